Context: an optimization exercise on an open-source flow, tuned for small area. The choices shown serve that exercise and are no tape-out recipe. In this exercise RTL edits were held to simulation tests only and were not proved equivalent to the original. The runs stand in the order in which they began. Some may have run side by side, so a run need not build on the results above it, and the first need not be the original design. Some runs may be left out. An edit can pass the tests and still lose a function that they never use. No activity file was given, so power comes from the tool's default toggle rates.

--- flow/config.mk ---
export PLATFORM = sky130hd
export DESIGN_NAME = alu_operand_stage
export DESIGN_NICKNAME = alu_operand_stage
export VERILOG_FILES = /design/flow/design.v
export SDC_FILE = /design/flow/constraint.sdc
export NUM_CORES = 4
export LEC_CHECK = 0
export CAP_MARGIN = 20
export CORE_MARGIN = 2
export CORE_UTILIZATION = 40
export SLEW_MARGIN = 20
--- flow/constraint.sdc ---
create_clock -name core_clock -period 7.0 [get_ports {clk}]
set_input_delay 1.4000 -clock core_clock [delete_from_list [all_inputs] [get_ports {clk}]]
set_output_delay 1.4000 -clock core_clock [all_outputs]
set_load 0.01 [all_outputs]
--- flow/design.v ---
`default_nettype none
module alu_operand_stage #(
   parameter int XLEN  = 32,
   parameter int NREGS = 32
) (
   input  logic            clk,
   input  logic            rst_n,
   input  logic            in_valid,
   output logic            in_ready,
   input  logic [31:0]     instr,
   output logic            out_valid,
   input  logic            out_ready,
   output logic [2:0]      fun3,
   output logic [6:0]      func7,
   output logic [XLEN-1:0] ALUin1,
   output logic [XLEN-1:0] ALUin2,
   output logic [4:0]      rd,
   output logic            illegal,
   input  logic            wb_en,
   input  logic [4:0]      wb_rd,
   input  logic [XLEN-1:0] wb_data
);
   localparam logic [6:0] OPC_OP    = 7'b0110011;
   localparam logic [6:0] OPC_OPIMM = 7'b0010011;
   localparam logic [6:0] F7_BASE   = 7'b0000000;
   localparam logic [6:0] F7_ALT    = 7'b0100000;
   localparam logic [2:0] F3_ADD    = 3'b000;
   localparam logic [2:0] F3_SLL    = 3'b001;
   localparam logic [2:0] F3_SR     = 3'b101;
   logic [XLEN-1:0]  rf_q [NREGS];
   logic [NREGS-1:0] busy_q,    busy_d;
   logic             out_valid_q, out_valid_d;
   logic [2:0]       fun3_q,      fun3_d;
   logic [6:0]       func7_q,     func7_d;
   logic [XLEN-1:0]  alu1_q,      alu1_d;
   logic [XLEN-1:0]  alu2_q,      alu2_d;
   logic [4:0]       rd_q,        rd_d;
   logic             illegal_q,   illegal_d;
   logic [6:0] opc;
   logic [4:0] rd_idx;
   logic [2:0] f3;
   logic [4:0] rs1_idx;
   logic [4:0] rs2_idx;
   logic [6:0] f7;
   assign opc     = instr[6:0];
   assign rd_idx  = instr[11:7];
   assign f3      = instr[14:12];
   assign rs1_idx = instr[19:15];
   assign rs2_idx = instr[24:20];
   assign f7      = instr[31:25];
   logic             wb_act;
   logic [NREGS-1:0] wb_clr_mask;
   assign wb_act = wb_en && (wb_rd != 5'd0);
   always_comb begin
      wb_clr_mask = '0;
      if (wb_act) begin
         wb_clr_mask[wb_rd] = 1'b1;
      end
   end
   logic [XLEN-1:0] rs1_val;
   logic [XLEN-1:0] rs2_val;
   always_comb begin
      rs1_val = '0;
      if (rs1_idx != 5'd0) begin
         rs1_val = rf_q[rs1_idx];
      end
   end
   always_comb begin
      rs2_val = '0;
      if (rs2_idx != 5'd0) begin
         rs2_val = rf_q[rs2_idx];
      end
   end
   logic            dec_legal;
   logic            dec_uses_rs2;
   logic [6:0]      dec_func7;
   logic [XLEN-1:0] dec_op2;
   always_comb begin
      dec_legal    = 1'b0;
      dec_uses_rs2 = 1'b0;
      dec_func7    = F7_BASE;
      dec_op2      = '0;
      if (opc == OPC_OP) begin
         dec_uses_rs2 = 1'b1;
         dec_func7    = f7;
         dec_op2      = rs2_val;
         dec_legal    = (f7 == F7_BASE) ||
                        ((f7 == F7_ALT) && ((f3 == F3_ADD) || (f3 == F3_SR)));
      end else if (opc == OPC_OPIMM) begin
         if ((f3 == F3_SLL) || (f3 == F3_SR)) begin
            dec_func7 = f7;
            dec_op2   = {{(XLEN-5){1'b0}}, instr[24:20]};
            dec_legal = (f7 == F7_BASE) || ((f7 == F7_ALT) && (f3 == F3_SR));
         end else begin
            dec_func7 = F7_BASE;
            dec_op2   = {{(XLEN-12){instr[31]}}, instr[31:20]};
            dec_legal = 1'b1;
         end
      end
   end
   logic [NREGS-1:0] busy_eff;
   logic             hazard;
   always_comb begin
      busy_eff = busy_q;
      busy_eff[0] = 1'b0;
   end
   assign hazard = dec_legal &&
                   (busy_eff[rs1_idx] ||
                    (dec_uses_rs2 && busy_eff[rs2_idx]) ||
                    busy_eff[rd_idx]);
   logic accept;
   assign in_ready = (!out_valid_q || out_ready) && !hazard;
   assign accept   = in_valid && in_ready;
   logic [NREGS-1:0] set_mask;
   always_comb begin
      set_mask = '0;
      if (accept && dec_legal && (rd_idx != 5'd0)) begin
         set_mask[rd_idx] = 1'b1;
      end
      busy_d = (busy_q & ~wb_clr_mask) | set_mask;
   end
   always_comb begin
      out_valid_d = out_valid_q;
      fun3_d      = fun3_q;
      func7_d     = func7_q;
      alu1_d      = alu1_q;
      alu2_d      = alu2_q;
      rd_d        = rd_q;
      illegal_d   = illegal_q;
      if (accept) begin
         out_valid_d = 1'b1;
         fun3_d      = f3;
         illegal_d   = !dec_legal;
         if (dec_legal) begin
            func7_d = dec_func7;
            alu1_d  = rs1_val;
            alu2_d  = dec_op2;
            rd_d    = rd_idx;
         end else begin
            func7_d = F7_BASE;
            alu1_d  = '0;
            alu2_d  = '0;
            rd_d    = 5'd0;
         end
      end else if (out_ready) begin
         out_valid_d = 1'b0;
      end
   end
   always_ff @(posedge clk or negedge rst_n) begin
      if (!rst_n) begin
         out_valid_q <= 1'b0;
         fun3_q      <= '0;
         func7_q     <= '0;
         alu1_q      <= '0;
         alu2_q      <= '0;
         rd_q        <= '0;
         illegal_q   <= 1'b0;
         busy_q      <= '0;
      end else begin
         out_valid_q <= out_valid_d;
         fun3_q      <= fun3_d;
         func7_q     <= func7_d;
         alu1_q      <= alu1_d;
         alu2_q      <= alu2_d;
         rd_q        <= rd_d;
         illegal_q   <= illegal_d;
         busy_q      <= busy_d;
      end
   end
   always_ff @(posedge clk or negedge rst_n) begin
      if (!rst_n) begin
         for (int i = 0; i < NREGS; i++) begin
            rf_q[i] <= '0;
         end
      end else if (wb_act) begin
         rf_q[wb_rd] <= wb_data;
      end
   end
   assign out_valid = out_valid_q;
   assign fun3      = fun3_q;
   assign func7     = func7_q;
   assign ALUin1    = alu1_q;
   assign ALUin2    = alu2_q;
   assign rd        = rd_q;
   assign illegal   = illegal_q;
endmodule
`default_nettype wire
--- flow/run.sh ---
#!/bin/bash
# synth_recipe.tcl (not shown) runs the flow's synth.tcl, then flattens the netlist and writes it again
# the make line also repeats each setting of config.mk as NAME=value (left out here)
make -C /OpenROAD-flow-scripts/flow DESIGN_CONFIG=/design/flow/config.mk WORK_HOME=/design/flow/orfs CLKGATE_MAP_FILE= SYNTH_SCRIPT=/design/flow/synth_recipe.tcl finish
==> impl_metrics.ini, run 1 <==
[grt]
overflow = 0
grt_max_degree = 159
grt_util_all_layers_pct = 38.7
antenna_found_initial = 26
grt_pass1_vias = 47400
grt_pass1_wl_um = 385000

[logic_synthesis]
synth_top_area_cell = dfrtp_1
yosysWarnings = 2
synthCells = 4741
ys_async_sr_fraction_pct = 100
synth_ff_type = dfrtp_1
ys_seq_area_share_pct = 49.9
postSynthAreaPerCell_um2 = 11.7
synth_edf_count = 0
ys_ff_latch = 1104
ys_types = 65
synth.area.top_cells = dfrtp_1 (50%), mux2_2 (20%), a22oi_1 (9.9%)
syn_area_um2 = 55400
yosys.area.top_type_share_pct = 49.9

[critical_path]
path_cells = clkdlybuf4s50_1, mux4_1, nand3_1, o21ai_0, a2111oi_0, and3_1, o21a_1, clkdlybuf4s50_1
required_ps = 5600
endpoint_kind = output port
startpoint_type = input port
path_max_fanout = 13
critPathMostFrequentCell = clkdlybuf4s50_1
crit_type = in2out
slowest_delay_ps = 820
slowest_stage = clkdlybuf4s50_1
arrival_ps = 4740

[clock_tree]
cts_tree = done
insertion_delay_ps = 780
postCtsSetupRepairBufs = 0
cts_hold_buf = 0
clk_path_buf_depth = 3
cts.sinks = 1104
h-tree-depth = 3
cts-resized-gates = 0
cts_made_buffers = 118
cts-root-buf = clkbuf_16
clk_pin_slew_ps = 70

[routing]
first_iter_violations = 10500
viasPerCell = 7.45
route.detailed.drc = 0
vias = 49600
wl_um = 280000
wl_per_cell_um = 42.1
ant_nets = 0
drt_pre_antenna_iters = 10

[floorplan]
fp.dieW_um = 376
core_area_um2 = 137000
io_pins = 156
rows = 136
initial_core_util_pct = 40.3
fp.dieArea_um2 = 141000
die-height_um = 376

[min_path]
min_path_type = reg2reg

[sta]
finalSetupViolations = 0
slew_headroom_pct = 12.0
finClkSkew_ps = 38.2
worst_slew_pin_slew_ps = 1320
setup_tns_ps = 0
timing.fmax_mhz = 163
hold_viol = 0
rsz0062_at_grt = false
period_needed_ps = 6140
slew_violations = 0
finalCritPeriodShare_pct = 87.7

[placed_design]
port_buffers = 155
placed_area_um2 = 59400
hpwl_um = 165000
gp_congestion = 0.999
placed_cells_incl_taps = 6415

[layout]
fin_cells = 6655
final_common_cell = dfrtp_1
drive_gt1_share_pct = 31.9
layout_common_cells = dfrtp_1 (1104), mux2_2 (997), a22oi_1 (730), and3_1 (240), nand2_1 (219)
area.growth.synth_to_final_pct = 14.6
final_nets = 4827
fin_util_pct = 46.2
stdcell_area_um2 = 63500

[pwr]
p_leak_nw = 28.8
p_total_mw = 17.5
peakVddDrop_v = 0.000227
powerDensity_nw_per_um2 = 276

[run]
maxCapViolCount = 0

[status]
status = complete, no violations
==> Yosys cell counts (18+ instances only) <==
master and instances:
dfrtp_1 1104, mux2_2 997, a22oi_1 730, clkbuf_1 314, and3_1 240, nand2_1 235
nand3_1 146, a2111oi_0 86, buf_1 76, nand4_1 74, nor2_1 74, buf_2 72
o21ai_0 62, a21oi_1 56, a22o_1 47, and2_1 43, nor4_1 40, or4_1 38
a32o_1 31, o31ai_1 23, o2bb2ai_1 21, a221oi_1 20, buf_6 19, inv_1 18
mux2i_1 18
==> per-stage QoR <==
| stage | hold slack, ps | worst slack [ps] |
|---|---|---|
| detailed placement | 474 | 861 |
| global route | 505 | 643 |
| global placement | 469 | 776 |
| CTS | 496 | 843 |
| floorplan | 479 | 2460 |
| finish | 489 | 861 |
==> cell families after synthesis <==
family / synth area share [%]
buf+inv: 3.88
xor+xnor: 0.0791
fa+ha+maj: 0.226
simple gates: 9.41
compound gates: 15.3
flops: 49.9
mux: 21.3
==> worst max-delay path: cells and delay by family <==
family | cells | cell delay, ps
simple gates | 2 | 590
mux | 1 | 630
buf+inv | 2 | 1340
compound gates | 3 | 770
==> cell type report <==
type,count,area (um^2)
clock buffers,176,3500
diodes,22,55.1
repair buffers,369,3390
flip-flops and latches,1104,27600
fillers,12700,74000
multi-input cells,3132,26100
well taps,1794,2240
inverters,18,67.6
clock inverters,40,498
==> final timing paths <==
| kind | slack, ps | cells after the start | to | startpoint |
|---|---|---|---|---|
| setup / recovery | 860 | 8 | in_ready | instr[15] |
| hold / removal | 490 | 1 | alu2_q[20] | alu2_q[20] |
| setup reg to reg | 3440 | 8 | alu2_q[24] | busy_q[22] |
| hold reg to reg | 490 | 1 | alu2_q[20] | alu2_q[20] |
| max in group asynchronous | 4660 | 2 | rf_q[13][29] | rst_n |
| min in group asynchronous | 660 | 1 | rf_q[18][7] | rst_n |
==> where the power goes <==
part           switching [mW]  internal [mW]  total [mW]
registers                1.13           7.51        8.64
logic                    1.15           1.10        2.25
clock network            2.82           3.78        6.60
==> per-layer routing <==
| metal | share of wire (%) | global-route usage [%] | up-vias | routed length [um] |
|---|---|---|---|---|
| met3 | 15 | 17.5 | 1609 | 43200 |
| li1 | - | - | 18200 | - |
| met2 | 39 | 52.2 | 4863 | 110000 |
| met4 | 8.9 | 26.7 | 22 | 24900 |
| met1 | 36 | 49.0 | 24900 | 102000 |
| met5 | 0.12 | 0.892 | - | 344 |
==> state kept, by name (all words and copies together) (netlist names) <==
register / count
alu1_q: 32
rd_q: 5
illegal_q: 1
fun3_q: 3
out_valid_q: 1
busy_q: 31
rf_q: 992
func7_q: 7
alu2_q: 32
==> run 2, diff against run 1 <==
==> flow/design.v (replaced) <==
`default_nettype none
module alu_operand_stage (
   input  logic        clk,
   input  logic        rst_n,
   input  logic        in_valid,
   output logic        in_ready,
   input  logic [31:0] instr,
   output logic        out_valid,
   input  logic        out_ready,
   output logic [2:0]  fun3,
   output logic [6:0]  func7,
   output logic [31:0] ALUin1,
   output logic [31:0] ALUin2,
   output logic [4:0]  rd,
   output logic        illegal,
   input  logic        wb_en,
   input  logic [4:0]  wb_rd,
   input  logic [31:0] wb_data
);
   logic [6:0] opc;
   logic [4:0] rd_idx;
   logic [2:0] f3;
   logic [4:0] rs1_idx;
   logic [4:0] rs2_idx;
   logic [6:0] f7;
   assign opc     = instr[6:0];
   assign rd_idx  = instr[11:7];
   assign f3      = instr[14:12];
   assign rs1_idx = instr[19:15];
   assign rs2_idx = instr[24:20];
   assign f7      = instr[31:25];
   logic [31:0] rf_q [32];       
   logic [31:0] wrt_q;           
   logic [31:0] busy_q;
   logic        out_valid_q;
   logic [2:0]  fun3_q;
   logic [6:0]  func7_q;
   logic [31:0] alu1_q;
   logic [31:0] alu2_q;
   logic [4:0]  rd_q;
   logic        illegal_q;
   logic is_op, is_opimm, is_shift, f7_base, f7_alt;
   logic dec_legal, dec_uses_rs2;
   assign is_op    = (opc == 7'b0110011);
   assign is_opimm = (opc == 7'b0010011);
   assign is_shift = (f3[1:0] == 2'b01);           
   assign f7_base  = (f7 == 7'b0000000);
   assign f7_alt   = (f7 == 7'b0100000);
   always_comb begin
      dec_legal = 1'b0;
      if (is_op)
         dec_legal = f7_base || (f7_alt && (f3 == 3'b000 || f3 == 3'b101));
      else if (is_opimm)
         dec_legal = !is_shift || f7_base || (f7_alt && f3[2]);
   end
   assign dec_uses_rs2 = is_op;
   logic hazard, accept, acc_legal;
   assign hazard = dec_legal &&
                   (busy_q[rs1_idx] ||
                    (dec_uses_rs2 && busy_q[rs2_idx]) ||
                    busy_q[rd_idx]);
   assign in_ready  = (!out_valid_q || out_ready) && !hazard;
   assign accept    = in_valid && in_ready;
   assign acc_legal = accept && dec_legal;
   logic [31:0] wb_dec, rd_dec, rs1_dec, rs2_dec;
   always_comb begin
      for (int i = 0; i < 32; i++) begin
         wb_dec[i]  = wb_en && (wb_rd == i[4:0]) && (i != 0);
         rd_dec[i]  = (rd_idx == i[4:0]) && (i != 0);
         rs1_dec[i] = (rs1_idx == i[4:0]) && (i != 0);
         rs2_dec[i] = (rs2_idx == i[4:0]) && (i != 0);
      end
   end
   always_ff @(posedge clk or negedge rst_n) begin
      if (!rst_n) begin
         busy_q <= '0;
         wrt_q  <= '0;
      end else begin
         busy_q <= (busy_q & ~wb_dec) | (rd_dec & {32{acc_legal}});
         wrt_q  <= wrt_q | wb_dec;
      end
   end
   always_ff @(posedge clk) begin
      for (int i = 1; i < 32; i++)
         if (wb_dec[i]) rf_q[i] <= wb_data;
   end
   logic [31:0] sel1, sel2;
   assign sel1 = rs1_dec & wrt_q;
   assign sel2 = rs2_dec & wrt_q;
   logic [31:0] r1, r2;
   always_comb begin
      r1 = '0;
      r2 = '0;
      for (int i = 1; i < 32; i++) begin
         r1 = r1 | (rf_q[i] & {32{sel1[i]}});
         r2 = r2 | (rf_q[i] & {32{sel2[i]}});
      end
   end
   logic [31:0] op2;
   always_comb begin
      if (is_op)           op2 = r2;
      else if (is_shift)   op2 = {27'b0, instr[24:20]};
      else                 op2 = {{20{instr[31]}}, instr[31:20]};
   end
   logic [31:0] rd1, rd2;
   assign rd1 = accept ? (dec_legal ? r1 : 32'b0) : alu1_q;
   assign rd2 = accept ? (dec_legal ? op2 : 32'b0) : alu2_q;
   always_ff @(posedge clk or negedge rst_n) begin
      if (!rst_n) begin
         out_valid_q <= 1'b0;
         fun3_q      <= '0;
         func7_q     <= '0;
         alu1_q      <= '0;
         alu2_q      <= '0;
         rd_q        <= '0;
         illegal_q   <= 1'b0;
      end else begin
         alu1_q <= rd1;
         alu2_q <= rd2;
         if (accept) begin
            out_valid_q <= 1'b1;
            fun3_q      <= f3;
            illegal_q   <= !dec_legal;
            func7_q     <= (dec_legal && (is_op || is_shift)) ? f7 : 7'b0;
            rd_q        <= dec_legal ? rd_idx : 5'd0;
         end else if (out_ready) begin
            out_valid_q <= 1'b0;
         end
      end
   end
   assign out_valid = out_valid_q;
   assign fun3      = fun3_q;
   assign func7     = func7_q;
   assign ALUin1    = alu1_q;
   assign ALUin2    = alu2_q;
   assign rd        = rd_q;
   assign illegal   = illegal_q;
endmodule
`default_nettype wire
==> impl_metrics.ini, run 2 <==
[critical_path]
path_cells = clkdlybuf4s50_1, nand2b_1, o311ai_0, or4_4, nand3_2, a21oi_1, clkdlybuf4s50_1
required_ps = 5600
critPathMostFrequentCell = clkdlybuf4s50_1
slowest_stage = clkdlybuf4s50_1
path_max_fanout = 12
slowest_delay_ps = 960
startpoint_type = input port
arrival_ps = 4710
crit_type = in2out
endpoint_kind = output port

[layout]
area.growth.synth_to_final_pct = 15.5
layout_common_cells = edfxtp_1 (992), a22oi_1 (596), a22o_1 (213), nand3_1 (176), clkdlybuf4s50_1 (154)
largest-register = rf_q
final_nets = 3435
largest_register_ffs = 992
drive_gt1_share_pct = 12.8
final_common_cell = edfxtp_1
reg_top3 = rf_q: 992 flops, alu1_q: 32 flops, alu2_q: 32 flops
fillers = 10100

[logic_synthesis]
ys_async_sr_fraction_pct = 12.6
yosysMostFrequentCell = edfxtp_1
yosysWarnings = 2
ys_types = 49
synthCells = 3250
synth_ff_type = edfxtp_1
postSynthAreaPerCell_um2 = 14.7
synth.area.top_cells = edfxtp_1 (62%), a22oi_1 (9.4%), dfrtp_1 (7.5%)
yosys-top-cells-count = edfxtp_1 (992), a22oi_1 (596), a22o_1 (213), clkbuf_1 (213), nand3_1 (176)
synth_edf_count = 992
ys_ff_latch = 1135
yosys.area.top_type_share_pct = 62.4
syn_area_um2 = 47800
ys_seq_area_share_pct = 69.9
synth_top_area_cell = edfxtp_1

[clock_tree]
cts-root-buf = clkbuf_16
cts_made_buffers = 115
h-tree-depth = 3
clk_pin_slew_ps = 60
cts_hold_buf = 0
cts-resized-gates = 0
insertion_delay_ps = 740
postCtsSetupRepairBufs = 0
cts_tree = done
clk_path_buf_depth = 3
cts.sinks = 1135

[placed_design]
port_buffers = 155
hpwl_um = 124000
dp_slack_ps = 1100
gp_congestion = 0.980

[grt]
groute.layer.met1.usage_pct = 46.4
overflow = 0
met3_usage_pct = 17.5
grt_util_all_layers_pct = 36.9
grt_max_degree = 62
grt.busiest_layer = met2
met2_usage_pct = 51.3
antenna_found_initial = 20
grt_pass1_wl_um = 309000
grt_pass1_vias = 36700

[status]
status = complete, no violations

[sta]
slew_headroom_pct = 11.2
finalSetupViolations = 0
slew_violations = 0
rsz0062_at_grt = false
finClkSkew_ps = 30.4
setup_tns_ps = 0
timing.fmax_mhz = 164
worst_slew_pin_slew_ps = 1330
finalCritPeriodShare_pct = 87.3
period_needed_ps = 6110
setup_ws_ps = 887
hold_viol = 0

[floorplan]
io_pins = 156
rows = 126
fp.dieW_um = 350
die-height_um = 350
core_area_um2 = 118000
fp.dieArea_um2 = 122000
initial_core_util_pct = 40.4

[pwr]
seq_power_share_pct = 51.4
peakVddDrop_v = 0.000186
p_switching_mw = 3.49
pwr-share-comb_pct = 5.1
p_int_mw = 11.4
pwr-share-clk_pct = 43.5
p_leak_nw = 18.2
sw_frac_of_total_pct = 23.4
powerDensity_nw_per_um2 = 270

[routing]
wl_um = 232000
ant_nets = 0
wl_per_cell_um = 46.2
viasPerCell = 7.91
route.detailed.drc = 0
vias = 39700
drt_pre_antenna_iters = 11
first_iter_violations = 10500

[run]
maxCapViolCount = 0

[min_path]
min_path_type = reg2reg
run 2: area by class of cell:
cell class | instances | area [um^2] | share of cell area, %
sequential | 1135 | 33400 | 60.5
multi-input combinational | 1816 | 13400 | 24.3
clock buffer | 157 | 3190 | 5.78
timing repair buffer | 275 | 2450 | 4.45
tap | 1536 | 1920 | 3.48
clock inverter | 63 | 746 | 1.35
inverter | 18 | 68.8 | 0.125
antenna | 16 | 40.0 | 0.0726
run 2: metrics by stage:
step / area [um^2] / instances / hold WS (ps) / utilization [%] / power [mW]
after floorplan: 47800 / 3250 / 440 / - / 8.00
after detailed placement: 51200 / 4780 / 474 / 43.3 / 8.47
final: 55200 / 5016 / 484 / 46.7 / 14.9
after global routing: 55100 / 5003 / 499 / 46.6 / 15.1
after global placement: 51200 / 4780 / 468 / 43.3 / 8.47
after CTS: 55100 / 5000 / 491 / 46.6 / 14.8
run 2: cells by family after synthesis:
family | Yosys count | share of synthesized area (%)
flip-flops | 1135 | 69.9
AO/OA/AOI/OAI | 1110 | 18.2
AND/OR/NAND/NOR | 673 | 8.13
buffers and inverters | 299 | 2.58
multiplexers | 33 | 1.25
run 2: critical path, delay by kind of cell:
family          cells  cell delay [ps]
compound gates      2              800
buf+inv             2             1520
simple gates        3              960
run 2: worst paths after layout:
check	startpoint	end	slack (ps)	cells after the start
hold / removal	func7_q[3]	func7_q[3]	480	1
max in group asynchronous	rst_n	alu2_q[30]	5190	2
setup / recovery	instr[22]	in_ready	890	7
setup reg to reg	wrt_q[9]	alu2_q[5]	3530	6
hold reg to reg	func7_q[3]	func7_q[3]	480	1
min in group asynchronous	rst_n	alu2_q[5]	570	1
run 2: power by group through the flow:
stage	combinational, mW	clock (mW)	sequential (mW)
6_report	0.766	6.47	7.64
5_1_grt	0.774	6.73	7.63
4_1_cts	0.717	6.45	7.62
3_5_place_dp	0.715	0	7.76
3_3_place_gp	0.711	0	7.76
2_1_floorplan	0.315	0	7.68
run 2: per-layer routing:
layer | vias to the layer above | wire length, um | part of all wire [%]
li1 | 14000 | - | -
met1 | 19300 | 76200 | 33
met2 | 5014 | 92200 | 40
met3 | 1364 | 44000 | 19
met4 | 10 | 19400 | 8.3
met5 | - | 84 | 0.036
==> run 3, diff against run 2 <==
--- a/flow/config.mk
+++ b/flow/config.mk
@@ -10,2 +10,4 @@
 export CORE_UTILIZATION = 40
+export CTS_CLUSTER_DIAMETER = 100
+export CTS_CLUSTER_SIZE = 20
 export SLEW_MARGIN = 20
==> impl_metrics.ini, run 3 <==
[critical_path]
crit_type = in2out
slowest_stage = clkdlybuf4s50_1
arrival_ps = 4690
path_delay_family = buffers and inverters
required_ps = 5600
path_max_fanout = 12
worstRegToRegCells = 6
slowest_delay_ps = 970
critPathMostFrequentCell = clkdlybuf4s50_1
path_cells = clkdlybuf4s50_1, nand2b_1, o311ai_0, or4_4, nand3_2, a21oi_1, clkdlybuf4s50_1
reg2reg_to = alu2_q[5]
startpoint_type = input port
path_buf_inv = 2
endpoint_kind = output port
r2r_slack_ps = 3550
timing.rr.start = wrt_q[9]

[floorplan]
rows = 126
initial_core_util_pct = 40.4
core_area_um2 = 118000
io_pins = 156
fp.dieArea_um2 = 122000
die-height_um = 350
fp.dieW_um = 350

[layout]
drive_gt1_share_pct = 10.2
fillers = 10300
ff_latch_area_um2 = 33400
layout_common_cells = edfxtp_1 (992), a22oi_1 (596), a22o_1 (213), nand3_1 (176), clkdlybuf4s50_1 (154)
area.growth.synth_to_final_pct = 11.4
largest_register_ffs = 992
multiInputGateArea_um2 = 13400
stdcell_area_um2 = 53200
reg_top3 = rf_q: 992 flops, alu1_q: 32 flops, alu2_q: 32 flops
largest-register = rf_q
final_nets = 3389
final_common_cell = edfxtp_1

[clock_tree]
postCtsSetupRepairBufs = 0
cts_hold_buf = 0
cts-root-buf = clkbuf_16
clk_path_buf_depth = 3
clk_pin_slew_ps = 80
cts_made_buffers = 67
cts-resized-gates = 0
cts_tree = done
cts.sinks = 1135
h-tree-depth = 3
insertion_delay_ps = 690

[grt]
grt_pass1_vias = 36100
overflow = 0
grt_pass1_wl_um = 306000
grt_util_all_layers_pct = 36.6
antenna_found_initial = 19
grt_max_degree = 62

[min_path]
hold_start = func7_q[0]
min_to = func7_q[0]
hold_depth = 1
min_path_type = reg2reg

[routing]
viasPerCell = 7.96
wl_um = 230000
first_iter_violations = 10100
drt_pre_antenna_iters = 10
ant_nets = 0
route.detailed.drc = 0
vias = 39100
wl_per_cell_um = 46.8

[pwr]
p_int_mw = 9.55
pwr-share-comb_pct = 6.1
seq_power_share_pct = 60.6
pwr-share-clk_pct = 33.3
powerDensity_nw_per_um2 = 236
p_leak_nw = 17.3
peakVddDrop_v = 0.000215
sw_frac_of_total_pct = 24.1
p_switching_mw = 3.04

[logic_synthesis]
yosys.area.top_type_share_pct = 62.4
synth_edf_count = 992
ys_async_sr_fraction_pct = 12.6
ys_seq_area_share_pct = 69.9
synth.area.top_cells = edfxtp_1 (62%), a22oi_1 (9.4%), dfrtp_1 (7.5%)
yosysWarnings = 2
yosysMostFrequentCell = edfxtp_1
syn_area_um2 = 47800
yosys-top-cells-count = edfxtp_1 (992), a22oi_1 (596), a22o_1 (213), clkbuf_1 (213), nand3_1 (176)
postSynthAreaPerCell_um2 = 14.7
ys_ff_latch = 1135
synthCells = 3250
ys_types = 49
synth_ff_type = edfxtp_1
synth_top_area_cell = edfxtp_1

[sta]
rsz0062_at_grt = false
slew_violations = 0
setup_tns_ps = 0
timing.fmax_mhz = 164
finalSetupViolations = 0
slew_headroom_pct = 9.72
finalCritPeriodShare_pct = 87.1
worst_slew_pin_slew_ps = 1350
period_needed_ps = 6090
finClkSkew_ps = 35.7
hold_viol = 0
setup_ws_ps = 905

[placed_design]
port_buffers = 155
gp_congestion = 0.980
placed_area_um2 = 51200
dp_slack_ps = 1100
hpwl_um = 124000

[status]
status = complete, no violations

[run]
maxCapViolCount = 0
-- run 3: final cells by class --
cell class	count	share of cell area, %
clock buffers	113	3.51
flip-flops and latches	1135	62.7
well taps	1536	3.61
repair buffers	277	4.70
inverters	18	0.132
diodes	14	0.0658
clock inverters	10	0.172
multi-input cells	1816	25.1
-- run 3: through the flow --
step	instances	power, mW	hold WS (ps)	utilization, %
after floorplan	3250	8.00	440	-
final	4919	12.6	491	45.0
after global routing	4909	12.8	504	45.0
after detailed placement	4780	8.47	474	43.3
after global placement	4780	8.47	468	43.3
after CTS	4903	12.5	496	45.0
-- run 3: power by group through the flow --
stage	Combinational, mW	Clock [mW]	Sequential (mW)
floorplan	0.315	0	7.68
global placement	0.711	0	7.76
detailed placement	0.715	0	7.76
CTS	0.717	4.17	7.60
global route	0.772	4.42	7.62
finish	0.763	4.20	7.63
-- run 3: cells by family after synthesis --
kind of cell	Yosys count	share of synthesized area, %
flip-flops	1135	69.9
AND/OR/NAND/NOR	673	8.13
buffers and inverters	299	2.58
AO/OA/AOI/OAI	1110	18.2
multiplexers	33	1.25
-- run 3: worst max path at each step --
stage | endpoint | slack (ps) | cells after the start | startpoint
floorplan | in_ready | 2470 | 8 | instr[15]
global placement | in_ready | 930 | 8 | instr[15]
CTS | in_ready | 1080 | 7 | instr[22]
global route | in_ready | 830 | 7 | instr[22]
finish | in_ready | 910 | 7 | instr[22]
detailed placement | in_ready | 1100 | 7 | instr[22]
-- run 3: per-layer routing --
layer  routed length [um]  track usage (%)  up-vias
met1                75800             46.1    19000
met3                43600             17.0     1324
li1                     -                -    13900
met2                91900             51.3     4927
met4                18800             22.0       14
met5                  119            0.314        -
==> run 4, diff against run 3 <==
--- a/flow/design.v
+++ b/flow/design.v
@@ -36,3 +36,3 @@
    logic [2:0]  fun3_q;
-   logic [6:0]  func7_q;
+   logic        f7b5_q;
    logic [31:0] alu1_q;
@@ -86,23 +86,36 @@
    end
-   logic [31:0] sel1, sel2;
-   assign sel1 = rs1_dec & wrt_q;
-   assign sel2 = rs2_dec & wrt_q;
-   logic [31:0] r1, r2;
+   logic [31:0] td1 [33];
+   logic [31:0] td2 [33];
+   logic [32:0] ts1, ts2;
    always_comb begin
-      r1 = '0;
-      r2 = '0;
-      for (int i = 1; i < 32; i++) begin
-         r1 = r1 | (rf_q[i] & {32{sel1[i]}});
-         r2 = r2 | (rf_q[i] & {32{sel2[i]}});
+      for (int i = 0; i < 32; i++) begin
+         td1[i] = rf_q[i];
+         td2[i] = rf_q[i];
+         ts1[i] = (i != 0) && rs1_dec[i] && wrt_q[i] && acc_legal;
+         ts2[i] = (i != 0) && rs2_dec[i] && wrt_q[i] && acc_legal && is_op;
       end
+      td1[0] = alu1_q;
+      td2[0] = alu2_q;
+      ts1[0] = !accept;
+      ts2[0] = !accept;
+      td1[32] = '0;
+      ts1[32] = 1'b0;
+      td2[32] = is_shift ? {27'b0, instr[24:20]} : {{20{instr[31]}}, instr[31:20]};
+      ts2[32] = acc_legal && is_opimm;
    end
-   logic [31:0] op2;
+   logic [31:0] g1 [11];
+   logic [31:0] g2 [11];
+   logic [31:0] rd1, rd2;
    always_comb begin
-      if (is_op)           op2 = r2;
-      else if (is_shift)   op2 = {27'b0, instr[24:20]};
-      else                 op2 = {{20{instr[31]}}, instr[31:20]};
+      for (int k = 0; k < 11; k++) begin
+         g1[k] = '0;
+         g2[k] = '0;
+         for (int j = 0; j < 3; j++) begin
+            g1[k] = g1[k] | (td1[k*3 + j] & {32{ts1[k*3 + j]}});
+            g2[k] = g2[k] | (td2[k*3 + j] & {32{ts2[k*3 + j]}});
+         end
+      end
+      rd1 = ((g1[0] | g1[1] | g1[2] | g1[3]) | (g1[4] | g1[5] | g1[6] | g1[7])) | (g1[8] | g1[9] | g1[10]);
+      rd2 = ((g2[0] | g2[1] | g2[2] | g2[3]) | (g2[4] | g2[5] | g2[6] | g2[7])) | (g2[8] | g2[9] | g2[10]);
    end
-   logic [31:0] rd1, rd2;
-   assign rd1 = accept ? (dec_legal ? r1 : 32'b0) : alu1_q;
-   assign rd2 = accept ? (dec_legal ? op2 : 32'b0) : alu2_q;
    always_ff @(posedge clk or negedge rst_n) begin
@@ -111,3 +124,3 @@
          fun3_q      <= '0;
-         func7_q     <= '0;
+         f7b5_q      <= 1'b0;
          alu1_q      <= '0;
@@ -123,3 +136,3 @@
             illegal_q   <= !dec_legal;
-            func7_q     <= (dec_legal && (is_op || is_shift)) ? f7 : 7'b0;
+            f7b5_q      <= dec_legal && (is_op || is_shift) && f7[5];
             rd_q        <= dec_legal ? rd_idx : 5'd0;
@@ -132,3 +145,3 @@
    assign fun3      = fun3_q;
-   assign func7     = func7_q;
+   assign func7     = {1'b0, f7b5_q, 5'b0};
    assign ALUin1    = alu1_q;
==> flow/flow/run.sh (new file) <==
#!/bin/bash
# Layout flow: the standard ORFS flow (standard.sh) with two changes.
#  1. Synthesis maps the logic with an area-oriented ABC script
#     (flow/abc_area_map.script) in place of ORFS's delay-oriented one. The
#     rest of synthesis (synth_recipe.tcl, dfflibmap, flattening, renaming) is
#     unchanged, so the registers are exactly the standard synthesis's.
#  2. Port buffers use the smallest buffer (buf_1).
# Every tool's full output stays in orfs/logs/ (one log per step) and the
# make output in flow_make.log, all inside this work folder.
set -euo pipefail
W=$PWD
rm -rf "$W/orfs_scripts"
cp -r "$FLOW_HOME/scripts" "$W/orfs_scripts"
cp "$W/flow/abc_area_map.script" "$W/orfs_scripts/abc_speed.script"
export SCRIPTS_DIR="$W/orfs_scripts"
export BUFFER_PORTS_ARGS="-buffer_cell sky130_fd_sc_hd__buf_1"
bash "$W/standard.sh" > "$W/flow_make.log" 2>&1
==> flow/flow/abc_area_map.script (new file) <==
&get -n
&st
&dch
&nf -R 1000 -p
&put
==> flow/standard.sh (new file) <==
#!/bin/bash
# synth_recipe.tcl (not shown) runs the flow's synth.tcl, then flattens the netlist and writes it again
# the make line also repeats each setting of config.mk as NAME=value (left out here)
make -C /OpenROAD-flow-scripts/flow DESIGN_CONFIG=/design/flow/config.mk WORK_HOME=/design/flow/orfs CLKGATE_MAP_FILE= SYNTH_SCRIPT=/design/flow/synth_recipe.tcl "${@:-finish}"
removed: flow/run.sh
==> impl_metrics.ini, run 4 <==
[logic_synthesis]
postSynthAreaPerCell_um2 = 17.2
synth.area.top_cells = edfxtp_1 (67%), a222oi_1 (15%), dfrtp_1 (7.7%)
ys_ff_latch = 1129
synth_ff_type = edfxtp_1
synth_edf_count = 992
ys_types = 36
synth_top_area_cell = edfxtp_1
yosys.area.top_type_share_pct = 67.3
yosys-top-cells-count = edfxtp_1 (992), a222oi_1 (645), nand4_1 (207), dfrtp_1 (137), nor2_1 (100)
yosysWarnings = 6
ys_async_sr_fraction_pct = 12.1
synthCells = 2582
ys_seq_area_share_pct = 75.0
syn_area_um2 = 44300
yosysMostFrequentCell = edfxtp_1

[clock_tree]
cts_made_buffers = 67
clk_path_buf_depth = 3
cts_tree = done
insertion_delay_ps = 660
cts-root-buf = clkbuf_16
cts-resized-gates = 0
cts.sinks = 1129
clk_pin_slew_ps = 80
cts_hold_buf = 0
postCtsSetupRepairBufs = 0
h-tree-depth = 3

[critical_path]
crit_type = in2reg
path_cells = buf_1, nor2b_1, a22o_1, a221oi_1, o22ai_1, a211oi_1, a21oi_1, a21oi_1, a21oi_1, a21oi_1, nand2_4, or2_4, buf_12, nor3_4, buf_4, a222oi_1, nand4_1, or3_1
timing.rr.start = busy_q[10]
arrival_ps = 6420
required_ps = 7530
worstRegToRegCells = 15
critPathMostFrequentCell = a21oi_1
slowest_stage = a222oi_1
endpoint_kind = flip-flop
reg2reg_to = alu2_q[10]
path_max_fanout = 42
startpoint_type = input port
r2r_slack_ps = 2180
slowest_delay_ps = 570

[layout]
stdcell_area_um2 = 50800
drive_gt1_share_pct = 11.0
largest_register_ffs = 992
reg_top3 = rf_q: 992 flops, alu1_q: 32 flops, alu2_q: 32 flops
final_common_cell = edfxtp_1
largest-register = rf_q
area.growth.synth_to_final_pct = 14.7
fillers = 9464
layout_common_cells = edfxtp_1 (992), a222oi_1 (645), nand4_1 (207), dfrtp_1 (137)
fin_cells = 4499
final_nets = 3027

[sta]
finalCritPeriodShare_pct = 84.1
rsz0062_at_grt = false
worst_slew_pin_slew_ps = 1220
setup_tns_ps = 0
setup_ws_ps = 1110
hold_viol = 0
slew_violations = 0
slew_headroom_pct = 18.7
finalSetupViolations = 0
timing.fmax_mhz = 170
period_needed_ps = 5890
finClkSkew_ps = 35.3

[placed_design]
port_buffers = 149
dp_slack_ps = 733
placed_cells_incl_taps = 4371
hpwl_um = 105000
placed_area_um2 = 48800
gp_congestion = 0.996

[floorplan]
fp.dieArea_um2 = 113000
core_area_um2 = 110000
initial_core_util_pct = 40.2
die-height_um = 337
io_pins = 156
rows = 122
fp.dieW_um = 337

[grt]
grt_pass1_vias = 33000
grt_util_all_layers_pct = 30.9
overflow = 0
grt_pass1_wl_um = 248000
grt_max_degree = 57
antenna_found_initial = 10

[pwr]
pwr-share-clk_pct = 34.2
p_switching_mw = 2.60
peakVddDrop_v = 0.000157
powerDensity_nw_per_um2 = 235
seq_power_share_pct = 62.8
sw_frac_of_total_pct = 21.8
pwr-share-comb_pct = 3.0
p_int_mw = 9.35
p_leak_nw = 16.4

[routing]
first_iter_violations = 10600
drt_pre_antenna_iters = 14
wl_um = 180000
viasPerCell = 7.63
wl_per_cell_um = 40.1
route.detailed.drc = 0
ant_nets = 0
vias = 34300

[min_path]
min_to = rd_q[4]
min_path_type = reg2reg
hold_start = rd_q[4]
hold_depth = 2

[status]
status = complete, no violations

[run]
maxCapViolCount = 0
## run 4: through the flow
stage	power [mW]	hold slack, ps	utilization, %
2_1_floorplan	7.74	448	-
5_1_grt	12.2	533	46.1
3_5_place_dp	8.00	467	44.3
6_report	12.0	493	46.1
3_3_place_gp	7.98	468	44.3
4_1_cts	11.9	493	46.1
## run 4: cell type report
cell class | instances | area, um^2 | share of cell area, %
Multi-Input combinational cell | 1428 | 11700 | 23.0
Sequential cell | 1129 | 33200 | 65.4
Clock buffer | 112 | 1850 | 3.63
Inverter | 23 | 86.3 | 0.170
Antenna cell | 6 | 15.0 | 0.0296
Timing Repair Buffer | 304 | 1980 | 3.90
Tap cell | 1488 | 1860 | 3.66
Clock inverter | 9 | 105 | 0.207
## run 4: worst max-delay path by stage
stage / slack, ps / cells after the start / endpoint / start
6_report: 1110 / 18 / alu2_q[9] / instr[21]
5_1_grt: 940 / 17 / alu2_q[9] / instr[20]
4_1_cts: 1410 / 18 / alu2_q[9] / instr[21]
3_5_place_dp: 730 / 17 / alu2_q[10] / instr[20]
3_3_place_gp: 720 / 17 / alu2_q[10] / instr[20]
2_1_floorplan: 130 / 15 / alu1_q[0] / instr[20]
## run 4: cells by family after synthesis
group,after synthesis,synth area share (%)
DFF,1129,75.0
other,1,0.00847
AOI/OAI and AO/OA,829,17.5
buffers and inverters,30,0.314
muxes,3,0.0763
and+or+nand+nor,590,7.14
## run 4: worst max-delay path: cells and delay by family
family	cells	cell delay [ps]
compound gates	9	1690
buf+inv	3	1200
simple gates	6	2100
## run 4: power by group through the flow
stage                     clock network [mW]  logic, mW  registers [mW]
after floorplan                            0      0.107            7.63
after global placement                     0      0.331            7.65
after detailed placement                   0      0.347            7.66
after CTS                               4.09      0.347            7.50
after global routing                    4.32      0.377            7.52
final                                   4.08      0.359            7.51
## run 4: per-layer routing
layer | vias up | GRT usage, % | share of wire, %
met1 | 17100 | 40.3 | 34
met5 | - | 0 | 0.027
met2 | 3528 | 46.7 | 44
met3 | 603 | 9.87 | 16
met4 | 8 | 15.0 | 5.1
li1 | 13100 | - | -
==> run 5, diff against run 4 <==
--- a/flow/design.v
+++ b/flow/design.v
@@ -86,24 +86,8 @@
    end
-   logic [31:0] td1 [33];
-   logic [31:0] td2 [33];
-   logic [32:0] ts1, ts2;
-   always_comb begin
-      for (int i = 0; i < 32; i++) begin
-         td1[i] = rf_q[i];
-         td2[i] = rf_q[i];
-         ts1[i] = (i != 0) && rs1_dec[i] && wrt_q[i] && acc_legal;
-         ts2[i] = (i != 0) && rs2_dec[i] && wrt_q[i] && acc_legal && is_op;
-      end
-      td1[0] = alu1_q;
-      td2[0] = alu2_q;
-      ts1[0] = !accept;
-      ts2[0] = !accept;
-      td1[32] = '0;
-      ts1[32] = 1'b0;
-      td2[32] = is_shift ? {27'b0, instr[24:20]} : {{20{instr[31]}}, instr[31:20]};
-      ts2[32] = acc_legal && is_opimm;
-   end
+   logic [31:0] sel1, sel2;
+   assign sel1 = rs1_dec & wrt_q;
+   assign sel2 = rs2_dec & wrt_q;
    logic [31:0] g1 [11];
    logic [31:0] g2 [11];
-   logic [31:0] rd1, rd2;
+   logic [31:0] r1, r2;
    always_comb begin
@@ -113,9 +97,20 @@
          for (int j = 0; j < 3; j++) begin
-            g1[k] = g1[k] | (td1[k*3 + j] & {32{ts1[k*3 + j]}});
-            g2[k] = g2[k] | (td2[k*3 + j] & {32{ts2[k*3 + j]}});
+            if (k*3 + j >= 1 && k*3 + j < 32) begin
+               g1[k] = g1[k] | (rf_q[k*3 + j] & {32{sel1[k*3 + j]}});
+               g2[k] = g2[k] | (rf_q[k*3 + j] & {32{sel2[k*3 + j]}});
+            end
          end
       end
-      rd1 = ((g1[0] | g1[1] | g1[2] | g1[3]) | (g1[4] | g1[5] | g1[6] | g1[7])) | (g1[8] | g1[9] | g1[10]);
-      rd2 = ((g2[0] | g2[1] | g2[2] | g2[3]) | (g2[4] | g2[5] | g2[6] | g2[7])) | (g2[8] | g2[9] | g2[10]);
+      r1 = ((g1[0] | g1[1] | g1[2] | g1[3]) | (g1[4] | g1[5] | g1[6] | g1[7])) | (g1[8] | g1[9] | g1[10]);
+      r2 = ((g2[0] | g2[1] | g2[2] | g2[3]) | (g2[4] | g2[5] | g2[6] | g2[7])) | (g2[8] | g2[9] | g2[10]);
    end
+   logic [31:0] op2;
+   always_comb begin
+      if (is_op)           op2 = r2;
+      else if (is_shift)   op2 = {27'b0, instr[24:20]};
+      else                 op2 = {{20{instr[31]}}, instr[31:20]};
+   end
+   logic [31:0] rd1, rd2;
+   assign rd1 = accept ? (dec_legal ? r1 : 32'b0) : alu1_q;
+   assign rd2 = accept ? (dec_legal ? op2 : 32'b0) : alu2_q;
    always_ff @(posedge clk or negedge rst_n) begin
--- a/flow/flow/run.sh
+++ b/flow/flow/run.sh
@@ -1,3 +1,3 @@
 #!/bin/bash
-# Layout flow: the standard ORFS flow (standard.sh) with two changes.
+# Layout flow: the standard ORFS flow (standard.sh) with these changes.
 #  1. Synthesis maps the logic with an area-oriented ABC script
@@ -7,2 +7,3 @@
 #  2. Port buffers use the smallest buffer (buf_1).
+#  3. CTS clusters up to 25 sinks per leaf buffer and adds no dummy loads.
 # Every tool's full output stays in orfs/logs/ (one log per step) and the
@@ -16,2 +17,3 @@
 export BUFFER_PORTS_ARGS="-buffer_cell sky130_fd_sc_hd__buf_1"
+export CTS_ARGS="-sink_clustering_enable -repair_clock_nets -sink_clustering_size 25 -sink_clustering_max_diameter 100 -dont_use_dummy_load"
 bash "$W/standard.sh" > "$W/flow_make.log" 2>&1
--- a/flow/config.mk
+++ b/flow/config.mk
@@ -10,4 +10,2 @@
 export CORE_UTILIZATION = 40
-export CTS_CLUSTER_DIAMETER = 100
-export CTS_CLUSTER_SIZE = 20
 export SLEW_MARGIN = 20
==> impl_metrics.ini, run 5 <==
[status]
status = complete, no violations

[critical_path]
path_delay_family = compound AO/OA/AOI/OAI gates
slowest_delay_ps = 620
required_ps = 5600
path_max_fanout = 9
path_cells = buf_1, nor2b_1, a22o_1, a21oi_1, nor3_1, nor4_1, o311ai_0, a21oi_1, buf_1
crit_type = in2out
slowest_stage = nor2b_1
startpoint_type = input port
path_buf_inv = 2
arrival_ps = 4140
endpoint_kind = output port

[sta]
timing.fmax_mhz = 180
period_needed_ps = 5540
rsz0062_at_grt = false
hold_viol = 0
finalSetupViolations = 0
setup_tns_ps = 0
slew_violations = 0
slew_headroom_pct = 19.1
finClkSkew_ps = 99.5
whs_ps = 491
worst_slew_pin_slew_ps = 1210
finalCritPeriodShare_pct = 79.2

[clock_tree]
cts_tree = done
insertion_delay_ps = 720
cts_hold_buf = 0
cts-resized-gates = 0
clk_path_buf_depth = 3
cts.sinks = 1129
clk_pin_slew_ps = 100
cts_made_buffers = 52
postCtsSetupRepairBufs = 0
h-tree-depth = 2
cts-root-buf = clkbuf_16

[floorplan]
fp.dieArea_um2 = 115000
fp.dieW_um = 338
core_area_um2 = 111000
initial_core_util_pct = 40.4
io_pins = 156
die-height_um = 338
rows = 122

[pwr]
p_leak_nw = 15.6
pwr-share-clk_pct = 28.8
powerDensity_nw_per_um2 = 233
sw_frac_of_total_pct = 23.0
p_int_mw = 8.97
p_switching_mw = 2.67
seq_power_share_pct = 64.5
peakVddDrop_v = 0.000216
pwr-share-comb_pct = 6.7

[layout]
drive_gt1_share_pct = 8.29
area.growth.synth_to_final_pct = 11.5
final_nets = 3117
fin_util_pct = 45.0
layout_common_cells = edfxtp_1 (992), a222oi_1 (571), a22oi_1 (155), nand2_1 (150)
reg_top3 = rf_q: 992 flops, alu1_q: 32 flops, alu2_q: 32 flops
fillers = 9750
largest-register = rf_q
final_common_cell = edfxtp_1
largest_register_ffs = 992

[grt]
met3_usage_pct = 6.47
grt_util_all_layers_pct = 29.2
grt.busiest_layer = met2
grt_pass1_wl_um = 242000
grt_max_degree = 75
met2_usage_pct = 44.3
grt_pass1_vias = 32800
groute.layer.met1.usage_pct = 38.8
overflow = 0
antenna_found_initial = 7

[logic_synthesis]
yosysWarnings = 4
ys_ff_latch = 1129
postSynthAreaPerCell_um2 = 16.5
post_synth_xor_area_fraction_pct = 0
synth_top_area_cell = edfxtp_1
synth_mux_area_share_pct = 0.0755
ys_async_sr_fraction_pct = 12.1
synth_comb_area_leader = compound AO/OA/AOI/OAI gates
ys_types = 35
synth_compound_area_share_pct = 18.1
yosysMostFrequentCell = edfxtp_1
syn_area_um2 = 44700
synth_ff_type = edfxtp_1
yosys.area.top_type_share_pct = 66.6
yosys-top-cells-count = edfxtp_1 (992), a222oi_1 (571), a22oi_1 (155), nand2_1 (152), dfrtp_1 (137)
synth_simple_gate_area_share_pct = 7.30
synthAdderAreaFrac_pct = 0
synthCells = 2706
ys_seq_area_share_pct = 74.2
synth_edf_count = 992
synth.area.top_cells = edfxtp_1 (67%), a222oi_1 (13%), dfrtp_1 (7.7%)

[routing]
first_iter_violations = 10000
drt_pre_antenna_iters = 13
ant_nets = 0
vias = 33800
wl_um = 174000
viasPerCell = 7.46
wl_per_cell_um = 38.3
route.detailed.drc = 0

[placed_design]
hpwl_um = 104000
port_buffers = 149
gp_congestion = 0.931

[run]
maxCapViolCount = 0

[min_path]
min_path_type = reg2reg
## run 5: cell types whose count changed in the layout (fill, tap and decap cells not counted), sizes merged, moves of 16 or more
cell / previous run / this run
a22oi: 62 / 155
nand4: 207 / 131
a222oi: 645 / 571
o21ai: 36 / 104
nand2: 86 / 152
clkbuf: 120 / 60
nor3: 55 / 17
and3: 7 / 44
nand3: 33 / 64
a22o: 9 / 30
a221oi: 25 / 6
buf: 296 / 277
inv: 17 / 0
nor4bb: 0 / 16
## run 5: worst reg2reg max path, stage by stage, from the launching register on
cell and delay, ps:
dfrtp_1 410, and3b_1 480, buf_4 430, a222oi_1 400, nand4_1 420, or4_1 760, o21ai_0 310, o21ai_0 150
## run 5: worst paths after layout
| path | cells after the start | from | slack (ps) | to |
|---|---|---|---|---|
| setup / recovery | 9 | instr[20] | 1460 | in_ready |
| hold / removal | 2 | alu1_q[14] | 490 | alu1_q[14] |
| setup reg to reg | 7 | wrt_q[12] | 3510 | alu2_q[2] |
| hold reg to reg | 2 | alu1_q[14] | 490 | alu1_q[14] |
| max in group asynchronous | 2 | rst_n | 4850 | rd_q[0] |
| min in group asynchronous | 1 | rst_n | 750 | busy_q[25] |
## run 5: metal layers
metal	part of all wire [%]	up-vias
met5	0.13	-
met4	6.2	8
met3	15	496
met2	44	3315
met1	35	16800
li1	-	13200
## run 5: power by group through the flow
| stage | Clock [mW] | Combinational, mW | Sequential, mW |
|---|---|---|---|
| 2_1_floorplan | 0 | 0.300 | 7.63 |
| 3_3_place_gp | 0 | 0.744 | 7.65 |
| 3_5_place_dp | 0 | 0.757 | 7.65 |
| 4_1_cts | 3.35 | 0.759 | 7.50 |
| 5_1_grt | 3.58 | 0.804 | 7.52 |
| 6_report | 3.35 | 0.780 | 7.51 |
## run 5: per-stage QoR
stage | cell area [um^2] | instances | power [mW] | setup WS, ps
floorplan | 44800 | 2711 | 7.93 | 1230
global placement | 48600 | 4477 | 8.39 | 1410
detailed placement | 48600 | 4477 | 8.41 | 1450
CTS | 49900 | 4529 | 11.6 | 1450
global route | 49900 | 4529 | 11.9 | 1240
finish | 49900 | 4531 | 11.6 | 1460
## run 5: logic make-up (layout without fill, tap and decap cells)
family | Yosys count | count (layout)
flip-flops | 1129 | 1129
AO/OA/AOI/OAI | 924 | 924
AND/OR/NAND/NOR | 621 | 621
buffers and inverters | 28 | 358
multiplexers | 3 | 3
other | 1 | 8
## run 5: layout make-up
| class | instances | area [um^2] | share of cell area [%] |
|---|---|---|---|
| multi-input combinational | 1554 | 11800 | 23.7 |
| timing repair buffer | 285 | 1600 | 3.20 |
| tap | 1488 | 1860 | 3.73 |
| inverter | 21 | 78.8 | 0.158 |
| sequential | 1129 | 33200 | 66.6 |
| antenna | 2 | 5.00 | 0.0100 |
| clock buffer | 52 | 1300 | 2.61 |
==> run 6, diff against run 5 <==
--- a/flow/design.v
+++ b/flow/design.v
@@ -86,8 +86,24 @@
    end
-   logic [31:0] sel1, sel2;
-   assign sel1 = rs1_dec & wrt_q;
-   assign sel2 = rs2_dec & wrt_q;
+   logic [31:0] td1 [33];
+   logic [31:0] td2 [33];
+   logic [32:0] ts1, ts2;
+   always_comb begin
+      for (int i = 0; i < 32; i++) begin
+         td1[i] = rf_q[i];
+         td2[i] = rf_q[i];
+         ts1[i] = (i != 0) && rs1_dec[i] && wrt_q[i] && acc_legal;
+         ts2[i] = (i != 0) && rs2_dec[i] && wrt_q[i] && acc_legal && is_op;
+      end
+      td1[0] = alu1_q;
+      td2[0] = alu2_q;
+      ts1[0] = !accept;
+      ts2[0] = !accept;
+      td1[32] = '0;
+      ts1[32] = 1'b0;
+      td2[32] = is_shift ? {27'b0, instr[24:20]} : {{20{instr[31]}}, instr[31:20]};
+      ts2[32] = acc_legal && is_opimm;
+   end
    logic [31:0] g1 [11];
    logic [31:0] g2 [11];
-   logic [31:0] r1, r2;
+   logic [31:0] rd1, rd2;
    always_comb begin
@@ -97,20 +113,9 @@
          for (int j = 0; j < 3; j++) begin
-            if (k*3 + j >= 1 && k*3 + j < 32) begin
-               g1[k] = g1[k] | (rf_q[k*3 + j] & {32{sel1[k*3 + j]}});
-               g2[k] = g2[k] | (rf_q[k*3 + j] & {32{sel2[k*3 + j]}});
-            end
+            g1[k] = g1[k] | (td1[k*3 + j] & {32{ts1[k*3 + j]}});
+            g2[k] = g2[k] | (td2[k*3 + j] & {32{ts2[k*3 + j]}});
          end
       end
-      r1 = ((g1[0] | g1[1] | g1[2] | g1[3]) | (g1[4] | g1[5] | g1[6] | g1[7])) | (g1[8] | g1[9] | g1[10]);
-      r2 = ((g2[0] | g2[1] | g2[2] | g2[3]) | (g2[4] | g2[5] | g2[6] | g2[7])) | (g2[8] | g2[9] | g2[10]);
+      rd1 = ((g1[0] | g1[1] | g1[2] | g1[3]) | (g1[4] | g1[5] | g1[6] | g1[7])) | (g1[8] | g1[9] | g1[10]);
+      rd2 = ((g2[0] | g2[1] | g2[2] | g2[3]) | (g2[4] | g2[5] | g2[6] | g2[7])) | (g2[8] | g2[9] | g2[10]);
    end
-   logic [31:0] op2;
-   always_comb begin
-      if (is_op)           op2 = r2;
-      else if (is_shift)   op2 = {27'b0, instr[24:20]};
-      else                 op2 = {{20{instr[31]}}, instr[31:20]};
-   end
-   logic [31:0] rd1, rd2;
-   assign rd1 = accept ? (dec_legal ? r1 : 32'b0) : alu1_q;
-   assign rd2 = accept ? (dec_legal ? op2 : 32'b0) : alu2_q;
    always_ff @(posedge clk or negedge rst_n) begin
==> flow/flow/abc_area_map.script (replaced) <==
&get -n
&st
&dch
&nf -R 1000 -p -C 32
&put
==> impl_metrics.ini, run 6 <==
[sta]
finalCritPeriodShare_pct = 84.9
hold_viol = 0
setup_tns_ps = 0
worst_slew_pin_slew_ps = 1290
finClkSkew_ps = 71.4
slew_violations = 0
period_needed_ps = 5940
finalSetupViolations = 0
rsz0062_at_grt = false
setup_ws_ps = 1060
timing.fmax_mhz = 168
slew_headroom_pct = 14.0

[layout]
final_nets = 2979
reg_top3 = rf_q: 992 flops, alu1_q: 32 flops, alu2_q: 32 flops
layout_common_cells = edfxtp_1 (992), a222oi_1 (647), nand4_1 (206), dfrtp_1 (137), buf_1 (135)
area.growth.synth_to_final_pct = 11.9
drive_gt1_share_pct = 9.75
largest_register_ffs = 992
fillers = 9539
final_common_cell = edfxtp_1
largest-register = rf_q

[logic_synthesis]
yosysWarnings = 6
yosys.area.top_type_share_pct = 67.2
ys_async_sr_fraction_pct = 12.1
yosys-top-cells-count = edfxtp_1 (992), a222oi_1 (647), nand4_1 (206), dfrtp_1 (137), nor2_1 (102)
synth_top_area_cell = edfxtp_1
ys_ff_latch = 1129
synth_ff_type = edfxtp_1
ys_seq_area_share_pct = 75.0
postSynthAreaPerCell_um2 = 17.2
synth.area.top_cells = edfxtp_1 (67%), a222oi_1 (15%), dfrtp_1 (7.7%)
syn_area_um2 = 44300
synthCells = 2576
synth_edf_count = 992
ys_types = 38
yosysMostFrequentCell = edfxtp_1

[grt]
met2_usage_pct = 45.5
grt_pass1_wl_um = 240000
grt.busiest_layer = met2
grt_util_all_layers_pct = 29.6
antenna_found_initial = 13
groute.layer.met1.usage_pct = 39.2
met3_usage_pct = 9.76
overflow = 0
grt_max_degree = 138
grt_pass1_vias = 32400

[routing]
route.detailed.drc = 0
wl_um = 173000
wl_per_cell_um = 39.5
first_iter_violations = 9993
drt_pre_antenna_iters = 13
viasPerCell = 7.67
vias = 33700
ant_nets = 0

[placed_design]
port_buffers = 149
dp_slack_ps = 709
hpwl_um = 100000
gp_congestion = 0.929

[clock_tree]
insertion_delay_ps = 680
cts-root-buf = clkbuf_16
cts-resized-gates = 0
postCtsSetupRepairBufs = 0
cts.sinks = 1129
clk_path_buf_depth = 3
cts_hold_buf = 0
clk_pin_slew_ps = 100
cts_made_buffers = 51
h-tree-depth = 2
cts_tree = done

[run]
maxCapViolCount = 0

[critical_path]
slowest_delay_ps = 1110
path_max_fanout = 32
slowest_stage = and3_2
required_ps = 7560
startpoint_type = input port
crit_type = in2reg
arrival_ps = 6500
endpoint_kind = flip-flop
critPathMostFrequentCell = nand4_1
path_cells = buf_1, and2_0, a22o_1, a221oi_1, o22ai_1, nor4_1, o311ai_0, a21oi_1, and3_1, and3_2, a222oi_1, nand4_1, nor2_1, nand4_1

[pwr]
peakVddDrop_v = 0.000196
pwr-share-clk_pct = 29.7
seq_power_share_pct = 67.2
pwr-share-comb_pct = 3.1
p_int_mw = 8.81
powerDensity_nw_per_um2 = 225
p_switching_mw = 2.36
sw_frac_of_total_pct = 21.1
p_leak_nw = 15.3

[status]
status = complete, no violations

[floorplan]
fp.dieArea_um2 = 113000
core_area_um2 = 110000
die-height_um = 337
initial_core_util_pct = 40.2
fp.dieW_um = 337
io_pins = 156
rows = 122

[min_path]
min_path_type = reg2reg
[run 6: worst paths after layout]
kind	from	to	slack, ps	cells past startpoint
worst max-delay path	instr[20]	alu1_q[1]	1060	14
worst min-delay path	rd_q[4]	rd_q[4]	490	2
worst max register to register	busy_q[6]	alu1_q[1]	2000	12
worst min register to register	rd_q[4]	rd_q[4]	490	2
max in group asynchronous	rst_n	busy_q[15]	5360	2
min in group asynchronous	rst_n	rd_q[2]	860	2
[run 6: power groups by stage]
| stage | combinational (mW) | sequential [mW] | clock, mW |
|---|---|---|---|
| floorplan | 0.105 | 7.63 | 0 |
| global placement | 0.321 | 7.65 | 0 |
| detailed placement | 0.337 | 7.66 | 0 |
| CTS | 0.337 | 7.51 | 3.32 |
| global route | 0.366 | 7.52 | 3.55 |
| finish | 0.347 | 7.51 | 3.32 |
[run 6: cells by family after synthesis]
logic type | Yosys count | synth area share (%)
simple gates | 587 | 7.13
other cells | 1 | 0.00847
flops | 1129 | 75.0
buf+inv | 29 | 0.305
compound gates | 826 | 17.4
mux | 4 | 0.127
[run 6: area by class of cell]
cell class                 instances  area, um^2  share of cell area (%)
antenna                            2        5.00                  0.0101
clock buffer                      51        1280                    2.57
inverter                          22        82.6                   0.167
multi-input combinational       1423       11500                    23.1
sequential                      1129       33200                    67.0
tap                             1488        1860                    3.76
timing repair buffer             278        1650                    3.33
[run 6: worst max-delay path: cells and delay by family]
kind                   cells  cell delay [ps]
buffers and inverters      1              230
AND/OR/NAND/NOR            7             3040
AO/OA/AOI/OAI              6             1730
[run 6: per-stage QoR]
step	cells	power, mW	instance area, um^2	utilization (%)	hold WS [ps]
6_report	4393	11.2	49600	45.0	494
5_1_grt	4391	11.4	49600	45.0	514
4_1_cts	4391	11.2	49500	45.0	482
3_5_place_dp	4340	8.00	48300	43.8	466
3_3_place_gp	4334	7.97	48200	43.7	461
2_1_floorplan	2581	7.74	44400	-	448
[run 6: per-layer routing]
layer	share of wire, %	vias up
met2	45	3382
met5	0.065	-
li1	-	12900
met1	35	16900
met4	3.6	18
met3	16	488
==> run 7, diff against run 6 <==
--- a/flow/design.v
+++ b/flow/design.v
@@ -82,5 +82,17 @@
    end
+   logic [31:0] wb_keep;
+   logic [31:0] rf_d [32];
+   assign wb_keep = ~wb_dec;
+   for (genvar gi = 1; gi < 32; gi++) begin : g_rf
+      alu_operand_stage_rf_next u_next (
+         .q    (rf_q[gi]),
+         .wd   (wb_data),
+         .we   (wb_dec[gi]),
+         .keep (wb_keep[gi]),
+         .d    (rf_d[gi])
+      );
+   end
    always_ff @(posedge clk) begin
       for (int i = 1; i < 32; i++)
-         if (wb_dec[i]) rf_q[i] <= wb_data;
+         rf_q[i] <= rf_d[i];
    end
@@ -151,2 +163,11 @@
 endmodule
+module alu_operand_stage_rf_next (
+   input  logic [31:0] q,
+   input  logic [31:0] wd,
+   input  logic        we,
+   input  logic        keep,
+   output logic [31:0] d
+);
+   assign d = (q & {32{keep}}) | (wd & {32{we}});
+endmodule
 `default_nettype wire
--- a/flow/config.mk
+++ b/flow/config.mk
@@ -11 +11,2 @@
 export SLEW_MARGIN = 20
+export SYNTH_HIERARCHICAL = 1
==> impl_metrics.ini, run 7 <==
[critical_path]
critPathMostFrequentCell = nand4_1
crit_type = in2reg
required_ps = 7610
startpoint_type = input port
endpoint_kind = flip-flop
path_max_fanout = 32
r2r_slack_ps = 2130
slowest_stage = and3_2
path_cells = buf_1, and2_0, a22o_1, a221oi_1, o22ai_1, nor4_1, o31ai_1, a21boi_0, and3_1, buf_4, and3_2, a222oi_1, nand4_1, nor2_1, nand4_1
arrival_ps = 6480
slowest_delay_ps = 1070

[layout]
layout_common_cells = a22o_1 (1002), dfxtp_1 (992), a222oi_1 (646), nand4_1 (204), buf_4 (183)
fillers = 9938
fin_util_pct = 45.6
area.growth.synth_to_final_pct = 13.3
drive_gt1_share_pct = 8.85
largest-register = rf_q
fin_cells = 5369
final_common_cell = a22o_1
multiInputGateArea_um2 = 20100
stdcell_area_um2 = 48800
reg_top3 = rf_q: 992 flops, alu1_q: 32 flops, alu2_q: 32 flops
final_nets = 4041
largest_register_ffs = 992
ff_latch_area_um2 = 23300

[logic_synthesis]
synth_edf_count = 0
synth.area.top_cells = dfxtp_1 (46%), a22o_1 (20%), a222oi_1 (15%)
syn_area_um2 = 43000
ys_types = 35
synthCells = 3572
yosys-top-cells-count = a22o_1 (1002), dfxtp_1 (992), a222oi_1 (646), nand4_1 (204), dfrtp_1 (137)
yosys.area.top_type_share_pct = 46.1
synth_top_area_cell = dfxtp_1
synth_ff_type = dfxtp_1
yosysMostFrequentCell = a22o_1
ys_seq_area_share_pct = 54.1
ys_ff_latch = 1129
ys_async_sr_fraction_pct = 12.1
yosysWarnings = 18
postSynthAreaPerCell_um2 = 12.0

[floorplan]
fp.dieW_um = 332
core_area_um2 = 107000
fp.dieArea_um2 = 110000
rows = 120
initial_core_util_pct = 40.3
die-height_um = 332
io_pins = 156

[clock_tree]
cts_made_buffers = 52
cts_hold_buf = 0
h-tree-depth = 2
cts.sinks = 1129
cts_tree = done
cts-resized-gates = 0
clk_path_buf_depth = 3
cts-root-buf = clkbuf_16
insertion_delay_ps = 690
clk_pin_slew_ps = 100
postCtsSetupRepairBufs = 0

[pwr]
p_switching_mw = 3.64
sw_frac_of_total_pct = 26.9
powerDensity_nw_per_um2 = 278
p_int_mw = 9.92
peakVddDrop_v = 0.000215
pwr-share-clk_pct = 25.5
p_total_mw = 13.6
p_leak_nw = 18.0
seq_power_share_pct = 63.2
pwr-share-comb_pct = 11.3

[sta]
setup_ws_ps = 1140
worst_slew_pin_slew_ps = 1290
slew_headroom_pct = 14.3
finalSetupViolations = 0
rsz0062_at_grt = false
hold_viol = 0
slew_violations = 0
finClkSkew_ps = 55.3
whs_ps = 495
setup_tns_ps = 0
timing.fmax_mhz = 171
finalCritPeriodShare_pct = 83.7
period_needed_ps = 5860

[placed_design]
placed_cells_incl_taps = 5316
gp_congestion = 0.978
hpwl_um = 120000
dp_slack_ps = 813
port_buffers = 149
placed_area_um2 = 47400

[grt]
antenna_found_initial = 7
overflow = 0
grt_util_all_layers_pct = 36.4
grt_max_degree = 68
grt_pass1_wl_um = 297000
grt_pass1_vias = 39800

[routing]
wl_um = 212000
drt_pre_antenna_iters = 13
route.detailed.drc = 0
vias = 42900
wl_per_cell_um = 39.5
ant_nets = 0
first_iter_violations = 12400
viasPerCell = 7.99

[status]
status = complete, no violations

[min_path]
min_path_type = reg2reg

[run]
maxCapViolCount = 0
==> run 7: path summary, 6_finish.rpt <==
path | startpoint | end | cells after the start
min in group asynchronous | rst_n | wrt_q[8] | 1
max in group asynchronous | rst_n | alu2_q[14] | 2
min reg2reg | rd_q[4] | rd_q[4] | 2
max reg2reg | busy_q[26] | alu1_q[26] | 14
min | rd_q[4] | rd_q[4] | 2
max | instr[21] | alu1_q[26] | 15
==> run 7: final cells by class <==
| class | instances | share of cell area (%) |
|---|---|---|
| Clock buffer | 52 | 2.67 |
| Tap cell | 1403 | 3.60 |
| Timing Repair Buffer | 343 | 4.42 |
| Multi-Input combinational cell | 2408 | 41.3 |
| Sequential cell | 1129 | 47.8 |
| Antenna cell | 1 | 0.00513 |
| Inverter | 33 | 0.257 |
==> run 7: metal layers <==
layer	GRT usage (%)	routed length, um
met3	13.6	33000
met2	52.9	88500
met4	20.2	13200
met5	0	37
met1	46.6	77500
==> run 7: cell families (layout without fill, tap and decap cells) <==
kind of cell	after synthesis	count (layout)	share of synthesized area, %
AO/OA/AOI/OAI	1808	1808	38.0
AND/OR/NAND/NOR	592	592	7.37
buffers and inverters	40	428	0.410
multiplexers	2	2	0.0523
flip-flops	1129	1129	54.1
other	1	7	0.00871
==> run 7: critical path, delay by kind of cell <==
kind	cells	cell delay [ps]
AND/OR/NAND/NOR	7	2550
AO/OA/AOI/OAI	6	1990
buffers and inverters	2	460
==> run 7: modules after synthesis (local to each module, per instance) <==
module	times used	cells inside
alu_operand_stage_rf_next	31	32
alu_operand_stage	1	2580
==> run 7: power groups by stage <==
stage	Sequential (mW)	Clock, mW	Combinational [mW]
after floorplan	8.38	0	1.15
after global placement	8.60	0	1.45
after detailed placement	8.62	0	1.50
after CTS	8.49	3.45	1.50
after global routing	8.67	3.67	1.63
final	8.56	3.46	1.53
==> run 8, diff against run 7 <==
--- a/flow/config.mk
+++ b/flow/config.mk
@@ -9,3 +9,3 @@
 export CORE_MARGIN = 2
-export CORE_UTILIZATION = 40
+export CORE_UTILIZATION = 50
 export SLEW_MARGIN = 20
==> impl_metrics.ini, run 8 <==
[sta]
period_needed_ps = 5900
rsz0062_at_grt = false
timing.fmax_mhz = 169
setup_ws_ps = 1100
finalCritPeriodShare_pct = 84.4
finalSetupViolations = 0
setup_tns_ps = 0
slew_headroom_pct = 20.1
worst_slew_pin_slew_ps = 1200
slew_violations = 0
hold_viol = 0
finClkSkew_ps = 59.4

[floorplan]
fp.dieArea_um2 = 88400
core_area_um2 = 85300
fp.dieW_um = 297
die-height_um = 297
io_pins = 156
initial_core_util_pct = 50.5
rows = 107

[pwr]
pwr-share-comb_pct = 11.6
p_leak_nw = 18.0
pwr-share-clk_pct = 25.1
seq_power_share_pct = 63.3
p_switching_mw = 3.68
sw_frac_of_total_pct = 27.1
powerDensity_nw_per_um2 = 278
p_total_mw = 13.6
peakVddDrop_v = 0.000251
p_int_mw = 9.90

[routing]
wl_per_cell_um = 41.1
ant_nets = 0
route.detailed.drc = 0
vias = 43900
wl_um = 210000
first_iter_violations = 12300
viasPerCell = 8.60
drt_pre_antenna_iters = 14

[logic_synthesis]
synth_compound_area_share_pct = 38.0
post_synth_xor_area_fraction_pct = 0
synth.area.top_cells = dfxtp_1 (46%), a22o_1 (20%), a222oi_1 (15%)
synth_comb_area_leader = compound AO/OA/AOI/OAI gates
synth_edf_count = 0
synthCells = 3572
synthAdderAreaFrac_pct = 0
syn_area_um2 = 43000
synth_simple_gate_area_share_pct = 7.37
ys_async_sr_fraction_pct = 12.1
synth_mux_area_share_pct = 0.0523
synth_ff_type = dfxtp_1
yosys.area.top_type_share_pct = 46.1
yosysWarnings = 18
yosysMostFrequentCell = a22o_1
ys_ff_latch = 1129
postSynthAreaPerCell_um2 = 12.0
yosys-top-cells-count = a22o_1 (1002), dfxtp_1 (992), a222oi_1 (646), nand4_1 (204), dfrtp_1 (137)
ys_seq_area_share_pct = 54.1
synth_top_area_cell = dfxtp_1
ys_types = 35

[placed_design]
port_buffers = 149
placed_cells_incl_taps = 5044
hpwl_um = 123000
dp_slack_ps = 752
gp_congestion = 0.928

[critical_path]
path_max_fanout = 45
crit_type = in2reg
path_cells = buf_1, and2_0, a22oi_1, a21oi_1, nor4_1, o31ai_1, a21boi_0, nand3_4, buf_12, nor3_2, buf_12, a222oi_1, nand4_1, or3_1
path_buf_inv = 3
required_ps = 7550
path_delay_family = simple AND/OR/NAND/NOR gates
startpoint_type = input port
slowest_stage = and2_0
arrival_ps = 6460
critPathMostFrequentCell = buf_12
endpoint_kind = flip-flop
slowest_delay_ps = 910

[layout]
area.growth.synth_to_final_pct = 13.5
layout_common_cells = a22o_1 (1002), dfxtp_1 (992), a222oi_1 (646), nand4_1 (204), buf_1 (144)
fillers = 7242
largest-register = rf_q
fin_cells = 5099
drive_gt1_share_pct = 8.15
largest_register_ffs = 992
multiInputGateArea_um2 = 20100
reg_top3 = rf_q: 992 flops, alu1_q: 32 flops, alu2_q: 32 flops
fin_util_pct = 57.3
final_common_cell = a22o_1
ff_latch_area_um2 = 23300
final_nets = 4027

[grt]
grt_pass1_vias = 41400
grt_pass1_wl_um = 293000
antenna_found_initial = 17
grt_util_all_layers_pct = 44.5
grt_max_degree = 127
overflow = 0

[clock_tree]
cts.sinks = 1129
clk_path_buf_depth = 3
clk_pin_slew_ps = 100
cts_made_buffers = 51
cts_tree = done
cts_hold_buf = 0
postCtsSetupRepairBufs = 0
cts-resized-gates = 0
h-tree-depth = 2
cts-root-buf = clkbuf_16
insertion_delay_ps = 670

[min_path]
min_path_type = reg2reg

[run]
maxCapViolCount = 0

[status]
status = complete, no violations
[run 8: cell counts after synthesis]
Identical to the previous run, type by type.
[run 8: worst min-delay path: stages, from the launching register on]
cell and delay, ps:
dfxtp_1 360, a22oi_1 80, nand4_1 70
[run 8: per-layer routing]
layer  up-vias  global-route usage [%]  wire length [um]
met5         -                       0               150
met4        24                    22.8             12500
met3       919                    18.1             35800
met2      4381                    63.9             86000
met1     21500                    57.3             75100
li1      17000                       -                 -
[run 8: logic make-up (layout without fill, tap and decap cells)]
group                  count (synthesis)  after routing
other                                  1             10
AND/OR/NAND/NOR                      592            592
flip-flops                          1129           1129
AO/OA/AOI/OAI                       1808           1808
buffers and inverters                 40            414
multiplexers                           2              2
[run 8: per-module statistics from Yosys, one instance, submodules excluded]
module                     flip-flops and latches  cell area [um^2]  copies in the design  cells
alu_operand_stage                            1129             34300                     1   2580
alu_operand_stage_rf_next                       0               280                    31     32
[run 8: through the flow]
stage	area (um^2)	hold WS, ps
3_3_place_gp	47600	466
3_5_place_dp	47600	473
2_1_floorplan	43200	448
4_1_cts	48800	492
5_1_grt	48800	507
6_report	48800	492
[run 8: area by class of cell]
class	instances	share of cell area, %
clock buffers	51	2.61
diodes	4	0.0205
multi-input cells	2408	41.1
inverters	33	0.254
well taps	1144	2.93
flip-flops and latches	1129	47.7
repair buffers	330	5.35
[run 8: final timing paths]
check | start | endpoint | slack, ps | depth (start not counted)
setup / recovery | instr[20] | alu2_q[10] | 1100 | 14
hold / removal | rf_q[31][1] | alu1_q[1] | 490 | 2
setup reg to reg | busy_q[3] | alu2_q[10] | 2500 | 14
hold reg to reg | rf_q[31][1] | alu1_q[1] | 490 | 2
max in group asynchronous | rst_n | alu2_q[30] | 5120 | 2
min in group asynchronous | rst_n | rd_q[3] | 620 | 1
[run 8: power by group through the flow]
stage	registers (mW)	logic (mW)	clock network [mW]
finish	8.59	1.57	3.41
global route	8.69	1.66	3.60
CTS	8.51	1.53	3.38
detailed placement	8.65	1.53	0
global placement	8.56	1.45	0
floorplan	8.38	1.15	0

## static timing again, ports no longer ideal
No port has a modelled driver above. Below, the same layouts with a new extraction and two added sets of constraints.
Step 1, drivers: a clkbuf_16 drives clk and a buf_2 each remaining input, both assumed.
Step 2 also shifts input and output timing later by t, the mid clock arrival at the registers, as if the neighbouring blocks saw the same clock.
Three values: ideal, step 1, step 2; two values: the first two.
| run | t, ns | slack for setup (ns) | worst register clock-pin slew, ns |
|---|---|---|---|
| run 1 | 0.852 | 0.861 / 0.837 / 0.832 | 0.07 / 0.07 |
| run 2 | 0.810 | 0.887 / 0.857 / 0.857 | 0.07 / 0.07 |
| run 3 | 0.753 | 0.905 / 0.875 / 0.875 | 0.10 / 0.10 |
| run 4 | 0.718 | 1.110 / 1.153 / 0.436 | 0.10 / 0.10 |
| run 5 | 0.729 | 1.457 / 1.428 / 1.270 | 0.10 / 0.10 |
| run 6 | 0.718 | 1.060 / 1.105 / 0.388 | 0.10 / 0.10 |
| run 7 | 0.745 | 1.138 / 1.179 / 0.434 | 0.11 / 0.11 |
| run 8 | 0.708 | 1.095 / 1.136 / 0.429 | 0.11 / 0.11 |
After both steps every run listed still meets setup and hold. For run 7, which loses most, drivers alone change the setup slack by +0.041 ns; drivers and shift together by -0.704 ns.
